Context: an optimization exercise on an open-source flow, tuned for small area. The choices shown serve that exercise and are no tape-out recipe.
At most, simulation tests tie the RTL to the original design; equivalence was not proved.
The runs stand in the order in which they began. Some may have run side by side, so a run need not build on the results above it, and the first need not be the original design.
Not every run is shown, and edits may drop behaviour that the tests do not exercise.
No functional check of the RTL was part of run 2.
Power figures rest on the tool's default switching activity, not on a simulated workload.

==> config.mk <==
export PLATFORM = sky130hd
export DESIGN_NAME = mips_dcache
export DESIGN_NICKNAME = mips_dcache
export VERILOG_FILES = /design/flow/design.v
export SDC_FILE = /design/flow/constraint.sdc
export NUM_CORES = 4
export LEC_CHECK = 0
export CAP_MARGIN = 20
export CORE_MARGIN = 2
export CORE_UTILIZATION = 40
export SLEW_MARGIN = 20
==> constraint.sdc <==
create_clock -name core_clock -period 7.0 [get_ports {clk}]
set_input_delay 1.4000 -clock core_clock [delete_from_list [all_inputs] [get_ports {clk}]]
set_output_delay 1.4000 -clock core_clock [all_outputs]
set_load 0.01 [all_outputs]
==> design.v <==
`timescale 1ns/100ps
`default_nettype none
module dcache_tag_array (
    input  logic                       clk,
    input  logic                       rst,
    input  logic [32-1:0]  addr,
    input  logic                       read_en,
    input  logic                       write_en,
    input  logic [4-1:0]   byte_en,
    input  logic                       data_valid,
    output logic                       stall,
    output logic [3-1:0]   lk_set_idx,     
    output logic                       lk_tag_hit,     
    output logic [4-1:0]    lk_hit_way,     
    output logic [2-1:0]   lk_hit_idx,     
    output logic [4-1:0]    lk_valid_vec,   
    output logic                       lk_fill,        
    input  logic [2-1:0]   lk_fill_way     
);
    logic [27-1:0] tag_mem [8][4];
    logic [4-1:0]  valid_mem [8];
    logic [4-1:0]  match;         
    logic [27-1:0] addr_tag;
    logic                     access;
    logic                     full_write;    
    assign addr_tag   = addr[32-1 -: 27];
    assign lk_set_idx = addr[2 +: 3];
    assign access     = read_en | write_en;
    assign full_write = write_en & (&byte_en);
    assign lk_valid_vec = valid_mem[lk_set_idx];
    always_comb begin
        for (int w = 0; w < 4; w++) begin
            match[w] = lk_valid_vec[w] && (tag_mem[lk_set_idx][w] == addr_tag);
        end
    end
    assign lk_hit_way = match;
    always_comb begin
        case (match)
            4'b0010: lk_hit_idx = 2'd1;
            4'b0100: lk_hit_idx = 2'd2;
            4'b1000: lk_hit_idx = 2'd3;
            default: lk_hit_idx = 2'd0;    
        endcase
    end
    assign lk_tag_hit = access & (|match);
    assign stall   = ~lk_tag_hit & (read_en | (write_en & ~(&byte_en)));
    assign lk_fill = access & ~(|match) & (data_valid | full_write);
    always_ff @(posedge clk) begin
        if (rst) begin
            for (int s = 0; s < 8; s++) begin
                valid_mem[s] <= '0;
            end
        end else if (lk_fill) begin
            valid_mem[lk_set_idx][lk_fill_way] <= 1'b1;
        end
    end
    always_ff @(posedge clk) begin
        if (lk_fill) tag_mem[lk_set_idx][lk_fill_way] <= addr_tag;
    end
endmodule
`default_nettype wire
`timescale 1ns/100ps
`default_nettype none
module dcache_plru (
    input  logic                     clk,
    input  logic                     rst,
    input  logic [3-1:0] lk_set_idx,
    input  logic                     lk_tag_hit,
    input  logic [2-1:0] lk_hit_idx,
    input  logic [4-1:0]  lk_valid_vec,
    input  logic                     lk_fill,
    output logic [2-1:0] lk_fill_way
);
    logic [2:0]               lru_mem [8];
    logic [2:0]               lru_bits;
    logic [2:0]               lru_next;
    logic [2-1:0] lru_way;      
    logic [2-1:0] victim;
    logic [2-1:0] touch_way;
    logic                     touch;
    assign lru_bits = lru_mem[lk_set_idx];
    always_comb begin
        casez (lru_bits)
            3'b0?0:  lru_way = 2'd0;
            3'b0?1:  lru_way = 2'd1;
            3'b10?:  lru_way = 2'd2;
            default: lru_way = 2'd3;
        endcase
    end
    always_comb begin
        victim = lru_way;
        for (int w = 4 - 1; w >= 0; w--) begin
            if (!lk_valid_vec[w]) victim = w[2-1:0];
        end
    end
    assign lk_fill_way = victim;    
    assign touch     = lk_fill | lk_tag_hit;
    assign touch_way = lk_fill ? lk_fill_way : lk_hit_idx;
    always_comb begin
        lru_next    = lru_bits;
        lru_next[2] = ~touch_way[1];
        if (touch_way[1]) begin
            lru_next[1] = ~touch_way[0];
        end else begin
            lru_next[0] = ~touch_way[0];
        end
    end
    always_ff @(posedge clk) begin
        if (rst) begin
            for (int s = 0; s < 8; s++) begin
                lru_mem[s] <= '0;
            end
        end else if (touch) begin
            lru_mem[lk_set_idx] <= lru_next;
        end
    end
endmodule
`default_nettype wire
`timescale 1ns/100ps
`default_nettype none
module dcache_data_array (
    input  logic                      clk,
    input  logic                      rst,
    input  logic                      read_en,
    input  logic                      write_en,
    input  logic [32-1:0] writedata,
    input  logic [4-1:0]  byte_en,
    input  logic [32-1:0] data_in,
    input  logic                      data_valid,
    output logic [32-1:0] readdata,
    input  logic [3-1:0]  lk_set_idx,
    input  logic                      lk_tag_hit,
    input  logic [2-1:0]  lk_hit_idx,
    input  logic                      lk_fill,
    input  logic [2-1:0]  lk_fill_way
);
    logic [32-1:0] data_mem [8][4];
    logic [32-1:0] hit_word;       
    logic [32-1:0] hit_merged;
    logic [32-1:0] fill_word;
    logic [32-1:0] readdata_reg;
    logic [32-1:0] be_mask;        
    always_comb begin
        for (int b = 0; b < 4; b++) begin
            be_mask[b*8 +: 8] = {8{byte_en[b]}};
        end
    end
    assign hit_word   = data_mem[lk_set_idx][lk_hit_idx];
    assign hit_merged = (writedata & be_mask) | (hit_word & ~be_mask);
    assign fill_word = read_en ? data_in : ((writedata & be_mask) | (data_in & ~be_mask));
    always_ff @(posedge clk) begin
        if (lk_fill) begin
            data_mem[lk_set_idx][lk_fill_way] <= fill_word;
        end else if (lk_tag_hit && write_en) begin
            data_mem[lk_set_idx][lk_hit_idx] <= hit_merged;
        end
    end
    always_ff @(posedge clk) begin
        if (rst) begin
            readdata_reg <= '0;
        end else if (lk_fill && data_valid) begin
            readdata_reg <= data_in;       
        end else if (lk_tag_hit && read_en) begin
            readdata_reg <= hit_word;
        end
    end
    assign readdata = data_valid ? data_in : readdata_reg;    
endmodule
`default_nettype wire
`timescale 1ns/100ps
`default_nettype none
module mips_dcache (
    input  logic                      clk,
    input  logic                      rst,
    input  logic                      read_en,
    input  logic                      write_en,
    input  logic                      data_valid,
    input  logic [32-1:0] addr,
    input  logic [32-1:0] writedata,
    input  logic [32-1:0] data_in,
    input  logic [4-1:0]  byte_en,
    output logic [32-1:0] readdata,
    output logic                      stall        
);
    logic [3-1:0] lk_set_idx;
    logic                     lk_tag_hit;
    logic [4-1:0]  lk_hit_way;
    logic [2-1:0] lk_hit_idx;
    logic [4-1:0]  lk_valid_vec;
    logic                     lk_fill;
    logic [2-1:0] lk_fill_way;
    dcache_tag_array tag_array_inst (
        .clk          (clk),
        .rst          (rst),
        .addr         (addr),
        .read_en      (read_en),
        .write_en     (write_en),
        .byte_en      (byte_en),
        .data_valid   (data_valid),
        .stall        (stall),
        .lk_set_idx   (lk_set_idx),
        .lk_tag_hit   (lk_tag_hit),
        .lk_hit_way   (lk_hit_way),
        .lk_hit_idx   (lk_hit_idx),
        .lk_valid_vec (lk_valid_vec),
        .lk_fill      (lk_fill),
        .lk_fill_way  (lk_fill_way)
    );
    dcache_plru plru_inst (
        .clk          (clk),
        .rst          (rst),
        .lk_set_idx   (lk_set_idx),
        .lk_tag_hit   (lk_tag_hit),
        .lk_hit_idx   (lk_hit_idx),
        .lk_valid_vec (lk_valid_vec),
        .lk_fill      (lk_fill),
        .lk_fill_way  (lk_fill_way)
    );
    dcache_data_array data_array_inst (
        .clk          (clk),
        .rst          (rst),
        .read_en      (read_en),
        .write_en     (write_en),
        .writedata    (writedata),
        .byte_en      (byte_en),
        .data_in      (data_in),
        .data_valid   (data_valid),
        .readdata     (readdata),
        .lk_set_idx   (lk_set_idx),
        .lk_tag_hit   (lk_tag_hit),
        .lk_hit_idx   (lk_hit_idx),
        .lk_fill      (lk_fill),
        .lk_fill_way  (lk_fill_way)
    );
endmodule
`default_nettype wire
==> run.sh <==
#!/bin/bash
# synth_recipe.tcl (not shown) runs the flow's synth.tcl, then flattens the netlist and writes it again
# the make line also repeats each setting of config.mk as NAME=value (left out here)
make -C /OpenROAD-flow-scripts/flow DESIGN_CONFIG=/design/flow/config.mk WORK_HOME=/design/flow/orfs CLKGATE_MAP_FILE= SYNTH_SCRIPT=/design/flow/synth_recipe.tcl finish
==> results of run 1 <==
## worst max-delay path: cells and delay by family
| family | cells | cell delay [ns] |
|---|---|---|
| buffers and inverters | 4 | 1.19 |
| muxes | 2 | 0.92 |
| and+or+nand+nor | 6 | 1.61 |
| xor gates and xnor gates | 1 | 0.22 |
## how the worst min path moves through the flow
| stage | slack, ns | start | end |
|---|---|---|---|
| after detailed placement | 0.53 | data_array_inst.readdata_reg[5] | data_array_inst.readdata_reg[5] |
| after global routing | 0.55 | data_array_inst.readdata_reg[4] | data_array_inst.readdata_reg[4] |
| after global placement | 0.53 | data_array_inst.readdata_reg[14] | data_array_inst.readdata_reg[14] |
| after floorplan | 0.51 | data_array_inst.readdata_reg[0] | data_array_inst.readdata_reg[0] |
| final | 0.55 | data_array_inst.readdata_reg[4] | data_array_inst.readdata_reg[4] |
| after CTS | 0.55 | data_array_inst.readdata_reg[4] | data_array_inst.readdata_reg[4] |
## cell families (layout without fill, tap and decap cells)
group                     count (synthesis)  after routing  share of synthesized area [%]
other                                     0              1                              0
buffers and inverters                   303           1035                           1.80
AOI/OAI and AO/OA                       918            918                           8.03
DFF                                    1976           1976                           74.8
muxes                                   560            560                           8.71
and+or+nand+nor                         942            942                           5.71
xor gates and xnor gates                 82             82                          0.920
## repair_timing
| item | 4_1_cts | 5_1_grt |
|---|---|---|
| endpoints found under the setup margin | 0 | 1 |
| gates resized for setup | 0 | 2 |
| hold endpoints to repair | 0 | 0 |
| setup buffers | 0 | 0 |
## layer usage
metal,up-vias,global-route usage (%)
met5,-,0
met4,0,7.10
met3,364,3.72
met2,2107,37.1
met1,24568,32.3
li1,20267,-
## area by class of cell
class                   count  area, um2
flip-flops and latches   1976      59000
clock buffers             256       5300
clock inverters           105       1200
diodes                      1       2.50
fillers                 16335     100000
inverters                  15       57.6
multi-input cells        2502      19200
repair buffers            659       7330
well taps                2624       3280
## power breakdown
group | internal [mW] | total (mW) | switching [mW]
sequential | 13.2 | 13.2 | 0.0275
clock | 6.13 | 10.7 | 4.53
combinational | 0.599 | 1.60 | 1.00
## cells in the final DEF (no fill, tap or decap), types with 20 or more instances in the layout
cell / count
o22ai_1: 130
or2_2: 44
a32oi_1: 28
clkbuf_16: 204
nand2_1: 429
clkdlybuf4s50_1: 126
clkbuf_1: 52
nor3_1: 59
clkinv_2: 27
buf_4: 362
o211ai_1: 26
nor4_1: 41
nor2_4: 66
mux2i_1: 378
o21ai_0: 33
a31oi_1: 20
nor2_1: 80
xnor2_1: 62
mux4_2: 92
bufinv_16: 21
a21oi_1: 226
dfxtp_1: 32
nand3_1: 52
o21ai_2: 29
or4_1: 49
edfxtp_1: 1944
mux2_2: 88
clkinv_1: 39
buf_12: 158
a22oi_1: 169
a22o_1: 100
o221ai_1: 21
==> impl_results.md, run 1 <==
- LEAKAGE: 32.1 nW
- Critical Path Sink: stall
- Seq/Total Area, Yosys: 74.8%
- Pre-CTS WS: -0.376 ns
- Max Used Layer: met4
- H-tree depth: 4
- Top reg by flops: data_array_inst.data_mem
- Total vias in the final route: 47306
- CTS buffer count: 200
- Die area: 201000 um2
- Fin nets: 5459
- RR Endpoint: data_array_inst.data_mem[31][16]
- Reg-to-Reg Start: tag_array_inst.tag_mem[29][11]
- Boundary Pins: 138
- Clk_skew: 0.0577 ns
- Post-synth EDFFs: 1944
- CP Class: in -> out
- Core ar.: 195000 um2
- Crit path max fanout: 49
- Area of placed instances: 88800 um2
- Met3 wire len: 18.3 mm
- Synthesized net count: 4886
- CTS max path bufs: 3
- Syn Inst Count: 4781
- Flop2flop setup slack: 0.77 ns
- Gr usage total: 23.1%
- Crit. End Element: output port
- Setup_tns: 0 ns
- Post-Syn Area: 78900 um2
- Area growth syn-to-layout: 21.0%
- Placed cell count: 7771
- CP Data Arrival Time: 5.47 ns
- Vias in the first global route: 46174
- Total gr overflow: 0
- I/O Buffers: 135
- CP peak stage delay: 0.57 ns
- Post-route ant nets: 0
- Post-CTS Hold Fix Bufs: 0
- Hold WC Path Type: reg -> reg
- Post-route cell area: 95400 um2
- Regs by FF count: data_array_inst.data_mem (1024), tag_array_inst.tag_mem (864)
- Tmin final: 6.87 ns
- Routed length on met2: 111 mm
- R2R cell count: 17
- Final Hold Viols: 0
- Die width: 448 um
- Yosys top cell by area: edfxtp_1
- Routed length per instance: 28.8 um
- Worst Hold Path Cells: 2
- Synth Flop Type: edfxtp_1
- Status: complete, no violations
- Maximum VDD drop: 0.238 mV
- First-pass GRT wire length: 334 mm
- Synth cell count leaders: 1944 x edfxtp_1, 433 x nand2_1, 378 x mux2i_1
- Initial antenna violation count: 2
- CP Launch Point: addr[3]
- Initial Util: 40.4%
- RSZ-0062 raised after global routing: no
- Number of setup violations in the final report: 0
- Max Fclk: 0.146 GHz
- Final Max Slew Viols: 0
- CTS tree: done
- Overall die height: 448 um
- Final cell count without fillers: 8138
- Max-cap viol count: 0
- Final WS setup: 0.128 ns
- Clock transition at the registers of the reported paths: 0.06 ns
- Clock Latency Late Sink: 0.86 ns
- WL final: 234 mm
- DR iter-0 viols: 5620
- DR vias/cell: 5.81
- CP Launch Type: input port
- Ys async rst share: 0%
- Number of detailed-route iterations in the first pass: 7
- Synthesis Warnings: 3
- Period utilization: 98.2%
- Slew margin rel.: 25.3%
- Count leader, synth: edfxtp_1
- Pwr/cell area: 267 nW/um2
- Total power: 25.5 mW
- Row count: 162
- Synth Register Bits: 1976
- Worst Max-Slew Pin Slew: 1.12 ns
- Placed wire-length estimate: 146 mm
- Share of post-route cells with drive strength above 1: 21.2%
- Largest net degree at the start of global routing: 66
- Netlist cell types: 80
- Worst path required time: 5.60 ns
- Wire length on met1: 97.6 mm
- DR DRC count: 0
- Mean post-synth cell area: 16.5 um2
- Yosys top cell area share: 74.0%
- Gpl congestion: 0.883
- Max reg flops: 1024
- Crit-path slowest cell: mux4_2
- CTS root buf: clkbuf_16
- Hold slack: 0.546 ns
- Crit-path cells: buf_8 > buf_12 > mux4_2 > mux2i_1 > xnor2_1 > nor4_1 > and4_1 > nand4_1 > or2_2 > buf_4 > nand3_1 > nor2_1 > clkdlybuf4s50_1
- Final core utilization: 48.8%
- Clock Sinks: 1976
- Area contributors post-synth: edfxtp_1 74%, mux2i_1 4.8%, mux4_2 2.6%
==> inputs of run 2 (changes only) <==
==> design.v (replaced) <==
`timescale 1ns/100ps
`default_nettype none
module dcache_sel #(
    parameter int N = 32,
    parameter int W = 32
) (
    input  logic [N-1:0]   sel,
    input  logic [N*W-1:0] d,
    output logic [W-1:0]   y
);
    always_comb begin
        y = '0;
        for (int k = 0; k < N; k++) y = y | ({W{sel[k]}} & d[k*W +: W]);
    end
endmodule
`default_nettype wire
`timescale 1ns/100ps
`default_nettype none
module mips_dcache (
    input  logic                      clk,
    input  logic                      rst,
    input  logic                      read_en,
    input  logic                      write_en,
    input  logic                      data_valid,
    input  logic [32-1:0] addr,
    input  logic [32-1:0] writedata,
    input  logic [32-1:0] data_in,
    input  logic [4-1:0]  byte_en,
    output logic [32-1:0] readdata,
    output logic                      stall
);
    logic [3:0]  st   [8];
    logic [26:0] tagm [32];              
    logic [31:0] datm [32];
    logic [31:0] rreg;
    logic [2:0]  s;
    logic [26:0] t;
    logic [7:0]  sd;                     
    logic [3:0]  cur;
    logic        full;
    logic [3:0]  valid;
    logic [26:0] tag_rd [4];
    logic [3:0]  match;
    logic        hit;
    logic        fill;
    logic [1:0]  victim;
    logic [1:0]  hit_idx;
    logic [1:0]  tw;                     
    logic [3:0]  tw_oh;
    logic        wr_any;
    logic [3:0]  byte_wr;
    logic [31:0] wdata;
    logic [31:0] hit_word;
    logic [3:0]  st_next;
    assign s = addr[4:2];
    assign t = addr[31:5];
    always_comb begin
        for (int i = 0; i < 8; i++) sd[i] = (s == i);
    end
    always_comb begin
        cur = '0;
        for (int i = 0; i < 8; i++) cur = cur | ({4{sd[i]}} & st[i]);
    end
    assign full     = cur[3];
    assign valid[0] = full | cur[2] | cur[1];
    assign valid[1] = full | cur[2];
    assign valid[2] = full | (cur[2] & cur[1]);
    assign valid[3] = full;
    logic [8*27-1:0] tag_flat [4];
    always_comb begin
        for (int w = 0; w < 4; w++)
            for (int i = 0; i < 8; i++) tag_flat[w][i*27 +: 27] = tagm[i*4+w];
    end
    for (genvar w = 0; w < 4; w++) begin : g_tag
        dcache_sel #(.N(8), .W(27)) tag_sel (.sel(sd), .d(tag_flat[w]), .y(tag_rd[w]));
        assign match[w] = valid[w] & (tag_rd[w] == t);
    end
    assign hit     = |match;
    assign stall   = ~hit & (read_en | (write_en & ~(&byte_en)));
    assign fill    = (read_en | write_en) & ~hit & (data_valid | (write_en & (&byte_en)));
    assign victim  = full ? (cur[2] ? {1'b1, cur[1]} : {1'b0, cur[0]}) : cur[2:1];
    assign hit_idx = {match[3] | match[2], match[3] | match[1]};
    assign tw      = fill ? victim : hit_idx;
    always_comb begin
        for (int w = 0; w < 4; w++) tw_oh[w] = (tw == w);
    end
    assign st_next[3]   = full | (fill & cur[2] & cur[1]);
    assign st_next[2:1] = full ? {~tw[1], tw[1] ? ~tw[0] : cur[1]} : (cur[2:1] + {1'b0, fill});
    assign st_next[0]   = tw[1] ? cur[0] : ~tw[0];
    always_ff @(posedge clk) begin
        for (int i = 0; i < 8; i++) begin
            if (rst) st[i] <= '0;
            else if (sd[i] & (fill | ((read_en | write_en) & hit))) st[i] <= st_next;
        end
    end
    assign wr_any = fill | (write_en & hit);
    always_comb begin
        for (int b = 0; b < 4; b++) begin
            byte_wr[b]      = fill | byte_en[b];
            wdata[b*8 +: 8] = (write_en & byte_en[b]) ? writedata[b*8 +: 8] : data_in[b*8 +: 8];
        end
    end
    always_ff @(posedge clk) begin
        for (int i = 0; i < 8; i++) begin
            for (int w = 0; w < 4; w++) begin
                if (fill & sd[i] & tw_oh[w]) tagm[i*4+w] <= t;
                for (int b = 0; b < 4; b++) begin
                    if (wr_any & sd[i] & tw_oh[w] & byte_wr[b])
                        datm[i*4+w][b*8 +: 8] <= wdata[b*8 +: 8];
                end
            end
        end
    end
    logic [31:0]      word_sel;
    logic [32*32-1:0] dat_flat;
    always_comb begin
        for (int i = 0; i < 8; i++)
            for (int w = 0; w < 4; w++) begin
                word_sel[i*4+w] = sd[i] & match[w];
                dat_flat[(i*4+w)*32 +: 32] = datm[i*4+w];
            end
    end
    dcache_sel #(.N(32), .W(32)) data_sel (.sel(word_sel), .d(dat_flat), .y(hit_word));
    always_ff @(posedge clk) begin
        if (rst) rreg <= '0;
        else if (fill & data_valid) rreg <= data_in;
        else if (read_en & hit) rreg <= hit_word;
    end
    assign readdata = data_valid ? data_in : rreg;
endmodule
`default_nettype wire
--- a/config.mk
+++ b/config.mk
@@ -9,3 +9,5 @@
 export CORE_MARGIN = 2
 export CORE_UTILIZATION = 40
 export SLEW_MARGIN = 20
+export SYNTH_HIERARCHICAL = 1
+export SYNTH_MINIMUM_KEEP_SIZE = 0
==> run 2 against run 1 <==
Compared with the run above:
- still clean on timing, DRC and antenna
- clock power down 8%
- via count decreased by 12%
- wire length fell by 15%
- non-clock buffer count is 117 lower
- clock skew shrank 0.015 ns
- total power down 6.2%
- area after synthesis shrank 6.6%
- cell area decreased by 8.9%
- largest cell class unchanged
==> impl_results.md, run 2 <==
- Post-route ant nets: 0 (unchanged)
- Status: complete, no violations
- Core ar.: 183000 um2 (-6.3%)
- Number of detailed-route iterations in the first pass: 6 (-1)
- Final cell count without fillers: 7235 (-11%)
- Crit. End Element: output port
- Synth cell count leaders: 1888 x edfxtp_1, 955 x a22oi_1, 262 x nand4_1
- Area contributors post-synth: edfxtp_1 77%, a22oi_1 9.7%, nand4_1 2.2%
- CTS buffer count: 188 (-6.0%)
- Clk_skew: 0.0422 ns (-0.0154 ns)
- CP Class: in -> out
- H-tree depth: 4 (unchanged)
- Final core utilization: 47.4% (-1.4 points)
- Placed wire-length estimate: 125 mm (-14%)
- Min-delay src: st[4][1]
- Hold WC Path Type: reg -> reg
- Post-CTS setup buffer count: 0 (unchanged)
- Crit path max fanout: 24 (-51%)
- Initial antenna violation count: 7 (+5)
- Post-synth EDFFs: 1888 (-2.9%)
- Fin nets: 4726 (-13%)
- Total power: 23.9 mW (-6.2%)
- Synth Flop Type: edfxtp_1
- Die area: 188000 um2 (-6.6%)
- Seq/Total Area, Yosys: 78.7% (+3.9 points)
- Ys async rst share: 0% (unchanged)
- First-pass GRT wire length: 287 mm (-14%)
- Mean post-synth cell area: 17.7 um2 (+7.3%)
- Syn Inst Count: 4159 (-13%)
- Number of setup violations in the final report: 0 (unchanged)
- CTS max path bufs: 3 (unchanged)
- LEAKAGE: 26.9 nW (-16%)
- Initial Util: 40.2% (-0.14 points)
- Ant. Diodes: 0 (-1)
- Gpl congestion: 0.817 (-7.4%)
- Routed length per instance: 27.5 um (-4.5%)
- Total gr overflow: 0 (unchanged)
- Largest net degree at the start of global routing: 40 (-39%)
- Period utilization: 96.5% (-1.7 points)
- WL final: 199 mm (-15%)
- Row count: 157 (-3.1%)
- Synthesis Warnings: 18 (+15)
- Final Hold Viols: 0 (unchanged)
- Max Fclk: 0.148 GHz (+1.8%)
- Vias in the first global route: 41508 (-10%)
- Placed cell count: 6892 (-11%)
- Setup_tns: 0 ns (unchanged)
- Most common cell after layout, fill and taps aside: edfxtp_1
- Top reg by flops: datm
- DR vias/cell: 5.78 (-0.53%)
- Most frequent cells in the layout: 1888 x edfxtp_1, 955 x a22oi_1, 302 x buf_4
- Yosys top cell by area: edfxtp_1
- I/O Buffers: 135 (unchanged)
- CP Launch Type: input port
- Count leader, synth: edfxtp_1
- Maximum VDD drop: 0.230 mV (-3.3%)
- DR DRC count: 0 (unchanged)
- Netlist cell types: 65 (-19%)
- Final Max Slew Viols: 0 (unchanged)
- Gr usage total: 20.9% (-2.2 points)
- Max reg flops: 1024 (unchanged)
- Total vias in the final route: 41833 (-12%)
- Post-Syn Area: 73600 um2 (-6.6%)
- Slew margin rel.: 20.2% (-5.1 points)
- Synth Register Bits: 1952 (-1.2%)
- Clock transition at the registers of the reported paths: 0.06 ns (about the same)
- CP Launch Point: addr[3]
- CTS tree: done
- Overall die height: 433 um (-3.3%)
- CP Data Arrival Time: 5.35 ns (-0.12 ns)
- CTS root buf: clkbuf_16
- Die width: 433 um (-3.3%)
- Pwr/cell area: 275 nW/um2 (+3.0%)
- Boundary Pins: 138 (unchanged)
- Area growth syn-to-layout: 18.0%
- Clock Latency Late Sink: 0.85 ns (about the same)
- Regs by FF count: datm (1024), tagm (864)
- Share of post-route cells with drive strength above 1: 18.4% (-2.8 points)
- Reg-to-Reg Start: tagm[25][21]
- Tmin final: 6.75 ns (-0.120 ns)
- Yosys top cell area share: 77.0% (+3.0 points)
- Worst path required time: 5.60 ns (about the same)
- Synthesized net count: 4265 (-13%)
- Max-cap viol count: 0 (unchanged)
- Clock Sinks: 1952 (-1.2%)
- DR iter-0 viols: 4406 (-22%)
- Worst Max-Slew Pin Slew: 1.20 ns (+0.0757 ns)
- RSZ-0062 raised after global routing: no
## run 2: layout make-up
class / instances / area, um2
Timing Repair Buffer: 542 / 5690
Clock inverter: 107 / 1020
Inverter: 11 / 61.3
Tap cell: 2464 / 3080
Multi-Input combinational cell: 1925 / 14100
Fill cell: 15320 / 96200
Sequential cell: 1952 / 58000
Clock buffer: 234 / 4970
## run 2: power breakdown
| group | internal (mW) | total [mW] | switching (mW) | leakage, nW |
|---|---|---|---|---|
| logic | 0.355 | 1.04 | 0.683 | 6.50 |
| registers | 12.9 | 13.0 | 0.0254 | 17.5 |
| clock network | 5.50 | 9.86 | 4.36 | 2.91 |
| total | 18.8 | 23.9 | 5.07 | 26.9 |
## run 2: critical path, stage by stage
cell and delay (ns):
clkdlybuf4s50_1 0.50, buf_12 0.16, clkinv_1 0.14, nand2_1 0.15
inv_4 0.09, buf_12 0.18, a22oi_1 0.20, nand4_1 0.13
xnor2_1 0.34, nand4_1 0.21, nor4_4 0.34, buf_4 0.18
nand4_1 0.12, buf_4 0.21, o2111a_2 0.24, nor2b_1 0.16
clkdlybuf4s50_1 0.53
## run 2: cell families (layout without fill, tap and decap cells)
logic type               count (synthesis)  count (layout)  share of synthesized area (%)
adder cells (fa/ha/maj)                  1               1                         0.0170
flip-flops                            1952            1952                           78.7
AO/OA/AOI/OAI                         1052            1052                           10.9
AND/OR/NAND/NOR                        661             661                           4.70
XOR/XNOR                               109             109                           1.30
buffers and inverters                  282             894                           2.74
multiplexers                           102             102                           1.58
## run 2: worst paths after layout
kind | end | slack (ns) | cells after the start
worst max register to register | datm[3][4] | 2.68 | 14
worst min-delay path | st[4][1] | 0.46 | 2
worst min register to register | st[4][1] | 0.46 | 2
worst max-delay path | stall | 0.25 | 17
## run 2: what timing repair did
item                       CTS  global route
setup endpoints to repair    1             1
hold buffers                 0             0
hold endpoints to repair     0             0
gates resized for setup      1             7
## run 2: stage by stage
step	setup WS (ns)	instance area [um2]	hold WS, ns
final	0.247	86900	0.457
after floorplan	0.405	73600	0.431
after global placement	-0.153	80800	0.439
after global routing	0.0849	86900	0.476
after detailed placement	-0.161	80800	0.449
after CTS	0.0111	86800	0.457
## run 2: metal layers
layer | up-vias | share of wire [%] | GRT usage, %
met2 | 1614 | 49 | 34.9
li1 | 18151 | - | -
met5 | - | 0.011 | 0
met3 | 290 | 7.1 | 3.61
met1 | 21774 | 41 | 28.0
met4 | 4 | 2.7 | 6.14
==> inputs of run 3 (changes only) <==
--- a/design.v
+++ b/design.v
@@ -1,17 +1,50 @@
 `timescale 1ns/100ps
 `default_nettype none
-module dcache_sel #(
-    parameter int N = 32,
-    parameter int W = 32
-) (
-    input  logic [N-1:0]   sel,
-    input  logic [N*W-1:0] d,
-    output logic [W-1:0]   y
+module dcache_oai22 (input logic a1, a2, b1, b2, output logic y);
+    assign y = ~((a1 | a2) & (b1 | b2));
+endmodule
+module dcache_aoi222 (input logic a1, a2, b1, b2, c1, c2, output logic y);
+    assign y = ~((a1 & a2) | (b1 & b2) | (c1 & c2));
+endmodule
+module dcache_aoi22 (input logic a1, a2, b1, b2, output logic y);
+    assign y = ~((a1 & a2) | (b1 & b2));
+endmodule
+module dcache_or4 (input logic a, b, c, d, output logic y);
+    assign y = a | b | c | d;
+endmodule
+module dcache_nand4 (input logic a, b, c, d, output logic y);
+    assign y = ~(a & b & c & d);
+endmodule
+module dcache_nand3 (input logic a, b, c, output logic y);
+    assign y = ~(a & b & c);
+endmodule
+module dcache_sel8n (
+    input  logic [7:0] seln,
+    input  logic [7:0] d,
+    output logic       yn
 );
-    always_comb begin
-        y = '0;
-        for (int k = 0; k < N; k++) y = y | ({W{sel[k]}} & d[k*W +: W]);
+    logic [3:0] p;
+    for (genvar j = 0; j < 4; j++) begin : g_p
+        dcache_oai22 u (.a1(seln[2*j]), .a2(d[2*j]), .b1(seln[2*j+1]), .b2(d[2*j+1]), .y(p[j]));
     end
+    dcache_or4 u_y (.a(p[0]), .b(p[1]), .c(p[2]), .d(p[3]), .y(yn));
+endmodule
+module dcache_sel32 (
+    input  logic [31:0] sel,
+    input  logic [31:0] d,
+    output logic        y
+);
+    logic [10:0] p;
+    logic [2:0]  q;
+    for (genvar j = 0; j < 10; j++) begin : g_p
+        dcache_aoi222 u (.a1(sel[3*j]), .a2(d[3*j]), .b1(sel[3*j+1]), .b2(d[3*j+1]),
+                         .c1(sel[3*j+2]), .c2(d[3*j+2]), .y(p[j]));
+    end
+    dcache_aoi22 u_p10 (.a1(sel[30]), .a2(d[30]), .b1(sel[31]), .b2(d[31]), .y(p[10]));
+    dcache_nand4 u_q0 (.a(p[0]), .b(p[1]), .c(p[2]), .d(p[3]), .y(q[0]));
+    dcache_nand4 u_q1 (.a(p[4]), .b(p[5]), .c(p[6]), .d(p[7]), .y(q[1]));
+    dcache_nand3 u_q2 (.a(p[8]), .b(p[9]), .c(p[10]), .y(q[2]));
+    assign y = |q;
 endmodule
 `default_nettype wire
 `timescale 1ns/100ps
@@ -39,7 +72,7 @@
     logic [3:0]  cur;
     logic        full;
     logic [3:0]  valid;
-    logic [26:0] tag_rd [4];
+    logic [26:0] tag_rdn [4];            
     logic [3:0]  match;
     logic        hit;
     logic        fill;
@@ -66,14 +99,17 @@
     assign valid[1] = full | cur[2];
     assign valid[2] = full | (cur[2] & cur[1]);
     assign valid[3] = full;
-    logic [8*27-1:0] tag_flat [4];
-    always_comb begin
-        for (int w = 0; w < 4; w++)
-            for (int i = 0; i < 8; i++) tag_flat[w][i*27 +: 27] = tagm[i*4+w];
-    end
+    logic [7:0] sdn;
+    assign sdn = ~sd;
     for (genvar w = 0; w < 4; w++) begin : g_tag
-        dcache_sel #(.N(8), .W(27)) tag_sel (.sel(sd), .d(tag_flat[w]), .y(tag_rd[w]));
-        assign match[w] = valid[w] & (tag_rd[w] == t);
+        for (genvar b = 0; b < 27; b++) begin : g_bit
+            logic [7:0] col;
+            for (genvar i = 0; i < 8; i++) begin : g_set
+                assign col[i] = tagm[i*4+w][b];
+            end
+            dcache_sel8n u_sel (.seln(sdn), .d(col), .yn(tag_rdn[w][b]));
+        end
+        assign match[w] = valid[w] & (tag_rdn[w] == ~t);
     end
     assign hit     = |match;
     assign stall   = ~hit & (read_en | (write_en & ~(&byte_en)));
@@ -111,16 +147,18 @@
             end
         end
     end
-    logic [31:0]      word_sel;
-    logic [32*32-1:0] dat_flat;
+    logic [31:0] word_sel;
     always_comb begin
         for (int i = 0; i < 8; i++)
-            for (int w = 0; w < 4; w++) begin
-                word_sel[i*4+w] = sd[i] & match[w];
-                dat_flat[(i*4+w)*32 +: 32] = datm[i*4+w];
-            end
+            for (int w = 0; w < 4; w++) word_sel[i*4+w] = sd[i] & match[w];
     end
-    dcache_sel #(.N(32), .W(32)) data_sel (.sel(word_sel), .d(dat_flat), .y(hit_word));
+    for (genvar b = 0; b < 32; b++) begin : g_rd
+        logic [31:0] col;
+        for (genvar k = 0; k < 32; k++) begin : g_word
+            assign col[k] = datm[k][b];
+        end
+        dcache_sel32 u_sel (.sel(word_sel), .d(col), .y(hit_word[b]));
+    end
     always_ff @(posedge clk) begin
         if (rst) rreg <= '0;
         else if (fill & data_valid) rreg <= data_in;
==> flow/run.sh (new file) <==
#!/bin/bash
# The standard flow (standard.sh: the standard flow's own synthesis and ORFS steps) with two
# settings passed to ORFS:
#  - the port buffers are buf_1 cells rather than the delay cells buffer_ports
#    picks by default (each port still gets its own buffer);
#  - clock tree: clkbuf_16 cells, sink clusters of at most 25 flip-flops within
#    100 um, and no dummy loads.
# The whole run's output goes to run.log; ORFS writes each step's log under
# orfs/logs/.
set -euo pipefail
bash standard.sh \
  "BUFFER_PORTS_ARGS=-buffer_cell sky130_fd_sc_hd__buf_1" \
  "CTS_ARGS=-sink_clustering_enable -repair_clock_nets -dont_use_dummy_load -buf_list sky130_fd_sc_hd__clkbuf_16 -sink_clustering_size 25 -sink_clustering_max_diameter 100" \
  finish > run.log 2>&1
==> standard.sh (new file) <==
#!/bin/bash
# synth_recipe.tcl (not shown) runs the flow's synth.tcl, then flattens the netlist and writes it again
# the make line also repeats each setting of config.mk as NAME=value (left out here)
make -C /OpenROAD-flow-scripts/flow DESIGN_CONFIG=/design/flow/config.mk WORK_HOME=/design/flow/orfs CLKGATE_MAP_FILE= SYNTH_SCRIPT=/design/flow/synth_recipe.tcl "${@:-finish}"
--- a/config.mk
+++ b/config.mk
@@ -7,7 +7,9 @@
 export LEC_CHECK = 0
 export CAP_MARGIN = 20
 export CORE_MARGIN = 2
-export CORE_UTILIZATION = 40
+export CORE_UTILIZATION = 65
+export PLACE_DENSITY = 0.75
+export SETUP_SLACK_MARGIN = 0.2
 export SLEW_MARGIN = 20
 export SYNTH_HIERARCHICAL = 1
 export SYNTH_MINIMUM_KEEP_SIZE = 0
removed: run.sh
==> run 3 against run 2 <==
Compared with the run above:
- utilization rose by 25 points
- final cell count fell by 22%
- fmax up 2.3%
- register-to-register slack got worse by 0.21 ns
- sequential power about the same
==> impl_results.md, run 3 <==
- Status: complete, no violations
- Initial antenna violation count: 5 (-2)
- Count leader, synth: edfxtp_1
- Core ar.: 109000 um2 (-41%)
- Gpl congestion: 0.854 (+4.5%)
- Crit. End Element: output port
- Total gr overflow: 0 (unchanged)
- WL final: 177 mm (-11%)
- Logic pwr share: 4.6% (+0.2 points)
- Crit-path cells: buf_1 > nor2_1 > and2_1 > clkinvlp_4 > buf_12 > buf_12 > buf_4 > o22ai_1 > or4_1 > xor2_1 > nand4_1 > nor4_1 > buf_4 > nand3_2 > nand4_2 > nor2_1 > buf_1
- CTS buffer count: 88 (-53%)
- Pre-CTS WS: 0.206 ns (+0.367 ns)
- Worst Max-Slew Pin Slew: 1.14 ns (-0.0545 ns)
- Boundary Pins: 138 (unchanged)
- Post-synth EDFFs: 1888 (unchanged)
- Largest net degree at the start of global routing: 55 (+38%)
- Top reg by flops: datm
- Met1 GRT Util: 43.5% (+16 points)
- CP Launch Type: input port
- Share of post-route cells with drive strength above 1: 14.9% (-3.5 points)
- Synth Register Bits: 1952 (unchanged)
- Most common cell after layout, fill and taps aside: edfxtp_1
- Worst Hold Path Cells: 2 (unchanged)
- Most frequent cells in the layout: 1888 x edfxtp_1, 432 x o22ai_1, 320 x a222oi_1
- R2R cell count: 13 (-1)
- Vias in the first global route: 39453 (-5.0%)
- Area of the multi-input gates: 13000 um2 (-7.5%)
- H-tree depth: 3 (-1)
- Max reg flops: 1024 (unchanged)
- Final Max Slew Viols: 0 (unchanged)
- Max-cap viol count: 0 (unchanged)
- Yosys top cell by area: edfxtp_1
- Clock Latency Late Sink: 0.70 ns (-0.15 ns)
- CP Depth: 17 (unchanged)
- Setup_tns: 0 ns (unchanged)
- Overall die height: 334 um (-23%)
- CTS tree: done
- CP Class: in -> out
- Register area: 58000 um2 (unchanged)
- Fillcell total: 6453 (-58%)
- Switching Share: 20.1% (-1.1 points)
- CP peak stage delay: 0.46 ns (-0.07 ns)
- CP Data Arrival Time: 5.20 ns (-0.15 ns)
- Worst path required time: 5.60 ns (about the same)
- Crit path max fanout: 15 (-38%)
- I/O Buffers: 135 (unchanged)
- CTS root buf: clkbuf_16
- Gr usage total: 31.4% (+11 points)
- Clock Sinks: 1952 (unchanged)
- Buf+Inv Stages, Crit Path: 7 (-1)
- Number of setup violations in the final report: 0 (unchanged)
- Fin nets: 4314 (-8.7%)
- Crit-path slowest cell: or4_1
- Met2 usage: 51.7% (+17 points)
- Final Hold Viols: 0 (unchanged)
- Netlist cell types: 63 (-3.1%)
- Die area: 112000 um2 (-40%)
- Clk_skew: 0.0730 ns (+0.0308 ns)
- Maximum VDD drop: 0.267 mV (+16%)
- LEAKAGE: 24.6 nW (-8.7%)
- Met3 usage: 4.71% (+1.1 points)
- DR vias/cell: 7.20 (+25%)
- Post-route ant nets: 0 (unchanged)
- Area contributors post-synth: edfxtp_1 80%, a222oi_1 4.5%, o22ai_1 3.8%
- Synthesized net count: 3857 (-9.6%)
- Synth cell count leaders: 1888 x edfxtp_1, 432 x o22ai_1, 320 x a222oi_1
- Mean post-synth cell area: 18.9 um2 (+6.8%)
- CTS max path bufs: 3 (unchanged)
- Pwr/cell area: 246 nW/um2 (-10%)
- Synthesis Warnings: 14 (-4)
- Gr busiest metal: met2
- Post-Syn Area: 70900 um2 (-3.7%)
- Placed wire-length estimate: 109 mm (-13%)
- Syn Inst Count: 3751 (-9.8%)
- Tmin final: 6.60 ns (-0.155 ns)
- DR iter-0 viols: 6024 (+37%)
- Seq/Total Area, Yosys: 81.7% (+3.0 points)
- Yosys top cell area share: 79.9% (+2.9 points)
- Hold WC Path Type: reg -> reg
- Synth Flop Type: edfxtp_1
- Total vias in the final route: 40513 (-3.2%)
- Clock power frac: 28.3% (-13 points)
- Area growth syn-to-layout: 10.6%
- Ys async rst share: 0% (unchanged)
- Top delay family on crit path: simple AND/OR/NAND/NOR gates
- Number of detailed-route iterations in the first pass: 12 (+6)
- Clock transition at the registers of the reported paths: 0.09 ns (+0.03 ns)
- Slew margin rel.: 23.8% (+3.6 points)
- Row count: 121 (-23%)
- Regs by FF count: datm (1024), tagm (864)
- Hold slack: 0.465 ns (+0.00785 ns)
- RSZ-0062 raised after global routing: no
- Flop pwr share: 67.1% (+13 points)
- Die width: 334 um (-23%)
- First-pass GRT wire length: 255 mm (-11%)
- Post-CTS setup buffer count: 0 (unchanged)
- Int Power: 15.4 mW (-18%)
- Final WS setup: 0.402 ns (+0.155 ns)
- Routed length per instance: 31.5 um (+14%)
- Net Sw Power: 3.88 mW (-23%)
- Period utilization: 94.3% (-2.2 points)
- DR DRC count: 0 (unchanged)
- Initial Util: 65.4% (+25 points)
- Max Fclk: 0.152 GHz (+2.3%)
==> run 3: worst paths after layout <==
path	start	end	slack, ns
min reg2reg	rreg[16]	rreg[16]	0.46
max reg2reg	tagm[0][9]	tagm[19][18]	2.47
max	addr[2]	stall	0.40
min	rreg[16]	rreg[16]	0.46
==> run 3: cell families after synthesis <==
group	Yosys count	synth area share [%]
mux	94	1.63
buf+inv	72	0.494
xor+xnor	109	1.35
simple gates	626	4.66
fa+ha+maj	1	0.0176
compound gates	897	10.1
flops	1952	81.7
==> run 3: power groups by stage <==
stage | Sequential [mW] | Clock, mW | Combinational [mW]
after floorplan | 13.2 | 0 | 0.427
after global placement | 13.2 | 0 | 0.844
after detailed placement | 13.2 | 0 | 0.868
after CTS | 13.0 | 5.50 | 0.871
after global routing | 13.0 | 5.83 | 0.936
final | 13.0 | 5.47 | 0.885
==> run 3: Yosys stat by module (local to each module, per instance), excerpt <==
module | times used | cells inside | flops+latches
mips_dcache | 1 | 2731 | 1952
dcache_aoi22 | 32 | 1 | 0
dcache_aoi222 | 320 | 1 | 0
dcache_or4 | 108 | 1 | 0
dcache_nand4 | 64 | 1 | 0
dcache_oai22 | 432 | 1 | 0
dcache_sel32 | 32 | 1 | 0
dcache_nand3 | 32 | 1 | 0
==> run 3: timing repair <==
| action | 4_1_cts | 5_1_grt |
|---|---|---|
| endpoints found under the setup margin | 0 | 1 |
| hold buffers | 0 | 0 |
| gates resized for setup | 0 | 1 |
==> run 3: cell type report <==
class                      instances  share of cell area, %
clock buffer                      88                   2.81
sequential                      1952                   73.9
multi-input combinational       1727                   16.6
tap                             1414                   2.25
antenna                            3                0.00956
inverter                          13                  0.100
timing repair buffer             426                   4.42
==> run 3: routing by layer <==
metal | vias up | routed length (um)
met4 | 8 | 7100
met1 | 20372 | 64200
met5 | - | 50
met3 | 341 | 19900
met2 | 2665 | 85700
li1 | 17127 | -
==> run 3: stage by stage <==
| stage | instances | instance area [um2] | util, % | power (mW) |
|---|---|---|---|---|
| global placement | 5532 | 76300 | 70.3 | 14.1 |
| CTS | 5620 | 78500 | 72.3 | 19.3 |
| finish | 5623 | 78500 | 72.3 | 19.3 |
| global route | 5620 | 78500 | 72.3 | 19.7 |
| floorplan | 3751 | 71100 | - | 13.6 |
| detailed placement | 5532 | 76300 | 70.3 | 14.1 |
==> run 3: worst min-delay path, stage by stage, from the launching register on <==
cell and delay, ns:
dfxtp_1 0.32, nand2_1 0.05, a211oi_1 0.05
==> inputs of run 4 (changes only) <==
==> run.sh (new file) <==
#!/bin/bash
# synth_recipe.tcl (not shown) runs the flow's synth.tcl, then flattens the netlist and writes it again
# the make line also repeats each setting of config.mk as NAME=value (left out here)
make -C /OpenROAD-flow-scripts/flow DESIGN_CONFIG=/design/flow/config.mk WORK_HOME=/design/flow/orfs CLKGATE_MAP_FILE= SYNTH_SCRIPT=/design/flow/synth_recipe.tcl finish
--- a/config.mk
+++ b/config.mk
@@ -8,6 +8,9 @@
 export CAP_MARGIN = 20
 export CORE_MARGIN = 2
 export CORE_UTILIZATION = 65
+export CTS_BUF_LIST = sky130_fd_sc_hd__clkbuf_16
+export CTS_CLUSTER_DIAMETER = 100
+export CTS_CLUSTER_SIZE = 25
 export PLACE_DENSITY = 0.75
 export SETUP_SLACK_MARGIN = 0.2
 export SLEW_MARGIN = 20
removed: flow/run.sh
removed: standard.sh
==> run 4 against run 3 <==
Compared with the run above:
- critical path depth is 1 lower
- clock power increased by 4.0%
- flip-flop and latch count stayed put
- sequential power about the same
- non-clock buffer count increased by 196
- critical endpoint unchanged
- count of clock-buffer cells in the layout increased by 1
- via count increased by 3.1%
- setup slack lost 0.12 ns
- largest power group unchanged
- hold slack about the same
==> impl_results.md, run 4 <==
- Status: complete, no violations
- Synth cell count leaders: 1888 x edfxtp_1, 432 x o22ai_1, 320 x a222oi_1
- Synthesized net count: 3857 (unchanged)
- Most common cell after layout, fill and taps aside: edfxtp_1
- Routed length per instance: 31.1 um (-1.3%)
- Setup_tns: 0 ns (unchanged)
- Post-CTS Hold Fix Bufs: 0 (unchanged)
- CP Data Arrival Time: 5.31 ns (+0.11 ns)
- Area growth syn-to-layout: 15.0%
- Synth Register Bits: 1952 (unchanged)
- Number of setup violations in the final report: 0 (unchanged)
- Synthesis Warnings: 14 (unchanged)
- Clock transition at the registers of the reported paths: 0.10 ns (about the same)
- Clock Latency Late Sink: 0.72 ns (+0.02 ns)
- Clk_skew: 0.0461 ns (-0.0269 ns)
- Reg-to-Reg Start: tagm[15][9]
- Mean post-synth cell area: 18.9 um2 (unchanged)
- Post-Syn Area: 70900 um2 (unchanged)
- Total vias in the final route: 41776 (+3.1%)
- Crit. End Element: output port
- Final Max Slew Viols: 0 (unchanged)
- Fin nets: 4510 (+4.5%)
- Period utilization: 95.9% (+1.6 points)
- Clock Sinks: 1952 (unchanged)
- I/O Buffers: 135 (unchanged)
- Placed cell count: 5727 (+3.5%)
- Max Fclk: 0.149 GHz (-1.7%)
- Met3 wire len: 19.9 mm (about the same)
- CTS tree: done
- R2R cell count: 15 (+2)
- Post-synth EDFFs: 1888 (unchanged)
- Gr usage total: 32.5% (+1.1 points)
- Overall die height: 334 um (unchanged)
- Hold slack: 0.464 ns (-0.000446 ns)
- Max-cap viol count: 0 (unchanged)
- Yosys top cell by area: edfxtp_1
- Max reg flops: 1024 (unchanged)
- Flop2flop setup slack: 2.43 ns (-0.04 ns)
- Die area: 112000 um2 (unchanged)
- Int Power: 15.6 mW (+1.1%)
- Min-delay src: rreg[12]
- First-pass GRT wire length: 266 mm (+4.1%)
- Yosys top cell area share: 79.9% (unchanged)
- Clock power frac: 29.0% (+0.7 points)
- Worst Hold Path Cells: 2 (unchanged)
- Tmin final: 6.71 ns (+0.115 ns)
- Flop pwr share: 65.9% (-1.2 points)
- Initial Util: 65.4% (unchanged)
- Max Used Layer: met4
- Logic pwr share: 5.1% (+0.5 points)
- Most frequent cells in the layout: 1888 x edfxtp_1, 432 x o22ai_1, 379 x buf_4
- Placed wire-length estimate: 117 mm (+7.6%)
- CTS max path bufs: 3 (unchanged)
- Row count: 121 (unchanged)
- Fillcell total: 6070 (-5.9%)
- Area contributors post-synth: edfxtp_1 80%, a222oi_1 4.5%, o22ai_1 3.8%
- Worst Max-Slew Pin Slew: 1.14 ns (+0.00270 ns)
- Syn Inst Count: 3751 (unchanged)
- Top reg by flops: datm
- Switching Share: 20.6% (+0.49 points)
- LEAKAGE: 26.3 nW (+6.9%)
- Final cell count without fillers: 5863 (+4.3%)
- Seq/Total Area, Yosys: 81.7% (unchanged)
- Number of detailed-route iterations in the first pass: 9 (-3)
- Net Sw Power: 4.05 mW (+4.3%)
- Hold WC Path Type: reg -> reg
- Area of the multi-input gates: 13000 um2 (-0.13%)
- Regs by FF count: datm (1024), tagm (864)
- Core ar.: 109000 um2 (unchanged)
- Largest net degree at the start of global routing: 49 (-11%)
- DR iter-0 viols: 6713 (+11%)
- CTS root buf: clkbuf_16
- Total gr overflow: 0 (unchanged)
- H-tree depth: 3 (unchanged)
- Maximum VDD drop: 0.234 mV (-12%)
- Routed length on met2: 88.3 mm (+3.1%)
- Count leader, synth: edfxtp_1
- Share of post-route cells with drive strength above 1: 18.0% (+3.1 points)
- Ant. Diodes: 0 (-3)
- Final Hold Viols: 0 (unchanged)
- Pwr/cell area: 241 nW/um2 (-2.1%)
- CTS buffer count: 88 (unchanged)
- Register area: 58000 um2 (unchanged)
- Slew margin rel.: 23.7% (-0.18 points)
- WL final: 182 mm (+2.9%)
- CP Class: in -> out
- Boundary Pins: 138 (unchanged)
- DR DRC count: 0 (unchanged)
- Initial antenna violation count: 0 (-5)
- Gpl congestion: 0.852 (-0.26%)
- Wire length on met1: 66.7 mm (+3.9%)
- Endpoint of the worst hold path: rreg[12]
- Crit path max fanout: 25 (+10)
- Worst path required time: 5.60 ns (about the same)
- Die width: 334 um (unchanged)
- RR Endpoint: rreg[18]
- DR vias/cell: 7.13 (-1.1%)
- Vias in the first global route: 41165 (+4.3%)
- CP Launch Type: input port
- Netlist cell types: 63 (unchanged)
- Post-route ant nets: 0 (unchanged)
- Ys async rst share: 0% (unchanged)
- Synth Flop Type: edfxtp_1
- RSZ-0062 raised after global routing: no
## run 4: cell types whose count changed in the layout (fill, tap and decap cells not counted), moves of 5 or more
cell and delta:
nor2_2 +6, buf_1 -105, buf_4 +148, clkdlybuf4s50_1 +130, clkbuf_2 -30, nor2_4 -5, inv_1 +41, buf_12 +49
## run 4: cells by family after synthesis
group                      count (synthesis)  synth area share [%]
AOI/OAI and AO/OA                        897                  10.1
xor gates and xnor gates                 109                  1.35
adders and majority gates                  1                0.0176
buffers and inverters                     72                 0.494
DFF                                     1952                  81.7
muxes                                     94                  1.63
and+or+nand+nor                          626                  4.66
## run 4: per-stage QoR
step	setup WS (ns)	total power, mW	cell area [um2]	util (%)
after floorplan	0.154	13.6	71100	-
after global placement	0.0964	14.2	79100	72.9
after detailed placement	-0.0513	14.2	79100	72.9
after CTS	0.348	19.7	81600	75.2
after global routing	0.205	20.1	81600	75.2
final	0.287	19.7	81600	75.2
## run 4: critical path: stages
cell	delay (ns)
clkdlybuf4s50_1	0.51
buf_12	0.19
nor3b_2	0.08
clkinvlp_4	0.15
buf_12	0.23
buf_4	0.27
o22ai_1	0.11
or4_1	0.56
xor2_1	0.18
nand4_1	0.22
nor4_4	0.06
buf_4	0.17
o211ai_4	0.09
nand4_2	0.25
nor2_4	0.22
clkdlybuf4s50_1	0.57
## run 4: power by group through the flow
stage	clock network (mW)	logic (mW)	registers (mW)
6_report	5.69	1.01	13.0
5_1_grt	6.08	1.06	13.0
4_1_cts	5.72	0.990	13.0
3_5_place_dp	0	0.985	13.2
3_3_place_gp	0	0.956	13.2
2_1_floorplan	0	0.427	13.2
## run 4: layout make-up
class | count | area share [%]
Sequential cell | 1952 | 71.1
Tap cell | 1414 | 2.17
Inverter | 13 | 0.0966
Timing Repair Buffer | 622 | 7.77
Clock buffer | 89 | 2.73
Multi-Input combinational cell | 1727 | 15.9
Clock inverter | 46 | 0.267
## run 4: worst max path at each step
| stage | startpoint | to | slack [ns] | cells past startpoint |
|---|---|---|---|---|
| CTS | addr[4] | stall | 0.35 | 16 |
| global placement | addr[3] | rreg[18] | 0.1 | 20 |
| detailed placement | addr[3] | rreg[18] | -0.05 | 20 |
| floorplan | addr[4] | tagm[7][0] | 0.15 | 15 |
| global route | addr[4] | stall | 0.21 | 16 |
| finish | addr[4] | stall | 0.29 | 16 |
## run 4: Yosys stat by module, one instance, submodules excluded, excerpt
module / area, um2 / cells
mips_dcache: 63100 / 2731
dcache_aoi22: 12.5 / 1
dcache_aoi222: 10.0 / 1
dcache_or4: 7.51 / 1
dcache_nand4: 6.26 / 1
dcache_oai22: 6.26 / 1
dcache_sel32: 6.26 / 1
dcache_nand3: 5.00 / 1
## run 4: routing by layer
metal	vias to the layer above	track usage [%]
met5	-	0
met4	0	11.9
met3	357	5.30
met2	2781	53.1
met1	21074	45.1
li1	17564	-
## run 4: what timing repair did
| action | in CTS | in global routing |
|---|---|---|
| resized for setup | 4 | 1 |
| pin swaps | 1 | 1 |
| endpoints found under the setup margin | 1 | 1 |
| endpoints found under the hold margin | 0 | 0 |
| setup buffers | 1 | 0 |
| gates cloned | 0 | 0 |
==> inputs of run 5 (changes only) <==
--- a/design.v
+++ b/design.v
@@ -5,9 +5,6 @@
 endmodule
 module dcache_aoi222 (input logic a1, a2, b1, b2, c1, c2, output logic y);
     assign y = ~((a1 & a2) | (b1 & b2) | (c1 & c2));
-endmodule
-module dcache_aoi22 (input logic a1, a2, b1, b2, output logic y);
-    assign y = ~((a1 & a2) | (b1 & b2));
 endmodule
 module dcache_or4 (input logic a, b, c, d, output logic y);
     assign y = a | b | c | d;
@@ -29,22 +26,28 @@
     end
     dcache_or4 u_y (.a(p[0]), .b(p[1]), .c(p[2]), .d(p[3]), .y(yn));
 endmodule
-module dcache_sel32 (
-    input  logic [31:0] sel,
-    input  logic [31:0] d,
+module dcache_sel33 (
+    input  logic [32:0] sel,
+    input  logic [32:0] d,
     output logic        y
 );
     logic [10:0] p;
     logic [2:0]  q;
-    for (genvar j = 0; j < 10; j++) begin : g_p
+    for (genvar j = 0; j < 11; j++) begin : g_p
         dcache_aoi222 u (.a1(sel[3*j]), .a2(d[3*j]), .b1(sel[3*j+1]), .b2(d[3*j+1]),
                          .c1(sel[3*j+2]), .c2(d[3*j+2]), .y(p[j]));
     end
-    dcache_aoi22 u_p10 (.a1(sel[30]), .a2(d[30]), .b1(sel[31]), .b2(d[31]), .y(p[10]));
     dcache_nand4 u_q0 (.a(p[0]), .b(p[1]), .c(p[2]), .d(p[3]), .y(q[0]));
     dcache_nand4 u_q1 (.a(p[4]), .b(p[5]), .c(p[6]), .d(p[7]), .y(q[1]));
     dcache_nand3 u_q2 (.a(p[8]), .b(p[9]), .c(p[10]), .y(q[2]));
     assign y = |q;
+endmodule
+module dcache_anyhit (
+    input  logic [3:0] valid,
+    input  logic [3:0] eq,
+    output logic       hit
+);
+    assign hit = |(valid & eq);
 endmodule
 `default_nettype wire
 `timescale 1ns/100ps
@@ -73,6 +76,7 @@
     logic        full;
     logic [3:0]  valid;
     logic [26:0] tag_rdn [4];            
+    logic [3:0]  eq;                     
     logic [3:0]  match;
     logic        hit;
     logic        fill;
@@ -83,7 +87,6 @@
     logic        wr_any;
     logic [3:0]  byte_wr;
     logic [31:0] wdata;
-    logic [31:0] hit_word;
     logic [3:0]  st_next;
     assign s = addr[4:2];
     assign t = addr[31:5];
@@ -109,10 +112,13 @@
             end
             dcache_sel8n u_sel (.seln(sdn), .d(col), .yn(tag_rdn[w][b]));
         end
-        assign match[w] = valid[w] & (tag_rdn[w] == ~t);
+        assign eq[w]    = (tag_rdn[w] == ~t);
+        assign match[w] = valid[w] & eq[w];
     end
     assign hit     = |match;
-    assign stall   = ~hit & (read_en | (write_en & ~(&byte_en)));
+    logic hit_st;
+    dcache_anyhit u_hit_st (.valid(valid), .eq(eq), .hit(hit_st));
+    assign stall   = ~hit_st & (read_en | (write_en & ~(&byte_en)));
     assign fill    = (read_en | write_en) & ~hit & (data_valid | (write_en & (&byte_en)));
     assign victim  = full ? (cur[2] ? {1'b1, cur[1]} : {1'b0, cur[0]}) : cur[2:1];
     assign hit_idx = {match[3] | match[2], match[3] | match[1]};
@@ -152,17 +158,20 @@
         for (int i = 0; i < 8; i++)
             for (int w = 0; w < 4; w++) word_sel[i*4+w] = sd[i] & match[w];
     end
+    logic fill_dv;
+    logic [31:0] r_in;
+    assign fill_dv = fill & data_valid;
     for (genvar b = 0; b < 32; b++) begin : g_rd
-        logic [31:0] col;
+        logic [32:0] col;
         for (genvar k = 0; k < 32; k++) begin : g_word
             assign col[k] = datm[k][b];
         end
-        dcache_sel32 u_sel (.sel(word_sel), .d(col), .y(hit_word[b]));
+        assign col[32] = data_in[b];
+        dcache_sel33 u_sel (.sel({fill_dv, word_sel}), .d(col), .y(r_in[b]));
     end
     always_ff @(posedge clk) begin
         if (rst) rreg <= '0;
-        else if (fill & data_valid) rreg <= data_in;
-        else if (read_en & hit) rreg <= hit_word;
+        else if (fill_dv | (read_en & hit)) rreg <= r_in;
     end
     assign readdata = data_valid ? data_in : rreg;
 endmodule
==> flow/run.sh (new file) <==
#!/bin/bash
# The standard flow (standard.sh: the standard flow's own synthesis and ORFS steps) with two
# settings passed to ORFS:
#  - the port buffers are buf_1 cells rather than the delay cells buffer_ports
#    picks by default (each port still gets its own buffer);
#  - clock tree: clkbuf_16 cells, sink clusters of at most 25 flip-flops within
#    100 um, and no dummy loads.
# The whole run's output goes to run.log; ORFS writes each step's log under
# orfs/logs/.
set -euo pipefail
bash standard.sh \
  "BUFFER_PORTS_ARGS=-buffer_cell sky130_fd_sc_hd__buf_1" \
  "CTS_ARGS=-sink_clustering_enable -repair_clock_nets -dont_use_dummy_load -buf_list sky130_fd_sc_hd__clkbuf_16 -sink_clustering_size 25 -sink_clustering_max_diameter 100" \
  finish > run.log 2>&1
==> standard.sh (new file) <==
#!/bin/bash
# synth_recipe.tcl (not shown) runs the flow's synth.tcl, then flattens the netlist and writes it again
# the make line also repeats each setting of config.mk as NAME=value (left out here)
make -C /OpenROAD-flow-scripts/flow DESIGN_CONFIG=/design/flow/config.mk WORK_HOME=/design/flow/orfs CLKGATE_MAP_FILE= SYNTH_SCRIPT=/design/flow/synth_recipe.tcl "${@:-finish}"
--- a/config.mk
+++ b/config.mk
@@ -8,11 +8,8 @@
 export CAP_MARGIN = 20
 export CORE_MARGIN = 2
 export CORE_UTILIZATION = 65
-export CTS_BUF_LIST = sky130_fd_sc_hd__clkbuf_16
-export CTS_CLUSTER_DIAMETER = 100
-export CTS_CLUSTER_SIZE = 25
 export PLACE_DENSITY = 0.75
-export SETUP_SLACK_MARGIN = 0.2
+export SETUP_SLACK_MARGIN = 0.1
 export SLEW_MARGIN = 20
 export SYNTH_HIERARCHICAL = 1
 export SYNTH_MINIMUM_KEEP_SIZE = 0
removed: run.sh
==> run 5 against run 4 <==
Compared with the run above:
- still clean
- cell area decreased by 4.2%
- total power decreased by 1.7%
- wire length decreased by 2.7%
- sequential power about the same
- fmax decreased by 0.25%
- global-route usage decreased by 0.91 points
- final cell count decreased by 4.9%
- clock skew increased by 0.016 ns
- combinational power decreased by 9.7%
- die area decreased by 0.34%
- clock power decreased by 4%
- flip-flop and latch count unchanged
- critical path type unchanged
- highest routed layer is now met5
==> impl_results.md, run 5 <==
- Status: complete, no violations
- Vias in the first global route: 39322 (-4.5%)
- Max reg flops: 1024 (unchanged)
- CTS max path bufs: 3 (unchanged)
- Buf+Inv Stages, Crit Path: 4 (-3)
- Setup_tns: 0 ns (unchanged)
- Clock power frac: 28.4% (-0.6 points)
- Initial Util: 65.8% (+0.41 points)
- CTS tree: done
- Clk_skew: 0.0623 ns (+0.0162 ns)
- DR vias/cell: 7.25 (+1.7%)
- Clock transition at the registers of the reported paths: 0.09 ns (about the same)
- Synth cell count leaders: 1888 x edfxtp_1, 432 x o22ai_1, 352 x a222oi_1
- CP Launch Type: input port
- I/O Buffers: 135 (unchanged)
- RSZ-0062 raised after global routing: no
- Synthesized net count: 3788 (-1.8%)
- Most common cell after layout, fill and taps aside: edfxtp_1
- Area growth syn-to-layout: 10.6%
- Top delay family on crit path: simple AND/OR/NAND/NOR gates
- Net Sw Power: 3.91 mW (-3.5%)
- Post-synth EDFFs: 1888 (unchanged)
- Post-CTS Hold Fix Bufs: 0 (unchanged)
- Ant. Diodes: 0 (unchanged)
- Yosys top cell area share: 80.2% (+0.28 points)
- Synth Register Bits: 1952 (unchanged)
- Post-Syn Area: 70700 um2 (-0.35%)
- Routed length per instance: 31.8 um (+2.4%)
- Min-delay src: st[2][2]
- Tmin final: 6.73 ns (+0.0167 ns)
- Max-cap viol count: 0 (unchanged)
- Clock Latency Late Sink: 0.70 ns (-0.02 ns)
- Maximum VDD drop: 0.206 mV (-12%)
- Period utilization: 96.1% (+0.24 points)
- Count leader, synth: edfxtp_1
- DR DRC count: 0 (unchanged)
- CTS buffer count: 88 (unchanged)
- CP Data Arrival Time: 5.33 ns (+0.02 ns)
- Clock Sinks: 1952 (unchanged)
- RR Endpoint: rreg[12]
- Netlist cell types: 63 (unchanged)
- Gr usage total: 31.6% (-0.91 points)
- CP Class: in -> out
- Core ar.: 108000 um2 (-0.96%)
- Placed cell count: 5485 (-4.2%)
- Reg-to-Reg Start: tagm[13][6]
- Crit. End Element: output port
- Max Fclk: 0.149 GHz (-0.25%)
- Final Max Slew Viols: 0 (unchanged)
- Synth Flop Type: edfxtp_1
- R2R cell count: 17 (+2)
- Mean post-synth cell area: 19.2 um2 (+1.5%)
- Hold WC Path Type: reg -> reg
- Regs by FF count: datm (1024), tagm (864)
- Int Power: 15.4 mW (-1.3%)
- Logic pwr share: 4.7% (-0.4 points)
- Total vias in the final route: 40404 (-3.3%)
- Pwr/cell area: 247 nW/um2 (+2.5%)
- Crit-path slowest cell: or4_1
- Overall die height: 334 um (-0.17%)
- Flop pwr share: 66.8% (+0.9 points)
- Boundary Pins: 138 (unchanged)
- Top reg by flops: datm
- Total gr overflow: 0 (unchanged)
- Share of post-route cells with drive strength above 1: 14.7% (-3.4 points)
- Area of the multi-input gates: 12900 um2 (-0.81%)
- Pre-CTS WS: -0.0144 ns (+0.0369 ns)
- WL final: 177 mm (-2.7%)
- First-pass GRT wire length: 257 mm (-3.4%)
- Endpoint of the worst hold path: st[2][2]
- Initial antenna violation count: 3 (+3)
- Switching Share: 20.2% (-0.37 points)
- Flop2flop setup slack: 2.08 ns (-0.35 ns)
- Worst Hold Path Cells: 2 (unchanged)
- Area contributors post-synth: edfxtp_1 80%, a222oi_1 5.0%, o22ai_1 3.8%
- Slew margin rel.: 21.3% (-2.4 points)
- Post-CTS Resized: 0 (-4)
- Worst Max-Slew Pin Slew: 1.18 ns (+0.0357 ns)
- Seq/Total Area, Yosys: 82.0% (+0.28 points)
- Die width: 334 um (-0.17%)
- Fin nets: 4280 (-5.1%)
- Worst path required time: 5.60 ns (about the same)
- Largest net degree at the start of global routing: 50 (+2.0%)
- CTS root buf: clkbuf_16
- H-tree depth: 3 (unchanged)
- CP Launch Point: addr[3]
- Most frequent cells in the layout: 1888 x edfxtp_1, 432 x o22ai_1, 352 x a222oi_1
- CP peak stage delay: 0.57 ns (about the same)
- Crit path max fanout: 33 (+32%)
- Final cell count without fillers: 5575 (-4.9%)
- Crit-path cells: buf_1 > buf_4 > nand2_1 > or2_4 > buf_12 > o22ai_1 > or4_1 > xnor2_1 > nor4_1 > nand3_1 > nor3_1 > a22oi_1 > nand2_1 > nor2_1 > buf_1
- DR iter-0 viols: 6601 (-1.7%)
- Number of setup violations in the final report: 0 (unchanged)
- LEAKAGE: 24.6 nW (-6.3%)
- Ys async rst share: 0% (unchanged)
- Register area: 58000 um2 (unchanged)
- Post-route ant nets: 0 (unchanged)
- Synthesis Warnings: 14 (unchanged)
- Final WS setup: 0.271 ns (-0.0167 ns)
- Post-CTS setup buffer count: 0 (-1)
- Yosys top cell by area: edfxtp_1
- Placed wire-length estimate: 111 mm (-5.1%)
- Gpl congestion: 0.840 (-1.5%)
- Fillcell total: 6359 (+4.8%)
- Row count: 120 (-0.83%)
- Syn Inst Count: 3682 (-1.8%)
- Final Hold Viols: 0 (unchanged)
- Die area: 111000 um2 (-0.34%)
- Number of detailed-route iterations in the first pass: 9 (unchanged)
[run 5: layout make-up]
class / instances / share of cell area [%]
Multi-Input combinational cell: 1671 / 16.5
Inverter: 6 / 0.0288
Sequential cell: 1952 / 74.1
Timing Repair Buffer: 455 / 4.30
Tap cell: 1403 / 2.24
Clock buffer: 88 / 2.82
[run 5: power groups by stage]
| stage | registers (mW) | clock network [mW] | logic, mW |
|---|---|---|---|
| after floorplan | 13.2 | 0 | 0.442 |
| after global placement | 13.2 | 0 | 0.870 |
| after detailed placement | 13.2 | 0 | 0.894 |
| after CTS | 12.9 | 5.51 | 0.898 |
| after global routing | 12.9 | 5.86 | 0.961 |
| final | 12.9 | 5.49 | 0.912 |
[run 5: tightest hold or removal path, stage by stage, from the launching register on]
cell,delay (ns)
dfxtp_1,0.33
mux2i_1,0.06
nor2_1,0.07
[run 5: how the worst max path moves through the flow]
stage / slack (ns) / cells past startpoint / end
6_report: 0.27 / 15 / stall
4_1_cts: 0.20 / 15 / stall
3_3_place_gp: 0.01 / 20 / rreg[4]
3_5_place_dp: -0.01 / 20 / rreg[12]
2_1_floorplan: -0.42 / 13 / tagm[18][0]
5_1_grt: 0.12 / 15 / stall
[run 5: kinds of logic after synthesis]
kind of cell	share of synthesized area, %
and+or+nand+nor	4.49
DFF	82.0
AOI/OAI and AO/OA	9.76
xor gates and xnor gates	1.35
adders and majority gates	0.0177
muxes	1.89
buffers and inverters	0.487
[run 5: modules after synthesis (local to each module, per instance), excerpt]
module         flip-flops and latches  times used  cell area, um2
dcache_or4                          0         108            7.51
dcache_oai22                        0         432            6.26
dcache_sel33                        0          32            6.26
dcache_nand4                        0          64            6.26
dcache_aoi222                       0         352            10.0
dcache_anyhit                       0           1            18.8
mips_dcache                      1952           1           62900
dcache_nand3                        0          32            5.00
[run 5: stage by stage]
step	cell area, um2	power, mW	utilization, %	hold WS (ns)
4_1_cts	78200	19.3	72.7	0.502
2_1_floorplan	70800	13.6	-	0.451
3_5_place_dp	76000	14.1	70.7	0.480
5_1_grt	78200	19.7	72.7	0.517
3_3_place_gp	76000	14.0	70.7	0.465
6_report	78200	19.3	72.7	0.498
[run 5: routing by layer]
metal | track usage [%] | vias up | share of wire, %
met5 | 0 | - | 0.015
met4 | 12.2 | 4 | 4.1
met3 | 4.59 | 349 | 11
met2 | 52.6 | 2679 | 50
met1 | 43.1 | 20350 | 36
li1 | - | 17022 | -
==> inputs of run 6 (changes only) <==
==> flow/run.sh (replaced) <==
#!/bin/bash
# The standard flow (standard.sh: the standard flow's own synthesis and ORFS steps) with two
# settings passed to ORFS:
#  - the port buffers are buf_1 cells rather than the delay cells buffer_ports
#    picks by default (each port still gets its own buffer);
#  - clock tree: clkbuf_8 cells, sink clusters of at most 18 flip-flops within
#    50 um, and no dummy loads.
# The whole run's output goes to run.log; ORFS writes each step's log under
# orfs/logs/.
set -euo pipefail
bash standard.sh \
  "BUFFER_PORTS_ARGS=-buffer_cell sky130_fd_sc_hd__buf_1" \
  "CTS_ARGS=-sink_clustering_enable -repair_clock_nets -dont_use_dummy_load -buf_list sky130_fd_sc_hd__clkbuf_8 -sink_clustering_size 18 -sink_clustering_max_diameter 50" \
  finish > run.log 2>&1
==> run 6 against run 5 <==
Compared with the run above:
- sequential share of layout area grew 0.25 points
- synthesized cell count is the same
- die area is the same
- hold slack lost 0.0030 ns
- cell area shrank 0.33%
- first-iteration DRC count shrank 2.7%
- global-route usage grew 0.12 points
- area after synthesis is the same
- critical path type unchanged
- largest cell class unchanged
==> impl_results.md, run 6 <==
- Worst path required time: 5.60 ns (about the same)
- RSZ-0062 raised after global routing: no
- Pwr/cell area: 243 nW/um2 (-1.8%)
- Int Power: 15.0 mW (-2.8%)
- Most frequent cells in the layout: 1888 x edfxtp_1, 432 x o22ai_1, 352 x a222oi_1
- Post-synth EDFFs: 1888 (unchanged)
- Netlist cell types: 63 (unchanged)
- First-pass GRT wire length: 257 mm (about the same)
- Vias in the first global route: 39664 (+0.87%)
- H-tree depth: 4 (+1)
- Row count: 120 (unchanged)
- CTS root buf: clkbuf_8
- Top reg by flops: datm
- Final core utilization: 72.5% (-0.24 points)
- Max Fclk: 0.149 GHz (about the same)
- Boundary Pins: 138 (unchanged)
- Flop pwr share: 68.3% (+1.5 points)
- Post-CTS Hold Fix Bufs: 0 (unchanged)
- Synth Flop Type: edfxtp_1
- Fin nets: 4333 (+1.2%)
- Placed cell count: 5485 (unchanged)
- CP Class: in -> out
- Clock Latency Late Sink: 0.90 ns (+0.20 ns)
- Largest net degree at the start of global routing: 50 (unchanged)
- I/O Buffers: 135 (unchanged)
- Synth cell count leaders: 1888 x edfxtp_1, 432 x o22ai_1, 352 x a222oi_1
- DR vias/cell: 7.19 (-0.79%)
- Share of post-route cells with drive strength above 1: 15.7% (+1.0 points)
- Initial antenna violation count: 6 (+3)
- Clock power frac: 26.9% (-1.5 points)
- Syn Inst Count: 3682 (unchanged)
- Most common cell after layout, fill and taps aside: edfxtp_1
- Crit. End Element: output port
- Maximum VDD drop: 0.267 mV (+30%)
- CTS tree: done
- Yosys top cell by area: edfxtp_1
- CTS max path bufs: 3 (unchanged)
- Crit path max fanout: 33 (unchanged)
- DR DRC count: 0 (unchanged)
- Area growth syn-to-layout: 10.2%
- Yosys top cell area share: 80.2% (unchanged)
- Post-Syn Area: 70700 um2 (unchanged)
- Hold WC Path Type: reg -> reg
- Synth Register Bits: 1952 (unchanged)
- Total vias in the final route: 40501 (+0.24%)
- Gpl congestion: 0.840 (unchanged)
- Logic pwr share: 4.8% (about the same)
- Final cell count without fillers: 5633 (+1.0%)
- Tmin final: 6.73 ns (-0.0000720 ns)
- Ys async rst share: 0% (unchanged)
- Status: complete, no violations
- WL final: 178 mm (+0.19%)
- Core ar.: 108000 um2 (unchanged)
- Synthesized net count: 3788 (unchanged)
- Max-cap viol count: 0 (unchanged)
- Initial Util: 65.8% (unchanged)
- Die width: 334 um (unchanged)
- Clock transition at the registers of the reported paths: 0.07 ns (-0.02 ns)
- DR iter-0 viols: 6420 (-2.7%)
- CP Launch Type: input port
- Period utilization: 96.1% (about the same)
- Worst Max-Slew Pin Slew: 1.21 ns (+0.0291 ns)
- Max reg flops: 1024 (unchanged)
- Switching Share: 20.8% (+0.53 points)
- Number of detailed-route iterations in the first pass: 9 (unchanged)
- Clock Sinks: 1952 (unchanged)
- LEAKAGE: 24.5 nW (-0.29%)
- Post-route ant nets: 0 (unchanged)
- Hold slack: 0.495 ns (-0.00304 ns)
- Mean post-synth cell area: 19.2 um2 (unchanged)
- Count leader, synth: edfxtp_1
- Regs by FF count: datm (1024), tagm (864)
- Final Hold Viols: 0 (unchanged)
- Seq/Total Area, Yosys: 82.0% (unchanged)
- Overall die height: 334 um (unchanged)
- Total gr overflow: 0 (unchanged)
- Net Sw Power: 3.92 mW (+0.45%)
- Number of setup violations in the final report: 0 (unchanged)
- Synthesis Warnings: 14 (unchanged)
- Gr usage total: 31.8% (+0.12 points)
- Total power: 18.9 mW (-2.1%)
- Die area: 111000 um2 (unchanged)
- Routed length per instance: 31.5 um (-0.84%)
- CP Data Arrival Time: 5.33 ns (about the same)
- Area contributors post-synth: edfxtp_1 80%, a222oi_1 5.0%, o22ai_1 3.8%
- CTS buffer count: 142 (+61%)
- Final Max Slew Viols: 0 (unchanged)
- Placed wire-length estimate: 111 mm (unchanged)
- Post-route cell area: 77900 um2 (-0.33%)
- Clk_skew: 0.0860 ns (+0.0236 ns)
- Slew margin rel.: 19.3% (-1.9 points)
- Area of placed instances: 76000 um2 (unchanged)
## run 6: final timing paths
| kind | to | from | depth (start not counted) | slack (ns) |
|---|---|---|---|---|
| max | stall | addr[3] | 15 | 0.27 |
| min reg2reg | rreg[8] | rreg[8] | 2 | 0.49 |
| max reg2reg | rreg[4] | tagm[9][6] | 17 | 2.00 |
| min | rreg[8] | rreg[8] | 2 | 0.49 |
## run 6: cell families after synthesis
logic type      share of synthesized area, %
flops                                   82.0
compound gates                          9.76
simple gates                            4.49
mux                                     1.89
xor+xnor                                1.35
buf+inv                                0.487
fa+ha+maj                             0.0177
## run 6: power by group through the flow
stage / logic (mW) / clock network (mW) / registers [mW]
4_1_cts: 0.896 / 5.11 / 12.9
2_1_floorplan: 0.442 / 0 / 13.2
3_3_place_gp: 0.870 / 0 / 13.2
3_5_place_dp: 0.894 / 0 / 13.2
5_1_grt: 0.957 / 5.47 / 12.9
6_report: 0.907 / 5.08 / 12.9
## run 6: area by class of cell
cell class	count	area, um2
inverters	6	22.5
flip-flops and latches	1952	58000
diodes	5	12.5
multi-input cells	1671	12900
repair buffers	454	3350
fillers	6412	29600
clock buffers	142	1950
well taps	1403	1760
## run 6: worst max-delay path: stages
cell and delay, ns:
buf_1 0.20, buf_4 0.26, nand2_1 0.09, or2_4 0.44, buf_12 0.29, o22ai_1 0.10
or4_1 0.57, xnor2_1 0.16, nor4_1 0.42, nand3_1 0.39, nor3_1 0.33, a22oi_1 0.15
nand2_1 0.27, nor2_1 0.08, buf_1 0.14
## run 6: stage by stage
| stage | worst slack [ns] | setup TNS (ns) |
|---|---|---|
| CTS | 0.266 | 0 |
| global route | 0.108 | 0 |
| detailed placement | -0.0144 | -0.0144 |
| global placement | 0.0126 | 0 |
| floorplan | -0.425 | -144.22 |
| finish | 0.271 | 0 |
## run 6: per-module statistics from Yosys (local to each module, per instance), a selection
module         cell area [um2]  cells inside  flip-flops and latches  copies in the design
dcache_aoi222             10.0             1                       0                   352
dcache_or4                7.51             1                       0                   108
dcache_nand4              6.26             1                       0                    64
mips_dcache              62900          2659                    1952                     1
dcache_oai22              6.26             1                       0                   432
dcache_anyhit             18.8             3                       0                     1
dcache_nand3              5.00             1                       0                    32
dcache_sel33              6.26             1                       0                    32
## run 6: timing repair
item / CTS / global route
setup buffers: 0 / 1
endpoints found under the setup margin: 0 / 1
gates resized for setup: 0 / 0
## run 6: layer usage
metal  track usage [%]  part of all wire [%]  wire (um)
met5                 0                 0.020         36
met4              12.7                   4.2       7370
met3              5.43                    10      18500
met2              52.6                    49      87800
met1              42.6                    36      63800
==> inputs of run 7 (changes only) <==
--- a/design.v
+++ b/design.v
@@ -83,9 +83,6 @@
     logic [1:0]  victim;
     logic [1:0]  hit_idx;
     logic [1:0]  tw;                     
-    logic [3:0]  tw_oh;
-    logic        wr_any;
-    logic [3:0]  byte_wr;
     logic [31:0] wdata;
     logic [3:0]  st_next;
     assign s = addr[4:2];
@@ -123,8 +120,13 @@
     assign victim  = full ? (cur[2] ? {1'b1, cur[1]} : {1'b0, cur[0]}) : cur[2:1];
     assign hit_idx = {match[3] | match[2], match[3] | match[1]};
     assign tw      = fill ? victim : hit_idx;
+    logic [3:0] fill_w;
+    logic [3:0] wr_hit_w;
     always_comb begin
-        for (int w = 0; w < 4; w++) tw_oh[w] = (tw == w);
+        for (int w = 0; w < 4; w++) begin
+            fill_w[w]   = fill & (victim == w);
+            wr_hit_w[w] = write_en & match[w];
+        end
     end
     assign st_next[3]   = full | (fill & cur[2] & cur[1]);
     assign st_next[2:1] = full ? {~tw[1], tw[1] ? ~tw[0] : cur[1]} : (cur[2:1] + {1'b0, fill});
@@ -135,19 +137,17 @@
             else if (sd[i] & (fill | ((read_en | write_en) & hit))) st[i] <= st_next;
         end
     end
-    assign wr_any = fill | (write_en & hit);
     always_comb begin
         for (int b = 0; b < 4; b++) begin
-            byte_wr[b]      = fill | byte_en[b];
             wdata[b*8 +: 8] = (write_en & byte_en[b]) ? writedata[b*8 +: 8] : data_in[b*8 +: 8];
         end
     end
     always_ff @(posedge clk) begin
         for (int i = 0; i < 8; i++) begin
             for (int w = 0; w < 4; w++) begin
-                if (fill & sd[i] & tw_oh[w]) tagm[i*4+w] <= t;
+                if (sd[i] & fill_w[w]) tagm[i*4+w] <= t;
                 for (int b = 0; b < 4; b++) begin
-                    if (wr_any & sd[i] & tw_oh[w] & byte_wr[b])
+                    if (sd[i] & (fill_w[w] | (wr_hit_w[w] & byte_en[b])))
                         datm[i*4+w][b*8 +: 8] <= wdata[b*8 +: 8];
                 end
             end
==> run 7 against run 6 <==
Compared with the run above:
- combinational power increased by 1%
- largest cell class unchanged
- synthesized cell count increased by 0.22%
- die area decreased by 0.18%
- global-route usage decreased by 0.53 points
- wire length decreased by 1.5%
- clock skew increased by 0.00095 ns
- count of clock-buffer cells in the layout decreased by 1
- critical path type unchanged
==> impl_results.md, run 7 <==
- Total gr overflow: 0 (unchanged)
- Max Fclk: 0.150 GHz (+1.2%)
- Number of detailed-route iterations in the first pass: 9 (unchanged)
- Crit. End Element: output port
- Post-route ant nets: 0 (unchanged)
- Number of setup violations in the final report: 0 (unchanged)
- Clock power frac: 26.8% (about the same)
- Clock Latency Late Sink: 0.89 ns (about the same)
- First-pass GRT wire length: 253 mm (-1.5%)
- Share of post-route cells with drive strength above 1: 14.6% (-1.1 points)
- Clock Sinks: 1952 (unchanged)
- I/O Buffers: 135 (unchanged)
- Synth Register Bits: 1952 (unchanged)
- Pre-CTS WS: 0.158 ns (+0.173 ns)
- CTS buffer count: 141 (-0.70%)
- Regs by FF count: datm (1024), tagm (864)
- Gr busiest metal: met2
- Routed length per instance: 31.4 um (-0.34%)
- Die area: 111000 um2 (-0.18%)
- Final core utilization: 72.1% (-0.44 points)
- Placed cell count: 5426 (-1.1%)
- Worst Max-Slew Pin Slew: 1.13 ns (-0.0809 ns)
- Logic pwr share: 4.9% (about the same)
- LEAKAGE: 24.2 nW (-1.5%)
- Core ar.: 107000 um2 (-0.14%)
- CP Data Arrival Time: 5.25 ns (-0.08 ns)
- Post-route cell area: 77400 um2 (-0.75%)
- Netlist cell types: 59 (-6.3%)
- Count leader, synth: edfxtp_1
- Seq/Total Area, Yosys: 82.2% (+0.15 points)
- Final cell count without fillers: 5569 (-1.1%)
- Post-Syn Area: 70600 um2 (-0.18%)
- Met1 GRT Util: 42.5% (-0.086 points)
- Initial antenna violation count: 3 (-3)
- Clock transition at the registers of the reported paths: 0.10 ns (+0.03 ns)
- Max reg flops: 1024 (unchanged)
- Final Max Slew Viols: 0 (unchanged)
- Fin nets: 4272 (-1.4%)
- Post-CTS setup buffer count: 0 (unchanged)
- Hold slack: 0.470 ns (-0.0250 ns)
- Maximum VDD drop: 0.250 mV (-6.4%)
- Register area: 58000 um2 (unchanged)
- Tmin final: 6.65 ns (-0.0811 ns)
- Post-synth EDFFs: 1888 (unchanged)
- Boundary Pins: 138 (unchanged)
- Area growth syn-to-layout: 9.61%
- Final Hold Viols: 0 (unchanged)
- Synthesis Warnings: 14 (unchanged)
- Largest net degree at the start of global routing: 58 (+16%)
- Syn Inst Count: 3690 (+0.22%)
- Area contributors post-synth: edfxtp_1 80%, a222oi_1 5.0%, o22ai_1 3.8%
- Setup_tns: 0 ns (unchanged)
- Total power: 18.9 mW (+0.16%)
- Met3 usage: 5.11% (-0.32 points)
- Row count: 120 (unchanged)
- Synthesized net count: 3796 (+0.21%)
- Most common cell after layout, fill and taps aside: edfxtp_1
- Gr usage total: 31.2% (-0.53 points)
- Mean post-synth cell area: 19.1 um2 (-0.40%)
- Worst path required time: 5.60 ns (about the same)
- Hold WC Path Type: reg -> reg
- Yosys top cell by area: edfxtp_1
- Ys async rst share: 0% (unchanged)
- Flop pwr share: 68.3% (about the same)
- Area of placed instances: 75400 um2 (-0.74%)
- DR DRC count: 0 (unchanged)
- Synth Flop Type: edfxtp_1
- Status: complete, no violations
- CTS max path bufs: 3 (unchanged)
- Total vias in the final route: 39970 (-1.3%)
- CTS root buf: clkbuf_8
- Placed wire-length estimate: 106 mm (-4.4%)
- Vias in the first global route: 39195 (-1.2%)
- H-tree depth: 4 (unchanged)
- Fillcell total: 6337 (-1.2%)
- Overall die height: 334 um (about the same)
- Max-cap viol count: 0 (unchanged)
- Switching Share: 20.8% (+0.080 points)
- Final WS setup: 0.352 ns (+0.0811 ns)
- Synth cell count leaders: 1888 x edfxtp_1, 432 x o22ai_1, 352 x a222oi_1
- RSZ-0062 raised after global routing: no
- Crit path max fanout: 26 (-21%)
- Clk_skew: 0.0869 ns (+0.000952 ns)
- Int Power: 15.0 mW (about the same)
- Met2 usage: 52.1% (-0.53 points)
- Die width: 334 um (about the same)
- Period utilization: 95.0% (-1.2 points)
- Net Sw Power: 3.94 mW (+0.54%)
- Area of the multi-input gates: 12600 um2 (-1.8%)
- Initial Util: 65.7% (about the same)
- Most frequent cells in the layout: 1888 x edfxtp_1, 432 x o22ai_1, 352 x a222oi_1
- Slew margin rel.: 24.7% (+5.4 points)
- CP Launch Type: input port
- Yosys top cell area share: 80.3% (+0.15 points)
- Pwr/cell area: 245 nW/um2 (+0.91%)
- WL final: 175 mm (-1.5%)
- CP Class: in -> out
- CTS tree: done
- DR iter-0 viols: 6463 (+0.67%)
- Gpl congestion: 0.842 (+0.32%)
- DR vias/cell: 7.18 (-0.18%)
- Top reg by flops: datm
[run 7: cell count changes in the layout (fill, tap and decap cells not counted), moves of 10 or more]
cell	change
clkbuf_2	+11
buf_1	-10
a21oi_1	+23
buf_4	-67
nor2_4	+31
nor2_1	-31
nor3_2	-16
a311oi_1	+16
xnor2_1	-24
xor2_1	+24
nor3_4	-16
nor2_2	+13
[run 7: routing by layer]
| layer | vias to the layer above | part of all wire (%) |
|---|---|---|
| li1 | 16983 | - |
| met1 | 20076 | 36 |
| met2 | 2581 | 50 |
| met3 | 328 | 11 |
| met4 | 2 | 3.1 |
| met5 | - | 0.0063 |
[run 7: what timing repair did]
item / in CTS / in global routing
resized for setup: 0 / 1
hold endpoints to repair: 0 / 0
endpoints found under the setup margin: 0 / 1
hold buffers: 0 / 0
[run 7: kinds of logic (layout without fill, tap and decap cells)]
kind of cell | Yosys count | in the layout | share of synthesized area (%)
flops | 1952 | 1952 | 82.2
compound gates | 868 | 868 | 9.75
mux | 115 | 115 | 1.87
buf+inv | 74 | 548 | 0.491
other cells | 0 | 2 | 0
xor+xnor | 109 | 109 | 1.35
simple gates | 571 | 571 | 4.37
fa+ha+maj | 1 | 1 | 0.0177
[run 7: layout make-up]
class | count | area share, %
multi-input combinational | 1664 | 16.3
antenna | 2 | 0.00647
clock buffer | 141 | 2.51
tap | 1403 | 2.27
inverter | 16 | 0.129
timing repair buffer | 391 | 3.80
sequential | 1952 | 74.9
[run 7: critical path, stage by stage]
cell     delay (ns)
buf_1          0.39
inv_2          0.22
nor3_1         0.53
inv_6          0.24
buf_12         0.25
buf_4          0.19
o22ai_1        0.23
or4_1          0.17
xor2_1         0.14
nand4_1        0.22
nor4_1         0.32
buf_4          0.18
and3_1         0.17
a22oi_1        0.09
nand2_1        0.16
nor2_2         0.13
buf_1          0.15
[run 7: worst paths after layout]
check | start | end | slack, ns | depth (start not counted)
setup / recovery | addr[4] | stall | 0.35 | 17
hold / removal | st[4][1] | st[4][1] | 0.47 | 2
setup reg to reg | tagm[8][23] | datm[29][26] | 2.46 | 10
hold reg to reg | st[4][1] | st[4][1] | 0.47 | 2
[run 7: power groups by stage]
stage	sequential, mW	combinational (mW)	clock, mW
after floorplan	13.2	0.454	0
after CTS	12.9	0.906	5.09
after detailed placement	13.2	0.903	0
final	12.9	0.920	5.07
after global placement	13.2	0.879	0
after global routing	12.9	0.974	5.46
[run 7: modules after synthesis (local to each module, per instance), a selection]
module | cells inside | flops+latches | copies in the design | cell area [um2]
mips_dcache | 2667 | 1952 | 1 | 62800
dcache_aoi222 | 1 | 0 | 352 | 10.0
dcache_or4 | 1 | 0 | 108 | 7.51
dcache_nand3 | 1 | 0 | 32 | 5.00
dcache_nand4 | 1 | 0 | 64 | 6.26
dcache_sel33 | 1 | 0 | 32 | 6.26
dcache_oai22 | 1 | 0 | 432 | 6.26
dcache_anyhit | 3 | 0 | 1 | 18.8
==> inputs of run 8 (changes only) <==
--- a/design.v
+++ b/design.v
@@ -41,6 +41,14 @@
     dcache_nand4 u_q1 (.a(p[4]), .b(p[5]), .c(p[6]), .d(p[7]), .y(q[1]));
     dcache_nand3 u_q2 (.a(p[8]), .b(p[9]), .c(p[10]), .y(q[2]));
     assign y = |q;
+endmodule
+module dcache_dec8n (
+    input  logic [2:0] s,
+    output logic [7:0] yn
+);
+    always_comb begin
+        for (int i = 0; i < 8; i++) yn[i] = (s != i);
+    end
 endmodule
 module dcache_anyhit (
     input  logic [3:0] valid,
@@ -99,15 +107,15 @@
     assign valid[1] = full | cur[2];
     assign valid[2] = full | (cur[2] & cur[1]);
     assign valid[3] = full;
-    logic [7:0] sdn;
-    assign sdn = ~sd;
     for (genvar w = 0; w < 4; w++) begin : g_tag
+        logic [7:0] sdn_w;
+        dcache_dec8n u_dec (.s(s), .yn(sdn_w));
         for (genvar b = 0; b < 27; b++) begin : g_bit
             logic [7:0] col;
             for (genvar i = 0; i < 8; i++) begin : g_set
                 assign col[i] = tagm[i*4+w][b];
             end
-            dcache_sel8n u_sel (.seln(sdn), .d(col), .yn(tag_rdn[w][b]));
+            dcache_sel8n u_sel (.seln(sdn_w), .d(col), .yn(tag_rdn[w][b]));
         end
         assign eq[w]    = (tag_rdn[w] == ~t);
         assign match[w] = valid[w] & eq[w];
==> run 8 against run 7 <==
Compared with the run above:
- utilization is 0.55 points lower
- clock skew grew 0.0030 ns
- clock power rose by 1%
- first-iteration DRC count grew 3.5%
- largest cell class unchanged
- critical path type unchanged
- hold slack got worse by 0.0033 ns
- total power is 0.15% higher
- non-clock buffer count fell by 76
==> impl_results.md, run 8 <==
- Status: complete, no violations
- DR iter-0 viols: 6691 (+3.5%)
- Synthesized net count: 3819 (+0.61%)
- Gpl congestion: 0.861 (+2.2%)
- Area growth syn-to-layout: 8.70%
- Worst path required time: 5.60 ns (about the same)
- Initial Util: 65.8% (about the same)
- Post-CTS setup buffer count: 0 (unchanged)
- Most common cell after layout, fill and taps aside: edfxtp_1
- Clock Latency Late Sink: 0.88 ns (about the same)
- Period utilization: 93.1% (-1.9 points)
- Die width: 334 um (about the same)
- Yosys top cell by area: edfxtp_1
- Yosys top cell area share: 80.3% (about the same)
- Crit path max fanout: 26 (unchanged)
- Mean post-synth cell area: 19.0 um2 (-0.55%)
- Largest net degree at the start of global routing: 50 (-14%)
- Final core utilization: 71.5% (-0.55 points)
- Clock transition at the registers of the reported paths: 0.08 ns (-0.02 ns)
- Synth Flop Type: edfxtp_1
- Most frequent cells in the layout: 1888 x edfxtp_1, 432 x o22ai_1, 352 x a222oi_1
- Pwr/cell area: 247 nW/um2 (+0.92%)
- WL final: 177 mm (+0.93%)
- Gr usage total: 31.5% (+0.27 points)
- Post-route ant nets: 0 (unchanged)
- Syn Inst Count: 3713 (+0.62%)
- Fillcell total: 6453 (+1.8%)
- Number of setup violations in the final report: 0 (unchanged)
- Max Fclk: 0.153 GHz (+2.0%)
- Clk_skew: 0.0900 ns (+0.00303 ns)
- First-pass GRT wire length: 254 mm (+0.36%)
- Placed wire-length estimate: 107 mm (+1.2%)
- Netlist cell types: 49 (-17%)
- Final WS setup: 0.481 ns (+0.130 ns)
- Synth cell count leaders: 1888 x edfxtp_1, 432 x o22ai_1, 352 x a222oi_1
- Placed cell count: 5387 (-0.72%)
- Core ar.: 107000 um2 (unchanged)
- DR vias/cell: 7.25 (+1.0%)
- Post-synth EDFFs: 1888 (unchanged)
- CTS tree: done
- CTS max path bufs: 3 (unchanged)
- Regs by FF count: datm (1024), tagm (864)
- Total vias in the final route: 40164 (+0.49%)
- Share of post-route cells with drive strength above 1: 12.4% (-2.2 points)
- Total gr overflow: 0 (unchanged)
- Post-CTS Hold Fix Bufs: 0 (unchanged)
- Crit-path cells: clkbuf_2 > or3b_1 > buf_4 > o22ai_1 > or4_1 > xnor2_1 > nor4_1 > and4_1 > and2_1 > a22oi_1 > nand2_1 > nor2_1 > buf_1
- Crit. End Element: output port
- Final Max Slew Viols: 0 (unchanged)
- Worst Max-Slew Pin Slew: 1.18 ns (+0.0568 ns)
- Boundary Pins: 138 (unchanged)
- I/O Buffers: 135 (unchanged)
- Clock Sinks: 1952 (unchanged)
- LEAKAGE: 23.7 nW (-2.0%)
- H-tree depth: 4 (unchanged)
- Maximum VDD drop: 0.234 mV (-6.3%)
- Count leader, synth: edfxtp_1
- Slew margin rel.: 20.9% (-3.8 points)
- Tmin final: 6.52 ns (-0.130 ns)
- Overall die height: 334 um (about the same)
- Area contributors post-synth: edfxtp_1 80%, a222oi_1 5.0%, o22ai_1 3.8%
- Seq/Total Area, Yosys: 82.1% (about the same)
- Row count: 120 (unchanged)
- Vias in the first global route: 38769 (-1.1%)
- Hold slack: 0.467 ns (-0.00325 ns)
- Routed length per instance: 31.9 um (+1.5%)
- RSZ-0062 raised after global routing: no
- Synth Register Bits: 1952 (unchanged)
- Top reg by flops: datm
- CP Launch Type: input port
- CP Data Arrival Time: 5.12 ns (-0.13 ns)
- Ys async rst share: 0% (unchanged)
- DR DRC count: 0 (unchanged)
- Max-cap viol count: 0 (unchanged)
- Post-CTS Resized: 0 (unchanged)
- Number of detailed-route iterations in the first pass: 7 (-2)
- Final cell count without fillers: 5539 (-0.54%)
- Crit-path slowest cell: or3b_1
- Initial antenna violation count: 10 (+7)
- CTS root buf: clkbuf_8
- CTS buffer count: 146 (+3.5%)
- CP peak stage delay: 0.64 ns (+0.11 ns)
- Die area: 111000 um2 (about the same)
- Max reg flops: 1024 (unchanged)
- Pre-CTS WS: 0.280 ns (+0.121 ns)
- CP Class: in -> out
- Hold WC Path Type: reg -> reg
- Synthesis Warnings: 15 (+1)
- Fin nets: 4238 (-0.80%)
- Setup_tns: 0 ns (unchanged)
- Post-Syn Area: 70600 um2 (about the same)
- Final Hold Viols: 0 (unchanged)
## run 8: cell types whose count changed after synthesis, moves of 9 or more
cell      delta
a211oi_1    +16
a311oi_1    -24
buf_2       -11
clkinv_1     -9
nand3_1     +11
nand3b_1    +15
nor2_1      +32
nor2_2      -16
o21ai_0      +9
or3b_1      +12
xnor2_1     +21
xor2_1      -21
## run 8: logic make-up after synthesis
logic type | count (synthesis) | synth area share [%]
DFF | 1952 | 82.1
AOI/OAI and AO/OA | 850 | 9.43
and+or+nand+nor | 626 | 4.78
muxes | 125 | 2.01
xor gates and xnor gates | 109 | 1.35
buffers and inverters | 50 | 0.312
adders and majority gates | 1 | 0.0177
## run 8: final cells by class
class                           instances  area [um2]  share of cell area (%)
Multi-Input combinational cell       1711       12800                    16.7
Antenna cell                            6        15.0                  0.0196
Clock buffer                          146        2010                    2.62
Timing Repair Buffer                  315        2190                    2.85
Sequential cell                      1952       58000                    75.5
Tap cell                             1403        1760                    2.29
Inverter                                6        22.5                  0.0293
## run 8: final timing paths
check	start	end	slack, ns	depth (start not counted)
hold / removal	st[0][1]	st[0][1]	0.47	2
hold reg to reg	st[0][1]	st[0][1]	0.47	2
setup reg to reg	tagm[14][23]	rreg[17]	2.27	14
setup / recovery	addr[3]	stall	0.48	13
## run 8: power by group
group / switching (mW) / total (mW) / internal, mW
Sequential: 0.0167 / 12.9 / 12.9
Clock: 3.26 / 5.13 / 1.87
Combinational: 0.660 / 0.907 / 0.247
Total: 3.94 / 19.0 / 15.0
## run 8: per-layer routing
| layer | routed length (um) | part of all wire [%] | track usage, % | vias to the layer above |
|---|---|---|---|---|
| met5 | 32 | 0.018 | 0 | - |
| met4 | 5470 | 3.1 | 10.9 | 8 |
| met3 | 21000 | 12 | 6.96 | 315 |
| met2 | 85700 | 49 | 50.6 | 2666 |
| met1 | 64300 | 36 | 43.4 | 20191 |
| li1 | - | - | - | 16984 |
## run 8: worst max-delay path, delay by kind of cell
kind	cells	cell delay, ns
simple gates	7	2.46
compound gates	2	0.18
buf+inv	3	0.87
xor+xnor	1	0.17
## run 8: Yosys stat by module, one instance, submodules excluded, excerpt
module,times used,flip-flops and latches,area [um2],cells inside
mips_dcache,1,1952,62600,2658
dcache_dec8n,4,0,60.1,8
dcache_anyhit,1,0,18.8,3
dcache_aoi222,352,0,10.0,1
dcache_or4,108,0,7.51,1
dcache_nand4,64,0,6.26,1
dcache_oai22,432,0,6.26,1
dcache_sel33,32,0,6.26,1
dcache_nand3,32,0,5.00,1
## run 8: per-stage QoR
stage	cell area, um2	power [mW]
6_report	76800	19.0
5_1_grt	76800	19.4
4_1_cts	76700	19.0
3_5_place_dp	74700	14.1
3_3_place_gp	74700	14.0
2_1_floorplan	70600	13.6
==> inputs of run 9 (changes only) <==
--- a/config.mk
+++ b/config.mk
@@ -9,7 +9,7 @@
 export CORE_MARGIN = 2
 export CORE_UTILIZATION = 65
 export PLACE_DENSITY = 0.75
-export SETUP_SLACK_MARGIN = 0.1
+export SETUP_SLACK_MARGIN = 0.05
 export SLEW_MARGIN = 20
 export SYNTH_HIERARCHICAL = 1
 export SYNTH_MINIMUM_KEEP_SIZE = 0
==> run 9 against run 8 <==
Compared with the run above:
- count of clock-buffer cells in the layout unchanged
- die area unchanged
- total power unchanged
- first-iteration DRC count unchanged
- hold slack unchanged
- sequential share of layout area unchanged
- via count unchanged
- global-route usage unchanged
- combinational power about the same
- non-clock buffer count unchanged
==> impl_results.md, run 9 <==
- Final core utilization: 71.5% (unchanged)
- Final WS setup: 0.481 ns (unchanged)
- Yosys top cell area share: 80.3% (unchanged)
- CTS max path bufs: 3 (unchanged)
- Fin nets: 4238 (unchanged)
- Post-CTS Hold Fix Bufs: 0 (unchanged)
- Core ar.: 107000 um2 (unchanged)
- RSZ-0062 raised after global routing: no
- Synth cell count leaders: 1888 x edfxtp_1, 432 x o22ai_1, 352 x a222oi_1
- Area growth syn-to-layout: 8.70% (unchanged)
- Max reg flops: 1024 (unchanged)
- Total vias in the final route: 40164 (unchanged)
- Final cell count without fillers: 5539 (unchanged)
- Largest net degree at the start of global routing: 50 (unchanged)
- DR DRC count: 0 (unchanged)
- Gr usage total: 31.5% (unchanged)
- Gpl congestion: 0.861 (unchanged)
- Max Fclk: 0.153 GHz (unchanged)
- Placed wire-length estimate: 107 mm (unchanged)
- RR Endpoint: rreg[17]
- CTS buffer count: 146 (unchanged)
- Max-cap viol count: 0 (unchanged)
- Netlist cell types: 49 (unchanged)
- Hold WC Path Type: reg -> reg
- Top reg by flops: datm
- I/O Buffers: 135 (unchanged)
- Final Max Slew Viols: 0 (unchanged)
- Syn Inst Count: 3713 (unchanged)
- Post-CTS setup buffer count: 0 (unchanged)
- Yosys top cell by area: edfxtp_1
- CTS root buf: clkbuf_8
- Crit path max fanout: 26 (unchanged)
- Row count: 120 (unchanged)
- Overall die height: 334 um (unchanged)
- Crit. End Element: output port
- Pwr/cell area: 247 nW/um2 (unchanged)
- Number of setup violations in the final report: 0 (unchanged)
- Number of detailed-route iterations in the first pass: 7 (unchanged)
- Synthesis Warnings: 15 (unchanged)
- Period utilization: 93.1% (unchanged)
- Worst path required time: 5.60 ns (about the same)
- Seq/Total Area, Yosys: 82.1% (unchanged)
- Flop2flop setup slack: 2.27 ns (about the same)
- Share of post-route cells with drive strength above 1: 12.4% (unchanged)
- Placed cell count: 5387 (unchanged)
- Clock transition at the registers of the reported paths: 0.08 ns (about the same)
- Vias in the first global route: 38769 (unchanged)
- CP Data Arrival Time: 5.12 ns (about the same)
- CP Class: in -> out
- First-pass GRT wire length: 254 mm (unchanged)
- DR iter-0 viols: 6691 (unchanged)
- Post-CTS Resized: 0 (unchanged)
- Initial antenna violation count: 10 (unchanged)
- Status: complete, no violations
- Total gr overflow: 0 (unchanged)
- WL final: 177 mm (unchanged)
- Die width: 334 um (unchanged)
- Min-delay src: st[0][1]
- Maximum VDD drop: 0.234 mV (unchanged)
- CTS tree: done
- Setup_tns: 0 ns (unchanged)
- Clock Sinks: 1952 (unchanged)
- Routed length per instance: 31.9 um (unchanged)
- Initial Util: 65.8% (unchanged)
- DR vias/cell: 7.25 (unchanged)
- Post-synth EDFFs: 1888 (unchanged)
- Synth Flop Type: edfxtp_1
- Count leader, synth: edfxtp_1
- R2R cell count: 14 (unchanged)
- Final Hold Viols: 0 (unchanged)
- Die area: 111000 um2 (unchanged)
- Clk_skew: 0.0900 ns (unchanged)
- Most frequent cells in the layout: 1888 x edfxtp_1, 432 x o22ai_1, 352 x a222oi_1
- CP Launch Type: input port
- H-tree depth: 4 (unchanged)
- Post-route ant nets: 0 (unchanged)
- Pre-CTS WS: 0.280 ns (unchanged)
- Clock Latency Late Sink: 0.88 ns (about the same)
- Synth Register Bits: 1952 (unchanged)
- Synthesized net count: 3819 (unchanged)
- Regs by FF count: datm (1024), tagm (864)
- Area contributors post-synth: edfxtp_1 80%, a222oi_1 5.0%, o22ai_1 3.8%
- Ys async rst share: 0% (unchanged)
- Total power: 19.0 mW (unchanged)
- Slew margin rel.: 20.9% (unchanged)
- Boundary Pins: 138 (unchanged)
- Worst Hold Path Cells: 2 (unchanged)
- Reg-to-Reg Start: tagm[14][23]
- Mean post-synth cell area: 19.0 um2 (unchanged)
- Tmin final: 6.52 ns (unchanged)
- Worst Max-Slew Pin Slew: 1.18 ns (unchanged)
- Post-Syn Area: 70600 um2 (unchanged)
- LEAKAGE: 23.7 nW (unchanged)
- Most common cell after layout, fill and taps aside: edfxtp_1
- Endpoint of the worst hold path: st[0][1]
run 9: how the worst max path moves through the flow:
stage	from	cells past startpoint	slack, ns	to
after floorplan	addr[3]	14	1.22	rreg[0]
after global placement	addr[4]	17	0.37	rreg[3]
after detailed placement	addr[3]	17	0.28	rreg[3]
after CTS	addr[3]	13	0.54	stall
after global routing	addr[3]	13	0.29	stall
final	addr[3]	13	0.48	stall
run 9: layout make-up:
cell class / instances / area, um2
Clock buffer: 146 / 2010
Inverter: 6 / 22.5
Multi-Input combinational cell: 1711 / 12800
Antenna cell: 6 / 15.0
Sequential cell: 1952 / 58000
Fill cell: 6453 / 30600
Tap cell: 1403 / 1760
Timing Repair Buffer: 315 / 2190
run 9: cells by family (layout without fill, tap and decap cells):
logic type | count (synthesis) | count (layout) | share of synthesized area [%]
compound gates | 850 | 850 | 9.43
buf+inv | 50 | 467 | 0.312
other cells | 0 | 6 | 0
flops | 1952 | 1952 | 82.1
simple gates | 626 | 626 | 4.78
mux | 125 | 125 | 2.01
fa+ha+maj | 1 | 1 | 0.0177
xor+xnor | 109 | 109 | 1.35
run 9: routing by layer:
layer	GRT usage, %	part of all wire [%]	routed length (um)
met5	0	0.018	32
met4	10.9	3.1	5470
met3	6.96	12	21000
met2	50.6	49	85700
met1	43.4	36	64300
run 9: critical path: stages:
cell	delay (ns)
clkbuf_2	0.45
or3b_1	0.64
buf_4	0.26
o22ai_1	0.08
or4_1	0.45
xnor2_1	0.17
nor4_1	0.63
and4_1	0.36
and2_1	0.19
a22oi_1	0.10
nand2_1	0.07
nor2_1	0.12
buf_1	0.16
run 9: through the flow:
stage / hold WS (ns) / cell area, um2
finish: 0.467 / 76800
global route: 0.489 / 76800
global placement: 0.440 / 74700
CTS: 0.467 / 76700
floorplan: 0.432 / 70600
detailed placement: 0.450 / 74700
run 9: modules after synthesis, one instance, submodules excluded, a selection:
module,cell area (um2),times used,cells inside,flip-flops and latches
dcache_aoi222,10.0,352,1,0
dcache_anyhit,18.8,1,3,0
mips_dcache,62600,1,2658,1952
dcache_oai22,6.26,432,1,0
dcache_nand3,5.00,32,1,0
dcache_nand4,6.26,64,1,0
dcache_sel33,6.26,32,1,0
dcache_dec8n,60.1,4,8,0
dcache_or4,7.51,108,1,0
run 9: where the power goes:
group	leakage [nW]	switching (mW)	internal, mW
registers	17.5	0.0167	12.9
logic	5.13	0.660	0.247
clock network	1.05	3.26	1.87
total	23.7	3.94	15.0

==> afterwards: timing with drivers on the ports <==
How much do the figures lean on ideal ports? The routed layouts below were timed once more, with nothing changed but the port constraints. Step 1 assumes that a clkbuf_16 drives the clock port and a buf_2 every other input. Step 2, shift: input delay + t, output delay - t, t = (earliest + latest rising clock arrival at the registers) / 2. This alone moves slack from input paths to output paths. Three values: ideal, step 1, step 2; two values: the first two.
run | t, ns | setup slack, ns | worst setup path after step 2
run 1 | 0.910 | 0.128 / 0.070 / -0.541 | input to register
run 2 | 0.930 | 0.247 / 0.218 / 0.218 | input to output
run 3 | 0.744 | 0.402 / 0.248 / -0.003 | input to register
run 4 | 0.774 | 0.287 / 0.262 / 0.105 | input to register
run 5 | 0.748 | 0.271 / 0.190 / -0.170 | input to register
run 6 | 0.923 | 0.271 / 0.187 / -0.215 | input to register
run 7 | 0.917 | 0.352 / 0.315 / 0.021 | input to register
run 8 | 0.907 | 0.481 / 0.414 / 0.118 | input to register
run 9 | 0.907 | 0.481 / 0.414 / 0.118 | input to register
Met with ideal ports but missed after step 2: setup timing in run 1, run 3, run 5 and run 6. The setup slack of run 1, which loses most, moves by -0.058 ns with the drivers and by -0.669 ns with both steps.
